Context: an optimization exercise on an open-source flow, tuned for a short achievable clock period and few clock cycles. The choices shown serve that exercise and are no tape-out recipe.
The RTL was checked by simulation tests, not by an equivalence proof against the original design.
Order is by start time. A run may have started before the one above it ended, and the first run may already hold edits.
Some runs may be left out. An edit can pass the tests and still lose a function that they never use.

--- design/flow/constraint.sdc ---
create_clock -name core_clock -period 7.0 [get_ports {clock}]
set_input_delay 1.4000 -clock core_clock [delete_from_list [all_inputs] [get_ports {clock}]]
set_output_delay 1.4000 -clock core_clock [all_outputs]
set_load 0.01 [all_outputs]
--- design/flow/run.sh ---
#!/bin/bash
# synth_recipe.tcl (not shown) runs the flow's synth.tcl, then flattens the netlist and writes it again
# the make line also repeats each setting of config.mk as NAME=value (left out here)
make -C /OpenROAD-flow-scripts/flow DESIGN_CONFIG=/design/flow/config.mk WORK_HOME=/design/flow/orfs CLKGATE_MAP_FILE= SYNTH_SCRIPT=/design/flow/synth_recipe.tcl finish
--- design/flow/config.mk ---
export PLATFORM = sky130hd
export DESIGN_NAME = mipsCore
export DESIGN_NICKNAME = mipsCore
export VERILOG_FILES = /design/flow/design.v
export SDC_FILE = /design/flow/constraint.sdc
export NUM_CORES = 4
export LEC_CHECK = 0
export CAP_MARGIN = 20
export CORE_MARGIN = 2
export CORE_UTILIZATION = 40
export SLEW_MARGIN = 20
--- design/flow/design.v ---
`timescale 1ns/1ps
package isaPkg;
	typedef enum logic [5:0] {
		opSpecial = 6'b000000,
		opJ = 6'b000010,
		opBeq = 6'b000100,
		opBne = 6'b000101,
		opLui = 6'b001111,
		opLw = 6'b100011,
		opLbu = 6'b100100,
		opSb = 6'b101000,
		opSw = 6'b101011
	} opcodeT;
	typedef enum logic [5:0] {
		fnBreak = 6'b001101,
		fnAdd = 6'b100000,
		fnSub = 6'b100010,
		fnAnd = 6'b100100,
		fnXor = 6'b100110
	} functT;
	typedef struct packed {
		opcodeT opcode;
		logic [5-1:0] rs;
		logic [5-1:0] rt;
		logic [5-1:0] rd;
		logic [4:0] shamt;
		functT funct;
	} rFormatT;
	typedef struct packed {
		opcodeT opcode;
		logic [5-1:0] rs;
		logic [5-1:0] rt;
		logic [15:0] imm;
	} iFormatT;
	typedef union packed {
		rFormatT r;
		iFormatT i;
	} instrWord;
endpackage
`timescale 1ns/1ps
package ctrlPkg;
	typedef enum logic [3:0] {
		stReset,
		stFetch,
		stDecode,
		stMemAddr,
		stMemRead,
		stLoadWriteBack,
		stMemWrite,
		stRExec,
		stRWriteBack,
		stOverflow,
		stBranch,
		stJump,
		stLui,
		stHalt
	} ctrlStateT;
	typedef enum logic [2:0] {
		aluAdd = 3'b001,
		aluSub = 3'b010,
		aluAnd = 3'b011,
		aluXor = 3'b110,
		aluLui = 3'b111
	} aluOpT;
	typedef enum logic {srcAPc, srcARegA} srcASelT;
	typedef enum logic [1:0] {srcBRegB, srcBStep, srcBImm, srcBBranch} srcBSelT;
	typedef enum logic [1:0] {pcAluResult, pcAluOut, pcJumpTarget, pcExcVector} pcSrcT;
	typedef enum logic {wbAluOut, wbLoadData} wbSrcT;
	typedef enum logic {accWord, accByte} accessSizeT;
endpackage
`timescale 1ns/1ps
module controlUnit (
	input logic clock,
	input logic reset,
	input isaPkg::instrWord instr,
	input logic busDone,
	input logic zero,
	input logic overflow,
	output logic busReq,
	output logic busWrite,
	output ctrlPkg::accessSizeT accessSize,
	output logic useAluOutAddr,
	output logic irLoad,
	output logic mdrLoad,
	output logic regWrite,
	output logic regDstRd,
	output ctrlPkg::wbSrcT wbSrc,
	output logic abLoad,
	output ctrlPkg::aluOpT aluOp,
	output ctrlPkg::srcASelT srcASel,
	output ctrlPkg::srcBSelT srcBSel,
	output logic aluOutLoad,
	output logic pcWrite,
	output logic pcWriteCond,
	output logic branchOnEqual,
	output ctrlPkg::pcSrcT pcSrc,
	output logic epcWrite,
	output logic halted
);
	ctrlPkg::ctrlStateT state;
	ctrlPkg::ctrlStateT nextState;
	isaPkg::opcodeT opcode;
	isaPkg::functT funct;
	ctrlPkg::accessSizeT memSize;
	assign opcode = instr.r.opcode;
	assign funct = instr.r.funct;
	assign memSize = (opcode == isaPkg::opLbu || opcode == isaPkg::opSb) ? ctrlPkg::accByte : ctrlPkg::accWord;
	assign halted = (state == ctrlPkg::stHalt);
	always_ff @(posedge clock) begin
		if (reset)
			state <= ctrlPkg::stReset;
		else
			state <= nextState;
	end
	always_comb begin
		busReq = 1'b0;
		busWrite = 1'b0;
		accessSize = ctrlPkg::accWord;
		useAluOutAddr = 1'b0;
		irLoad = 1'b0;
		mdrLoad = 1'b0;
		regWrite = 1'b0;
		regDstRd = 1'b0;
		wbSrc = ctrlPkg::wbAluOut;
		abLoad = 1'b0;
		aluOp = ctrlPkg::aluAdd;
		srcASel = ctrlPkg::srcAPc;
		srcBSel = ctrlPkg::srcBStep;
		aluOutLoad = 1'b0;
		pcWrite = 1'b0;
		pcWriteCond = 1'b0;
		branchOnEqual = 1'b0;
		pcSrc = ctrlPkg::pcAluResult;
		epcWrite = 1'b0;
		nextState = state;
		case (state)
			ctrlPkg::stReset: nextState = ctrlPkg::stFetch;
			ctrlPkg::stFetch: begin
				busReq = 1'b1;
				irLoad = 1'b1;
				pcWrite = busDone;  
				if (busDone)
					nextState = ctrlPkg::stDecode;
			end
			ctrlPkg::stDecode: begin
				abLoad = 1'b1;
				srcBSel = ctrlPkg::srcBBranch;  
				aluOutLoad = 1'b1;
				case (opcode)
					isaPkg::opSpecial: begin
						case (funct)
							isaPkg::fnAdd, isaPkg::fnSub, isaPkg::fnAnd, isaPkg::fnXor: nextState = ctrlPkg::stRExec;
							isaPkg::fnBreak: nextState = ctrlPkg::stHalt;
							default: nextState = ctrlPkg::stFetch;
						endcase
					end
					isaPkg::opLw, isaPkg::opLbu, isaPkg::opSw, isaPkg::opSb: nextState = ctrlPkg::stMemAddr;
					isaPkg::opBeq, isaPkg::opBne: nextState = ctrlPkg::stBranch;
					isaPkg::opJ: nextState = ctrlPkg::stJump;
					isaPkg::opLui: nextState = ctrlPkg::stLui;
					default: nextState = ctrlPkg::stFetch;  
				endcase
			end
			ctrlPkg::stMemAddr: begin
				srcASel = ctrlPkg::srcARegA;
				srcBSel = ctrlPkg::srcBImm;
				aluOutLoad = 1'b1;
				if (opcode == isaPkg::opLw || opcode == isaPkg::opLbu)
					nextState = ctrlPkg::stMemRead;
				else
					nextState = ctrlPkg::stMemWrite;
			end
			ctrlPkg::stMemRead: begin
				busReq = 1'b1;
				useAluOutAddr = 1'b1;
				accessSize = memSize;
				mdrLoad = 1'b1;
				if (busDone)
					nextState = ctrlPkg::stLoadWriteBack;
			end
			ctrlPkg::stLoadWriteBack: begin
				regWrite = 1'b1;
				wbSrc = ctrlPkg::wbLoadData;
				nextState = ctrlPkg::stFetch;
			end
			ctrlPkg::stMemWrite: begin
				busReq = 1'b1;
				busWrite = 1'b1;
				useAluOutAddr = 1'b1;
				accessSize = memSize;
				if (busDone)
					nextState = ctrlPkg::stFetch;
			end
			ctrlPkg::stRExec: begin
				srcASel = ctrlPkg::srcARegA;
				srcBSel = ctrlPkg::srcBRegB;
				aluOutLoad = 1'b1;
				case (funct)
					isaPkg::fnSub: aluOp = ctrlPkg::aluSub;
					isaPkg::fnAnd: aluOp = ctrlPkg::aluAnd;
					isaPkg::fnXor: aluOp = ctrlPkg::aluXor;
					default: aluOp = ctrlPkg::aluAdd;
				endcase
				nextState = overflow ? ctrlPkg::stOverflow : ctrlPkg::stRWriteBack;
			end
			ctrlPkg::stRWriteBack: begin
				regWrite = 1'b1;
				regDstRd = (opcode == isaPkg::opSpecial);  
				nextState = ctrlPkg::stFetch;
			end
			ctrlPkg::stOverflow: begin
				epcWrite = 1'b1;
				pcWrite = 1'b1;
				pcSrc = ctrlPkg::pcExcVector;
				nextState = ctrlPkg::stFetch;
			end
			ctrlPkg::stBranch: begin
				srcASel = ctrlPkg::srcARegA;
				srcBSel = ctrlPkg::srcBRegB;
				aluOp = ctrlPkg::aluSub;
				pcWriteCond = 1'b1;
				branchOnEqual = (opcode == isaPkg::opBeq);
				pcSrc = ctrlPkg::pcAluOut;
				nextState = ctrlPkg::stFetch;
			end
			ctrlPkg::stJump: begin
				pcWrite = 1'b1;
				pcSrc = ctrlPkg::pcJumpTarget;
				nextState = ctrlPkg::stFetch;
			end
			ctrlPkg::stLui: begin
				srcBSel = ctrlPkg::srcBImm;
				aluOp = ctrlPkg::aluLui;
				aluOutLoad = 1'b1;
				nextState = ctrlPkg::stRWriteBack;
			end
			ctrlPkg::stHalt: nextState = ctrlPkg::stHalt;
			default: nextState = ctrlPkg::stFetch;
		endcase
	end
endmodule
`timescale 1ns/1ps
module aluUnit (
	input logic clock,
	input logic reset,
	input logic [32-1:0] a,
	input logic [32-1:0] b,
	input ctrlPkg::aluOpT aluOp,
	input logic aluOutLoad,
	output logic [32-1:0] result,
	output logic [32-1:0] aluOut,
	output logic zero,
	output logic overflow
);
	localparam int Msb = 32 - 1;
	localparam int Half = 32 / 2;
	logic [32-1:0] sum;
	logic [32-1:0] diff;
	assign sum = a + b;
	assign diff = a - b;
	assign zero = (result == '0);
	always_comb begin
		case (aluOp)
			ctrlPkg::aluSub: result = diff;
			ctrlPkg::aluAnd: result = a & b;
			ctrlPkg::aluXor: result = a ^ b;
			ctrlPkg::aluLui: result = {b[Half-1:0], {Half{1'b0}}};
			default: result = sum;
		endcase
	end
	always_comb begin
		case (aluOp)
			ctrlPkg::aluAdd: overflow = (a[Msb] == b[Msb]) && (sum[Msb] != a[Msb]);
			ctrlPkg::aluSub: overflow = (a[Msb] != b[Msb]) && (diff[Msb] != a[Msb]);
			default: overflow = 1'b0;
		endcase
	end
	always_ff @(posedge clock) begin
		if (reset)
			aluOut <= '0;
		else if (aluOutLoad)
			aluOut <= result;
	end
endmodule
`timescale 1ns/1ps
module registerFile (
	input logic clock,
	input logic reset,
	input logic [5-1:0] readAddrA,
	input logic [5-1:0] readAddrB,
	input logic [5-1:0] writeAddr,
	input logic [32-1:0] writeData,
	input logic writeEnable,
	output logic [32-1:0] readDataA,
	output logic [32-1:0] readDataB
);
	logic [32-1:0] regs [32];
	always_ff @(posedge clock) begin
		if (reset) begin
			for (int i = 0; i < 32; i++)
				regs[i] <= '0;
		end else if (writeEnable && writeAddr != '0) begin  
			regs[writeAddr] <= writeData;
		end
	end
	assign readDataA = regs[readAddrA];
	assign readDataB = regs[readAddrB];
endmodule
`timescale 1ns/1ps
module pcUnit (
	input logic clock,
	input logic reset,
	input ctrlPkg::pcSrcT pcSrc,
	input logic [32-1:0] aluResult,
	input logic [32-1:0] aluOut,
	input logic [25:0] jumpIndex,
	input logic pcWrite,
	input logic pcWriteCond,
	input logic branchOnEqual,
	input logic zero,
	input logic epcWrite,
	output logic [32-1:0] pc
);
	logic [32-1:0] nextPc;
	logic [32-1:0] epc;
	logic pcLoad;
	assign pcLoad = pcWrite || (pcWriteCond && (zero == branchOnEqual));
	always_comb begin
		case (pcSrc)
			ctrlPkg::pcAluResult: nextPc = aluResult;
			ctrlPkg::pcAluOut: nextPc = aluOut;  
			ctrlPkg::pcJumpTarget: nextPc = {pc[32-1:28], jumpIndex, 2'b00};
			default: nextPc = 32'h80;
		endcase
	end
	always_ff @(posedge clock) begin
		if (reset) begin
			pc <= 32'h0;
			epc <= '0;
		end else begin
			if (pcLoad)
				pc <= nextPc;
			if (epcWrite)
				epc <= pc - 32'd4;  
		end
	end
endmodule
`timescale 1ns/1ps
module busInterface (
	input logic clock,
	input logic reset,
	input logic busReq,
	input logic busWrite,
	input ctrlPkg::accessSizeT accessSize,
	input logic useAluOutAddr,
	input logic [32-1:0] pc,
	input logic [32-1:0] aluOut,
	input logic [32-1:0] storeData,
	input logic irLoad,
	input logic mdrLoad,
	input logic [32-1:0] wbDatR,
	input logic wbAck,
	output logic busDone,
	output isaPkg::instrWord instr,
	output logic [32-1:0] loadData,
	output logic [32-1:0] wbAdr,
	output logic [32-1:0] wbDatW,
	output logic [3:0] wbSel,
	output logic wbWe,
	output logic wbCyc,
	output logic wbStb
);
	logic [7:0] laneByte;
	logic isByte;
	assign isByte = (accessSize == ctrlPkg::accByte);
	assign wbAdr = useAluOutAddr ? aluOut : pc;
	assign wbCyc = busReq;
	assign wbStb = busReq;
	assign wbWe = busReq && busWrite;
	assign wbSel = isByte ? 4'b0001 << wbAdr[1:0] : 4'b1111;  
	assign wbDatW = isByte ? {4{storeData[7:0]}} : storeData;
	assign busDone = wbAck;
	assign laneByte = wbDatR[{wbAdr[1:0], 3'b000} +: 8];
	always_ff @(posedge clock) begin
		if (reset)
			instr <= '0;
		else if (irLoad && wbAck)
			instr <= wbDatR;
	end
	always_ff @(posedge clock) begin
		if (mdrLoad && wbAck)
			loadData <= isByte ? {{(32-8){1'b0}}, laneByte} : wbDatR;
	end
endmodule
`timescale 1ns/1ps
module mipsCore (
	input logic clock,
	input logic reset,
	input logic [32-1:0] wbDatR,
	input logic wbAck,
	output logic [32-1:0] wbAdr,
	output logic [32-1:0] wbDatW,
	output logic [3:0] wbSel,
	output logic wbWe,
	output logic wbCyc,
	output logic wbStb,
	output logic halted
);
	isaPkg::instrWord instr;
	logic busReq;
	logic busWrite;
	logic busDone;
	ctrlPkg::accessSizeT accessSize;
	logic useAluOutAddr;
	logic irLoad;
	logic mdrLoad;
	logic regWrite;
	logic regDstRd;
	ctrlPkg::wbSrcT wbSrc;
	logic abLoad;
	ctrlPkg::aluOpT aluOp;
	ctrlPkg::srcASelT srcASel;
	ctrlPkg::srcBSelT srcBSel;
	logic aluOutLoad;
	logic pcWrite;
	logic pcWriteCond;
	logic branchOnEqual;
	ctrlPkg::pcSrcT pcSrc;
	logic epcWrite;
	logic zero;
	logic overflow;
	logic [32-1:0] pc;
	logic [32-1:0] aluA;
	logic [32-1:0] aluB;
	logic [32-1:0] aluResult;
	logic [32-1:0] aluOut;
	logic [32-1:0] regA;
	logic [32-1:0] regB;
	logic [32-1:0] readDataA;
	logic [32-1:0] readDataB;
	logic [32-1:0] loadData;
	logic [32-1:0] signExtImm;
	logic [5-1:0] writeAddr;
	logic [32-1:0] writeData;
	assign signExtImm = {{(32-16){instr.i.imm[15]}}, instr.i.imm};
	assign aluA = (srcASel == ctrlPkg::srcARegA) ? regA : pc;
	assign writeAddr = regDstRd ? instr.r.rd : instr.i.rt;
	assign writeData = (wbSrc == ctrlPkg::wbLoadData) ? loadData : aluOut;
	always_comb begin
		case (srcBSel)
			ctrlPkg::srcBRegB: aluB = regB;
			ctrlPkg::srcBStep: aluB = 32'd4;
			ctrlPkg::srcBImm: aluB = signExtImm;
			default: aluB = signExtImm << 2;  
		endcase
	end
	always_ff @(posedge clock) begin
		if (abLoad) begin
			regA <= readDataA;
			regB <= readDataB;
		end
	end
	controlUnit control (.*);
	aluUnit alu (
		.*,
		.a(aluA),
		.b(aluB),
		.result(aluResult)
	);
	registerFile regs (
		.*,
		.readAddrA(instr.r.rs),
		.readAddrB(instr.r.rt),
		.writeEnable(regWrite)
	);
	pcUnit pcu (
		.*,
		.jumpIndex(instr[25:0])
	);
	busInterface bus (
		.*,
		.storeData(regB)
	);
endmodule
==> results of run 1 <==
[critical path: cells and delay by family, from the launching register on]
kind	cells	cell delay, ps
adders and majority gates	1	380
AOI/OAI and AO/OA	8	2560
and+or+nand+nor	8	2140
buffers and inverters	5	910
DFF	1	550
[metal layers]
metal	track usage	wire length, microns	vias up
met4	0.134	12600	6
met3	0.0611	26500	602
met2	0.479	121000	3093
met1	0.368	90100	24700
li1	-	-	19500
met5	0	53	-
[worst paths after layout]
kind,end,slack [ps]
max,pcu.pc[31],270
min,pcu.pc[11],530
max reg2reg,pcu.pc[31],270
min reg2reg,pcu.pc[11],530
[cell usage in the layout (no fill, tap or decap), types with 22 or more instances in the layout]
| master | netlist | routed |
|---|---|---|
| nor2_1 | 1158 | 1155 |
| edfxtp_1 | 1120 | 1120 |
| mux4_2 | 640 | 640 |
| nand2_1 | 372 | 344 |
| a21oi_1 | 213 | 213 |
| buf_4 | 17 | 207 |
| clkbuf_16 | 0 | 124 |
| clkdlybuf4s50_1 | 0 | 105 |
| mux2_2 | 98 | 98 |
| inv_1 | 90 | 90 |
| dfxtp_1 | 100 | 90 |
| o21ai_0 | 71 | 70 |
| ha_1 | 64 | 64 |
| nor3_1 | 48 | 47 |
| a211oi_1 | 47 | 47 |
| nand3_1 | 41 | 38 |
| and2_1 | 36 | 33 |
| mux2i_4 | 0 | 32 |
| conb_1 | 1 | 32 |
| clkbuf_1 | 412 | 31 |
| nand2b_2 | 0 | 29 |
| nand2_2 | 0 | 28 |
| nor2b_1 | 27 | 27 |
| clkinv_1 | 2 | 27 |
| a22oi_1 | 24 | 24 |
| clkinv_2 | 0 | 23 |
| a222oi_1 | 23 | 23 |
| nor4_1 | 22 | 22 |
[through the flow]
| stage | instances | cell area (sq um) | hold WS [ps] | util | setup slack, ps |
|---|---|---|---|---|---|
| after floorplan | 5180 | 66900 | 453 | - | 1400 |
| after global placement | 7186 | 71100 | 514 | 0.430 | 463 |
| after detailed placement | 7191 | 71200 | 520 | 0.431 | 374 |
| after CTS | 7411 | 75000 | 535 | 0.454 | 367 |
| after global routing | 7433 | 75600 | 541 | 0.457 | 1.64 |
| final | 7437 | 75600 | 533 | 0.457 | 267 |
[cells by family after synthesis]
kind of cell | after synthesis | synth area share
other | 1 | 0.0000561
AOI/OAI and AO/OA | 617 | 0.0624
buffers and inverters | 599 | 0.0350
DFF | 1220 | 0.534
muxes | 785 | 0.239
adders and majority gates | 65 | 0.0123
xor gates and xnor gates | 13 | 0.00170
and+or+nand+nor | 1849 | 0.116
[timing repair]
action,4_1_cts,5_1_grt
hold buffers,0,0
endpoints found under the hold margin,0,0
resized for setup,0,1
setup endpoints to repair,0,1
setup buffers,0,0
[state kept, by name, indices dropped and copies added (netlist names)]
name / cells
regs.regs: 1024
alu.aluOut: 32
bus.instr: 32
bus.loadData: 32
pcu.pc: 32
regA: 32
regB: 32
control.state: 4
[area by class of cell]
| type | count | area, sq um | share of cell area |
|---|---|---|---|
| Clock buffer | 157 | 3240 | 0.0428 |
| Tap cell | 2189 | 2740 | 0.0362 |
| Antenna cell | 4 | 10.0 | 0.000132 |
| Clock inverter | 63 | 584 | 0.00773 |
| Timing Repair Buffer | 348 | 3440 | 0.0455 |
| Inverter | 95 | 358 | 0.00473 |
| Multi-Input combinational cell | 3361 | 29500 | 0.391 |
| Sequential cell | 1220 | 35700 | 0.472 |
[synthesized netlist by cell type, types with 9 or more instances]
cell type	number	area share
nor3_1	48	0.0036
nand2b_1	51	0.0048
o21ai_0	71	0.0053
a21oi_1	213	0.016
clkbuf_1	412	0.023
nand3b_1	10	0.0011
or2_2	9	0.00084
inv_1	90	0.0051
a21o_1	18	0.0020
mux4_2	640	0.22
mux2_2	98	0.017
o21a_1	12	0.0013
mux2i_1	47	0.0070
ha_1	64	0.012
a221o_1	12	0.0018
nand4_1	15	0.0014
o211ai_1	16	0.0018
a31oi_1	21	0.0020
nor4_1	22	0.0021
a22oi_1	24	0.0027
o21ai_1	11	0.00082
o22ai_1	13	0.0012
o31ai_1	19	0.0021
a222oi_1	23	0.0034
nand2_1	372	0.021
a211oi_1	47	0.0053
nand3_1	41	0.0031
buf_1	57	0.0032
edfxtp_1	1120	0.50
a211o_1	9	0.0012
nor2b_1	27	0.0025
o21bai_1	11	0.0012
dfxtp_1	100	0.030
and2_1	36	0.0034
xnor2_1	9	0.0012
buf_4	17	0.0019
buf_2	17	0.0013
and3_1	21	0.0020
nor2_1	1158	0.065
==> impl_metrics.yaml, run 1 <==
sta:
  worst_pin_slew_ps: 1180
  hold_viol: 0
  setup_tns_ps: 0
  max_slew_margin: 0.215
  skew_ps: 38.4
  fin_crit_ps: 6730
  drv_slew: 0
  period_share: 0.962
  setup_viol: 0
  rsz0062_at_grt: "no"
  fmax_mhz: 149
setup_path:
  endpoint_kind: "flop"
  cp_common_cell: "buf_4"
  cpPeakStageDelay_ps: 660
  cp-start-kind: "flop"
  crit_path_top_delay_cell: "nor2_4"
  crit_type: "reg2reg"
  cp.required_ps: 7560
  path_max_fanout: 28
  r2r-start: "control.state[3]"
  crit_chain: "buf_4 -> nand2b_1 -> o21ai_1 -> o21ai_0 -> inv_1 -> ha_1 -> nor2b_1 -> a311oi_1 -> a211oi_1 -> nor3_2 -> o41a_1 -> buf_4 -> a21oi_1 -> nor3_1 -> nor4b_1 -> buf_4 -> nor4_1 -> nand4_1 -> buf_4 -> o21ai_2 -> nor2_4 -> a311oi_1"
  worstPathArrival_ps: 7300
  reg2regPathDepth: 22
  crit_path_start: "control.state[3]"
global_route:
  grt_usage: 0.291
  grt_pass1_vias: 47100
  overflow: 0
  grt_antenna_before_repair: 12
  grt_max_degree: 94
  grt_pass1_wl_microns: 350000
synthesis:
  yosysWarningCount: 6
  synth_edf_count: 1120
  syn_area_per_cell_sq_um: 13.0
  syn_area_sq_mm: 0.0668
  synth.yosys.seq_area_share: 0.534
  async_flop_share: 0
  syn_inst: 5149
  synth_ff_type: "edfxtp_1"
  synth.distinct_cells: 96
  synth-seq-cells: 1220
die:
  start_util: 0.404
  fp.dieH_microns: 413
  core_area_sq_mm: 0.165
  die_area_sq_mm: 0.170
  die_w_microns: 413
  ios: 107
  rows: 149
drt:
  via_per_inst: 6.45
  wl_per_cell_microns: 33.6
  vias: 48000
  drt_iter0_markers: 7196
  detail-route-antenna-nets: 0
  dr.pass1.iters: 10
  remaining_drc_errors: 0
  wirelength_microns: 250000
cts:
  htreeDepth: 3
  clockBufferDepth: 3
  insertion_delay_ps: 760
  root_buffer: "clkbuf_16"
  cts_tree: "built"
  cts_buffers: 121
  clock_sinks: 1220
  clk_pin_slew_ps: 60
cells_and_area:
  areaGrowthSynthToFinish_pct: 13.2
  fill_cells: 14600
  drive_above_1_share: 0.248
  nNetsFinal: 5247
place:
  io_buffer_count: 106
  dpl.hpwl_microns: 158000
  gp_congestion: 1.02
min_path:
  whs_path_depth: 2
  hp-start: "pcu.pc[11]"
  hold_class: "reg2reg"
job:
  cap_violations: 0
run_status:
  outcome: "finished clean"
Testbench counts, summed over its fixed seeds: cycles 80,987.
Power of run 1 is not shown: the default activity estimate is doubtful for this run.
==> run 2, diff against run 1 <==
==> design/flow/design.v (replaced) <==
`timescale 1ns/1ps
package isaPkg;
	typedef enum logic [5:0] {
		opSpecial = 6'b000000,
		opJ = 6'b000010,
		opBeq = 6'b000100,
		opBne = 6'b000101,
		opLui = 6'b001111,
		opLw = 6'b100011,
		opLbu = 6'b100100,
		opSb = 6'b101000,
		opSw = 6'b101011
	} opcodeT;
	typedef enum logic [5:0] {
		fnBreak = 6'b001101,
		fnAdd = 6'b100000,
		fnSub = 6'b100010,
		fnAnd = 6'b100100,
		fnXor = 6'b100110
	} functT;
	typedef struct packed {
		opcodeT opcode;
		logic [5-1:0] rs;
		logic [5-1:0] rt;
		logic [5-1:0] rd;
		logic [4:0] shamt;
		functT funct;
	} rFormatT;
	typedef struct packed {
		opcodeT opcode;
		logic [5-1:0] rs;
		logic [5-1:0] rt;
		logic [15:0] imm;
	} iFormatT;
	typedef union packed {
		rFormatT r;
		iFormatT i;
	} instrWord;
endpackage
`timescale 1ns/1ps
package ctrlPkg;
	typedef enum logic [3:0] {
		stReset,
		stFetch,
		stDecode,
		stMemAddr,
		stMemRead,
		stLoadWriteBack,
		stMemWrite,
		stRExec,
		stRWriteBack,
		stOverflow,
		stBranch,
		stJump,
		stLui,
		stHalt
	} ctrlStateT;
	typedef enum logic [2:0] {
		aluAdd = 3'b001,
		aluSub = 3'b010,
		aluAnd = 3'b011,
		aluXor = 3'b110,
		aluLui = 3'b111
	} aluOpT;
	typedef enum logic {srcAPc, srcARegA} srcASelT;
	typedef enum logic [1:0] {srcBRegB, srcBStep, srcBImm, srcBBranch} srcBSelT;
	typedef enum logic [1:0] {pcAluResult, pcAluOut, pcJumpTarget, pcExcVector} pcSrcT;
	typedef enum logic {wbAluOut, wbLoadData} wbSrcT;
	typedef enum logic {accWord, accByte} accessSizeT;
endpackage
`timescale 1ns/1ps
module mipsCore (
	input logic clock,
	input logic reset,
	input logic [32-1:0] wbDatR,
	input logic wbAck,
	output logic [32-1:0] wbAdr,
	output logic [32-1:0] wbDatW,
	output logic [3:0] wbSel,
	output logic wbWe,
	output logic wbCyc,
	output logic wbStb,
	output logic halted
);
	localparam int IW = 5;             
	localparam int NL = 1 << IW;
	localparam int TW = 10 - IW;       
	localparam int DW = 5;             
	localparam int DN = 1 << DW;
	localparam int DT = 10 - DW;
	localparam int WIN = 15;           
	localparam int KEEP = 48;          
	logic busStb;
	logic busWe;
	logic busFetch;
	logic busLoad;
	logic [31:0] busAdr;
	logic [31:0] busDat;
	logic [3:0] busSel;
	logic busFree;
	assign busFree = !busStb || wbAck;
	assign wbCyc = busStb;
	assign wbStb = busStb;
	assign wbAdr = busAdr;
	assign wbDatW = busDat;
	assign wbSel = busSel;
	assign wbWe = busWe;
	logic [31:0] regs [32];
	logic [31:0] icData [NL];
	logic [9:0] icTgt [NL];
	logic [TW-1:0] icTag [NL];
	logic [NL-1:0] icPT;
	logic [NL-1:0] icValid;
	logic fbValid;
	logic fbPT;
	logic [31:0] fbAdr;
	logic [31:0] fbData;
	logic [9:0] fbTgt;
	logic [31:0] dcData [DN];
	logic [DT-1:0] dcTag [DN];
	logic [DN-1:0] dcValid;
	logic [31:0] fpc;
	logic [31:0] ppc;
	logic brkStop;
	logic dValid;
	logic dPT;
	logic [31:0] dIR;
	logic [31:0] dPc4;
	logic xValid;
	logic [31:0] xOpA;
	logic [31:0] xOpB;
	logic [31:0] xRt;
	logic [31:0] xAlt;
	logic xCin, xAdd, xSub, xAnd, xXor, xWr, xLoad, xStore, xByte, xBr, xBne, xJ, xPT, xBrk;
	logic [4:0] xDest;
	logic wWe;
	logic wTrap;
	logic [4:0] wRd;
	logic [31:0] wRes;
	logic lValid;
	logic [4:0] lRd;
	logic [31:0] lData;
	logic mValid;
	logic mByte;
	logic [31:0] mAdr;
	logic [4:0] mRd;
	logic lmValid;
	logic lmOnBus;
	logic lmByte;
	logic [31:0] lmAdr;
	logic [4:0] lmRd;
	logic sbValid;
	logic sbNew;
	logic [31:0] sbAdr;
	logic [31:0] sbDat;
	logic [3:0] sbSel;
	logic haltReg;
	logic sbIssue;
	logic lmIssue;
	logic pfIssue;
	logic [5:0] pdOp;
	logic pdJ;
	logic pdBr;
	logic [16:0] pdBrT;
	logic pdPT;
	logic [9:0] pdTgt;
	assign pdOp = wbDatR[31:26];
	assign pdJ = pdOp == 6'h02;
	assign pdBr = pdOp == 6'h04 || pdOp == 6'h05;
	assign pdBrT = {7'd0, busAdr[11:2]} + 17'd1 + {wbDatR[15], wbDatR[15:0]};
	assign pdPT = busAdr[31:12] == 20'd0 &&
		((pdJ && wbDatR[25:10] == 16'd0) ||
		(pdBr && pdBrT[16:10] == 7'd0 &&
		(wbDatR[15] || ((wbDatR[25:21] == wbDatR[20:16]) != wbDatR[26]))));
	assign pdTgt = pdJ ? wbDatR[9:0] : pdBrT[9:0];
	logic [IW-1:0] fIdx;
	logic fHitC;
	logic fHitR;
	logic fHit;
	logic [31:0] fWord;
	logic fPT;
	logic [9:0] fTgt;
	logic [31:0] fpc4;
	logic [31:0] fNext;
	assign fIdx = fpc[IW+1:2];
	assign fHitC = fpc[31:12] == 20'd0 && icValid[fIdx] && icTag[fIdx] == fpc[11:IW+2];
	assign fHitR = fbValid && fbAdr[31:2] == fpc[31:2];
	assign fHit = fHitC || fHitR;
	assign fWord = fHitC ? icData[fIdx] : fbData;
	assign fPT = fHitC ? icPT[fIdx] : fbPT;
	assign fTgt = fHitC ? icTgt[fIdx] : fbTgt;
	assign fpc4 = fpc + 32'd4;
	assign fNext = fPT ? {20'd0, fTgt, 2'b00} : fpc4;
	logic [5:0] dOp;
	logic [5:0] dFn;
	logic [4:0] dRs;
	logic [4:0] dRtF;
	logic [4:0] dRdF;
	assign dOp = dIR[31:26];
	assign dFn = dIR[5:0];
	assign dRs = dIR[25:21];
	assign dRtF = dIR[20:16];
	assign dRdF = dIR[15:11];
	logic dAdd, dSub, dAnd, dXor, dBrk, dLui, dLoad, dStore, dByte, dBr, dBne, dJ, dWr;
	logic [4:0] dDest;
	assign dAdd = dOp == 6'h00 && dFn == 6'h20;
	assign dSub = dOp == 6'h00 && dFn == 6'h22;
	assign dAnd = dOp == 6'h00 && dFn == 6'h24;
	assign dXor = dOp == 6'h00 && dFn == 6'h26;
	assign dBrk = dOp == 6'h00 && dFn == 6'h0D;
	assign dLui = dOp == 6'h0F;
	assign dLoad = dOp == 6'h23 || dOp == 6'h24;
	assign dStore = dOp == 6'h2B || dOp == 6'h28;
	assign dByte = dOp == 6'h24 || dOp == 6'h28;
	assign dBr = (dOp == 6'h04 || dOp == 6'h05) && dIR[15:0] != 16'd0;   
	assign dBne = dOp == 6'h05;
	assign dJ = dOp == 6'h02;
	assign dDest = dLui ? dRtF : dRdF;
	assign dWr = (dAdd || dSub || dAnd || dXor || dLui) && dDest != 5'd0;
	logic [4:0] xLdRd;
	logic hXr;
	logic hX;
	logic hM;
	logic hL;
	logic dHaz;
	assign xLdRd = (xValid && xLoad) ? xDest : 5'd0;
	assign hXr = xValid && xWr && (dRs == xDest || dRtF == xDest);
	assign hX = xLdRd != 5'd0 && (dRs == xLdRd || dRtF == xLdRd || dRdF == xLdRd);
	assign hM = mValid && mRd != 5'd0 && (dRs == mRd || dRtF == mRd || dRdF == mRd);
	assign hL = lmValid && lmRd != 5'd0 && (dRs == lmRd || dRtF == lmRd || dRdF == lmRd);
	assign dHaz = hXr || hX || hM || hL;
	logic [31:0] ra;
	logic [31:0] rb;
	logic [31:0] dImm;
	always_comb begin
		if (wWe && wRd == dRs)
			ra = wRes;
		else if (lValid && lRd == dRs)
			ra = lData;
		else
			ra = regs[dRs];
		if (wWe && wRd == dRtF)
			rb = wRes;
		else if (lValid && lRd == dRtF)
			rb = lData;
		else
			rb = regs[dRtF];
	end
	assign dImm = {{16{dIR[15]}}, dIR[15:0]};
	logic [31:0] sum;
	logic [31:0] xRes;
	logic ovf;
	logic taken;
	logic xHold;
	logic xGo;
	logic xAdv;
	logic dGo;
	logic dEn;
	logic redirect;
	logic [31:0] redirectPc;
	assign sum = xOpA + xOpB + {31'd0, xCin};
	assign ovf = (xAdd || xSub) && xOpA[31] == xOpB[31] && sum[31] != xOpA[31];
	always_comb begin
		if (xAnd)
			xRes = xOpA & xRt;
		else if (xXor)
			xRes = xOpA ^ xRt;
		else
			xRes = sum;
	end
	assign taken = (xOpA == xRt) != xBne;
	logic idle;
	assign idle = !sbValid && !busStb && !mValid && !lmValid;
	assign xHold = (xStore && (sbValid || mValid || lmValid)) || (xLoad && mValid && lmValid) || xBrk;
	assign xGo = xValid && !xHold && !wTrap;
	assign redirect = wTrap || (xValid && ((xBr && taken != xPT) || (xJ && !xPT)));
	assign redirectPc = wTrap ? 32'h80 : xAlt;
	assign xAdv = !xValid || !xHold || wTrap;
	assign dEn = !dValid || (!dHaz && xAdv);
	assign dGo = dValid && !dHaz && xAdv && !redirect;
	always_ff @(posedge clock) begin
		if (reset) begin
			for (int i = 0; i < 32; i++)
				regs[i] <= '0;
		end else begin
			if (lValid)
				regs[lRd] <= lData;
			if (wWe)
				regs[wRd] <= wRes;
		end
	end
	always_ff @(posedge clock) begin
		if (reset) begin
			wWe <= 1'b0;
			wTrap <= 1'b0;
		end else begin
			wWe <= xGo && xWr && !ovf;
			wTrap <= xGo && ovf;
		end
	end
	always_ff @(posedge clock) begin
		wRd <= xDest;
		wRes <= xRes;
	end
	always_ff @(posedge clock) begin
		if (reset) begin
			fpc <= 32'h0;
			dValid <= 1'b0;
		end else if (redirect) begin
			fpc <= redirectPc;
			dValid <= 1'b0;
		end else if (dEn) begin
			dValid <= fHit && !haltReg;
			if (fHit && !haltReg)
				fpc <= fNext;
		end
	end
	always_ff @(posedge clock) begin
		if (dEn) begin
			dIR <= fWord;
			dPc4 <= fpc4;
			dPT <= fPT;
		end
	end
	always_ff @(posedge clock) begin
		if (reset)
			xValid <= 1'b0;
		else if (xAdv)
			xValid <= dGo;
	end
	always_ff @(posedge clock) begin
		if (xAdv) begin
			xOpA <= dLui ? {dIR[15:0], 16'h0000} : ra;
			xOpB <= dSub ? ~rb : ((dLoad || dStore) ? dImm : (dLui ? 32'd0 : rb));
			xCin <= dSub;
			xRt <= rb;
			xAdd <= dAdd;
			xSub <= dSub;
			xAnd <= dAnd;
			xXor <= dXor;
			xWr <= dWr;
			xDest <= dLoad ? dRtF : dDest;
			xLoad <= dLoad;
			xStore <= dStore;
			xByte <= dByte;
			xBr <= dBr;
			xBne <= dBne;
			xJ <= dJ;
			xPT <= dPT;
			xBrk <= dBrk;
			xAlt <= dPT ? dPc4 : (dJ ? {dPc4[31:28], dIR[25:0], 2'b00} : dPc4 + {dImm[29:0], 2'b00});
		end
	end
	logic [DW-1:0] mIdx;
	logic mHit;
	logic mDrain;
	assign mIdx = mAdr[DW+1:2];
	assign mHit = mAdr[31:12] == 20'd0 && dcValid[mIdx] && dcTag[mIdx] == mAdr[11:DW+2];
	assign mDrain = mValid && !lmValid;
	logic [31:0] lWord;
	logic [1:0] lLane;
	logic lByte;
	assign lWord = mDrain ? dcData[mIdx] : wbDatR;
	assign lLane = mDrain ? mAdr[1:0] : busAdr[1:0];
	assign lByte = mDrain ? mByte : lmByte;
	always_ff @(posedge clock) begin
		if (reset) begin
			mValid <= 1'b0;
			lmValid <= 1'b0;
			lmOnBus <= 1'b0;
			sbValid <= 1'b0;
			sbNew <= 1'b0;
			lValid <= 1'b0;
		end else begin
			if (xGo && xLoad)
				mValid <= 1'b1;
			else if (mDrain)
				mValid <= 1'b0;
			if (mDrain && !mHit) begin
				lmValid <= 1'b1;
				lmOnBus <= 1'b0;
			end else if (busLoad && wbAck) begin
				lmValid <= 1'b0;
				lmOnBus <= 1'b0;
			end else if (lmIssue) begin
				lmOnBus <= 1'b1;
			end
			lValid <= ((mDrain && mHit) || (busLoad && wbAck)) && (mDrain ? mRd : lmRd) != 5'd0;
			sbNew <= xGo && xStore;
			if (xGo && xStore)
				sbValid <= 1'b1;
			else if (sbIssue)
				sbValid <= 1'b0;
		end
	end
	always_ff @(posedge clock) begin
		lRd <= mDrain ? mRd : lmRd;
		lData <= lByte ? {24'h0, lWord[{lLane, 3'b000} +: 8]} : lWord;
		if (xGo && xLoad) begin
			mAdr <= sum;
			mRd <= xDest;
			mByte <= xByte;
		end
		if (mDrain) begin
			lmAdr <= mAdr;
			lmRd <= mRd;
			lmByte <= mByte;
		end
		if (xGo && xStore) begin
			sbAdr <= sum;
			sbSel <= xByte ? (4'b0001 << sum[1:0]) : 4'b1111;
			sbDat <= xByte ? {4{xRt[7:0]}} : xRt;
		end
	end
	logic [DW-1:0] lIdx;
	logic [DW-1:0] sIdx;
	assign lIdx = busAdr[DW+1:2];
	assign sIdx = sbAdr[DW+1:2];
	always_ff @(posedge clock) begin
		if (reset) begin
			dcValid <= '0;
		end else if (busLoad && wbAck) begin
			if (busAdr[31:12] == 20'd0)
				dcValid[lIdx] <= 1'b1;
		end else if (sbNew) begin
			dcValid[sIdx] <= sbSel == 4'b1111 && sbAdr[31:12] == 20'd0;
		end
	end
	always_ff @(posedge clock) begin
		if (busLoad && wbAck) begin
			dcData[lIdx] <= wbDatR;
			dcTag[lIdx] <= busAdr[11:DW+2];
		end else if (sbNew) begin
			dcData[sIdx] <= sbDat;
			dcTag[sIdx] <= sbAdr[11:DW+2];
		end
	end
	logic [IW-1:0] pIdx;
	logic pCacheable;
	logic pHit;
	logic [9:0] pDist;
	logic pStream;
	logic fInFlight;
	logic pResync;
	logic rsQ;
	logic pInWin;
	logic stopAll;
	logic pfWant;
	assign pIdx = ppc[IW+1:2];
	assign pCacheable = ppc[31:12] == 20'd0;
	assign pHit = pCacheable && icValid[pIdx] && icTag[pIdx] == ppc[11:IW+2];
	assign pDist = ppc[11:2] - fpc[11:2];
	assign pStream = ppc[31:12] == fpc[31:12] && pDist < KEEP;
	assign fInFlight = busStb && busFetch && busAdr[31:2] == fpc[31:2];
	assign pResync = !pStream || (!fHit && !fInFlight && ppc != fpc);   
	assign pInWin = pDist < WIN;
	assign stopAll = haltReg || (xValid && xBrk) || (dValid && dBrk);
	assign pfWant = !rsQ && pStream && pInWin && !pHit && (pCacheable || ppc == fpc) && !stopAll &&
		(!brkStop || ppc == fpc);
	assign sbIssue = busFree && sbValid;
	assign lmIssue = busFree && !sbValid && lmValid && !lmOnBus;
	assign pfIssue = busFree && !sbValid && !(lmValid && !lmOnBus) && pfWant;
	always_ff @(posedge clock) begin
		if (reset) begin
			ppc <= 32'h0;
			brkStop <= 1'b0;
			rsQ <= 1'b0;
		end else begin
			rsQ <= pResync && !rsQ;
			if (rsQ)
				ppc <= fpc;
			else if (pfIssue || (pStream && pHit && pInWin))
				ppc <= ppc + 32'd4;
			if (rsQ)
				brkStop <= 1'b0;
			else if (busFetch && wbAck && wbDatR[31:26] == 6'h00 && wbDatR[5:0] == 6'h0D)
				brkStop <= 1'b1;
		end
	end
	always_ff @(posedge clock) begin
		if (reset) begin
			icValid <= '0;
			fbValid <= 1'b0;
		end else if (busFetch && wbAck) begin
			fbValid <= 1'b1;
			if (busAdr[31:12] == 20'd0)
				icValid[busAdr[IW+1:2]] <= 1'b1;
		end
	end
	always_ff @(posedge clock) begin
		if (busFetch && wbAck) begin
			icData[busAdr[IW+1:2]] <= wbDatR;
			icTag[busAdr[IW+1:2]] <= busAdr[11:IW+2];
			icPT[busAdr[IW+1:2]] <= pdPT;
			icTgt[busAdr[IW+1:2]] <= pdTgt;
			fbAdr <= busAdr;
			fbData <= wbDatR;
			fbPT <= pdPT;
			fbTgt <= pdTgt;
		end
	end
	always_ff @(posedge clock) begin
		if (reset) begin
			busStb <= 1'b0;
			busWe <= 1'b0;
			busFetch <= 1'b0;
			busLoad <= 1'b0;
		end else if (sbIssue) begin
			busStb <= 1'b1;
			busWe <= 1'b1;
			busFetch <= 1'b0;
			busLoad <= 1'b0;
		end else if (lmIssue) begin
			busStb <= 1'b1;
			busWe <= 1'b0;
			busFetch <= 1'b0;
			busLoad <= 1'b1;
		end else if (pfIssue) begin
			busStb <= 1'b1;
			busWe <= 1'b0;
			busFetch <= 1'b1;
			busLoad <= 1'b0;
		end else if (wbAck) begin
			busStb <= 1'b0;
			busWe <= 1'b0;
			busFetch <= 1'b0;
			busLoad <= 1'b0;
		end
	end
	always_ff @(posedge clock) begin
		if (sbIssue) begin
			busAdr <= sbAdr;
			busSel <= sbSel;
			busDat <= sbDat;
		end else if (lmIssue) begin
			busAdr <= lmAdr;
			busSel <= lmByte ? (4'b0001 << lmAdr[1:0]) : 4'b1111;
		end else if (pfIssue) begin
			busAdr <= ppc;
			busSel <= 4'b1111;
		end
	end
	logic haltNow;
	assign haltNow = xValid && xBrk && idle && !wTrap;
	always_ff @(posedge clock) begin
		if (reset)
			haltReg <= 1'b0;
		else if (haltNow)
			haltReg <= 1'b1;
	end
	assign halted = haltReg || haltNow;
endmodule
--- a/design/flow/config.mk
+++ b/design/flow/config.mk
@@ -8,4 +8,5 @@
 export CAP_MARGIN = 20
 export CORE_MARGIN = 2
 export CORE_UTILIZATION = 40
+export SETUP_SLACK_MARGIN = 3.5
 export SLEW_MARGIN = 20
==> run 2 against run 1 <==
Against the previous run: setup slack improved by 3000 ps; sequential share of layout area rose by 8.8 points; die area rose to 3.0 times the previous value; fmax rose by 80%; utilization rose by 1.4 points; still clean on timing, DRC and antenna; sequential cell count rose by 3260; cell area rose to 3.1 times the previous value; synthesized area rose to 3.0 times the previous value; critical path depth fell by 17; clock skew rose by 90 ps; cell count rose to 2.6 times the previous value; synthesized cell count rose by 120%.
==> impl_metrics.yaml, run 2 <==
drt:
  vias: 123000
  detail-route-antenna-nets: 0
  wl_per_cell_microns: 36.8
  wirelength_microns: 699000
  remaining_drc_errors: 0
  dr.pass1.iters: 6
  via_per_inst: 6.48
  drt_iter0_markers: 17500
cts:
  insertion_delay_ps: 1090
  cts_buffers: 466
  cts_tree: "built"
  clock_sinks: 4480
  root_buffer: "clkbuf_16"
  clk_pin_slew_ps: 60
  htreeDepth: 5
  clockBufferDepth: 4
synthesis:
  yosysTopAreaCellShare: 0.631
  synth_most_common_cell: "edfxtp_1"
  synthTopCellsByCount: "edfxtp_1 (4234), mux4_2 (1521), a22o_1 (1031)"
  async_flop_share: 0
  synth_edf_count: 4234
  syn_area_sq_mm: 0.201
  synth-seq-cells: 4480
  synth_top_cell_by_area: "edfxtp_1"
  yosysWarningCount: 1
  syn_area_per_cell_sq_um: 17.4
  synth.yosys.seq_area_share: 0.656
  synthTopCellsByArea: "edfxtp_1 (63%), mux4_2 (17%), a22o_1 (4.5%)"
  syn_inst: 11500
  synth.distinct_cells: 89
  synth_ff_type: "edfxtp_1"
global_route:
  grt_usage: 0.266
  grt_pass1_wl_microns: 962000
  grt_pass1_vias: 121000
  grt_max_degree: 88
  overflow: 0
  grt_antenna_before_repair: 47
die:
  die_w_microns: 714
  rows: 260
  die_area_sq_mm: 0.509
  fp.dieH_microns: 714
  ios: 107
  start_util: 0.402
  core_area_sq_mm: 0.501
sta:
  worst_pin_slew_ps: 1320
  period_share: 0.533
  setup_viol: 0
  skew_ps: 128
  setup_tns_ps: 0
  hold_viol: 0
  fmax_mhz: 268
  drv_slew: 0
  max_slew_margin: 0.120
  rsz0062_at_grt: "yes"
  fin_crit_ps: 3730
place:
  dpl.hpwl_microns: 425000
  gp_congestion: 0.906
  io_buffer_count: 106
setup_path:
  crit_type: "in2reg"
  worstPathArrival_ps: 4350
  cp-start-kind: "input port"
  path_max_fanout: 42
  endpoint_kind: "flop"
  cp.required_ps: 7620
run_status:
  outcome: "finished clean"
cells_and_area:
  nNetsFinal: 12100
  drive_above_1_share: 0.316
  areaGrowthSynthToFinish_pct: 17.2
  final_common_cell: "edfxtp_1"
  final_cell_mix: "edfxtp_1 (4234), mux4_2 (1521), a22o_1 (1030), buf_4 (572), nand2_1 (498)"
job:
  cap_violations: 0
min_path:
  hold_class: "reg2reg"
==> run 2: cell types whose count changed in the layout (fill, tap and decap cells not counted), moves of 107 or more <==
cell	delta
xnor2_1	+161
a22o_1	+1025
mux2i_1	+194
edfxtp_1	+3114
nand2_1	+154
o21ai_0	+186
mux4_2	+881
clkbuf_16	+357
nor2_1	-874
buf_4	+365
nor2_4	+107
==> run 2: logic make-up (layout without fill, tap and decap cells) <==
kind of cell	after synthesis	after routing	synth area share
and+or+nand+nor	1478	1511	0.0342
buffers and inverters	1198	1899	0.0233
other	0	31	0
xor gates and xnor gates	282	282	0.0123
AOI/OAI and AO/OA	2096	2098	0.0777
muxes	1882	1882	0.189
DFF	4480	4480	0.656
adders and majority gates	128	128	0.00814
==> run 2: final timing paths <==
| path | start | end | slack [ps] | cells past startpoint |
|---|---|---|---|---|
| hold / removal | mAdr[22] | lmAdr[22] | 450 | 0 |
| hold reg to reg | mAdr[22] | lmAdr[22] | 450 | 0 |
| setup / recovery | wbAck | busAdr[27] | 3270 | 5 |
| setup reg to reg | xOpA[2] | fpc[15] | 3330 | 16 |
==> run 2: critical path, stage by stage <==
cell             delay (ps)
clkdlybuf4s50_1         560
nor2b_2                 520
nand2b_1                520
inv_4                   290
o21ai_0                1030
==> run 2: metrics by stage <==
step	setup slack [ps]	util	cells	cell area [sq um]	hold WS, ps
final	3270	0.471	19000	236000	454
after global routing	3230	0.471	19000	236000	464
after CTS	3330	0.465	18900	233000	446
after detailed placement	1650	0.423	17700	212000	439
after global placement	1560	0.422	17700	212000	436
after floorplan	3120	-	11500	202000	363
==> run 2: metal layers <==
| layer | vias to the layer above | GRT usage | share of wire | wire length (microns) |
|---|---|---|---|---|
| met2 | 7844 | 0.426 | 0.47 | 329000 |
| met3 | 1521 | 0.0562 | 0.10 | 72400 |
| met4 | 16 | 0.125 | 0.056 | 39000 |
| met1 | 65100 | 0.350 | 0.37 | 259000 |
| met5 | - | 0 | 0.00014 | 95 |
| li1 | 48600 | - | - | - |
==> run 2: area by class of cell <==
cell class | instances | area, sq um
tap | 6681 | 8360
timing repair buffer | 948 | 10400
fill | 41500 | 265000
antenna | 31 | 77.6
clock buffer | 590 | 12400
clock inverter | 266 | 2880
multi-input combinational | 5901 | 69300
sequential | 4480 | 132000
inverter | 95 | 419
==> run 2: repair_timing <==
item,in CTS,in global routing
gates cloned,61,16
hold buffers,0,0
pin swaps,122,118
resized for setup,558,370
setup endpoints to repair,3175,1049
setup buffers,256,92
Testbench counts for the RTL of run 2, summed over its fixed seeds: cycles 27,622.
Power of run 2 is not shown: the default activity estimate is doubtful for this run.
==> run 3, diff against run 2 <==
--- a/design/flow/design.v
+++ b/design/flow/design.v
@@ -89,7 +89,9 @@
 	localparam int DN = 1 << DW;
 	localparam int DT = 10 - DW;
 	localparam int WIN = 15;           
-	localparam int KEEP = 48;          
+	localparam int FQ = 32;            
+	localparam int FQW = 5;
+	localparam int KEEP = 80;          
 	logic busStb;
 	logic busWe;
 	logic busFetch;
@@ -154,6 +156,15 @@
 	logic [31:0] sbAdr;
 	logic [31:0] sbDat;
 	logic [3:0] sbSel;
+	logic sb1Valid;
+	logic [31:0] sb1Adr;
+	logic [31:0] sb1Dat;
+	logic [3:0] sb1Sel;
+	logic [31:0] uAdr;
+	logic [31:0] uDat;
+	logic [3:0] uSel;
+	logic [31:0] nDat;
+	logic [3:0] nSel;
 	logic haltReg;
 	logic sbIssue;
 	logic lmIssue;
@@ -224,7 +235,7 @@
 	logic hL;
 	logic dHaz;
 	assign xLdRd = (xValid && xLoad) ? xDest : 5'd0;
-	assign hXr = xValid && xWr && (dRs == xDest || dRtF == xDest);
+	assign hXr = xValid && xWr && (xAdd || xSub) && (dRs == xDest || dRtF == xDest);
 	assign hX = xLdRd != 5'd0 && (dRs == xLdRd || dRtF == xLdRd || dRdF == xLdRd);
 	assign hM = mValid && mRd != 5'd0 && (dRs == mRd || dRtF == mRd || dRdF == mRd);
 	assign hL = lmValid && lmRd != 5'd0 && (dRs == lmRd || dRtF == lmRd || dRdF == lmRd);
@@ -232,14 +243,22 @@
 	logic [31:0] ra;
 	logic [31:0] rb;
 	logic [31:0] dImm;
+	logic xFast;
+	logic [31:0] xFastRes;
+	assign xFast = xValid && xWr && !xAdd && !xSub;
+	assign xFastRes = xAnd ? (xOpA & xRt) : (xXor ? (xOpA ^ xRt) : xOpA);
 	always_comb begin
-		if (wWe && wRd == dRs)
+		if (xFast && xDest == dRs)
+			ra = xFastRes;
+		else if (wWe && wRd == dRs)
 			ra = wRes;
 		else if (lValid && lRd == dRs)
 			ra = lData;
 		else
 			ra = regs[dRs];
-		if (wWe && wRd == dRtF)
+		if (xFast && xDest == dRtF)
+			rb = xFastRes;
+		else if (wWe && wRd == dRtF)
 			rb = wRes;
 		else if (lValid && lRd == dRtF)
 			rb = lData;
@@ -270,8 +289,8 @@
 	end
 	assign taken = (xOpA == xRt) != xBne;
 	logic idle;
-	assign idle = !sbValid && !busStb && !mValid && !lmValid;
-	assign xHold = (xStore && (sbValid || mValid || lmValid)) || (xLoad && mValid && lmValid) || xBrk;
+	assign idle = !sbValid && !sb1Valid && !busStb && !mValid && !lmValid;
+	assign xHold = (xStore && (sb1Valid || mValid || lmValid)) || (xLoad && mValid && lmValid) || xBrk;
 	assign xGo = xValid && !xHold && !wTrap;
 	assign redirect = wTrap || (xValid && ((xBr && taken != xPT) || (xJ && !xPT)));
 	assign redirectPc = wTrap ? 32'h80 : xAlt;
@@ -369,6 +388,7 @@
 			lmValid <= 1'b0;
 			lmOnBus <= 1'b0;
 			sbValid <= 1'b0;
+			sb1Valid <= 1'b0;
 			sbNew <= 1'b0;
 			lValid <= 1'b0;
 		end else begin
@@ -387,10 +407,13 @@
 			end
 			lValid <= ((mDrain && mHit) || (busLoad && wbAck)) && (mDrain ? mRd : lmRd) != 5'd0;
 			sbNew <= xGo && xStore;
-			if (xGo && xStore)
+			if (sbIssue) begin
+				sbValid <= sb1Valid || (xGo && xStore);
+				sb1Valid <= sb1Valid && xGo && xStore;
+			end else if (xGo && xStore) begin
 				sbValid <= 1'b1;
-			else if (sbIssue)
-				sbValid <= 1'b0;
+				sb1Valid <= sbValid;
+			end
 		end
 	end
 	always_ff @(posedge clock) begin
@@ -406,16 +429,30 @@
 			lmRd <= mRd;
 			lmByte <= mByte;
 		end
-		if (xGo && xStore) begin
+		if (sbIssue && sb1Valid) begin
+			sbAdr <= sb1Adr;
+			sbSel <= sb1Sel;
+			sbDat <= sb1Dat;
+		end else if (sbIssue || !sbValid) begin
 			sbAdr <= sum;
-			sbSel <= xByte ? (4'b0001 << sum[1:0]) : 4'b1111;
-			sbDat <= xByte ? {4{xRt[7:0]}} : xRt;
+			sbSel <= nSel;
+			sbDat <= nDat;
+		end
+		if (xGo && xStore) begin
+			sb1Adr <= sum;
+			sb1Sel <= nSel;
+			sb1Dat <= nDat;
+			uAdr <= sum;
+			uSel <= nSel;
+			uDat <= nDat;
 		end
 	end
+	assign nSel = xByte ? (4'b0001 << sum[1:0]) : 4'b1111;
+	assign nDat = xByte ? {4{xRt[7:0]}} : xRt;
 	logic [DW-1:0] lIdx;
 	logic [DW-1:0] sIdx;
 	assign lIdx = busAdr[DW+1:2];
-	assign sIdx = sbAdr[DW+1:2];
+	assign sIdx = uAdr[DW+1:2];
 	always_ff @(posedge clock) begin
 		if (reset) begin
 			dcValid <= '0;
@@ -423,7 +460,7 @@
 			if (busAdr[31:12] == 20'd0)
 				dcValid[lIdx] <= 1'b1;
 		end else if (sbNew) begin
-			dcValid[sIdx] <= sbSel == 4'b1111 && sbAdr[31:12] == 20'd0;
+			dcValid[sIdx] <= uSel == 4'b1111 && uAdr[31:12] == 20'd0;
 		end
 	end
 	always_ff @(posedge clock) begin
@@ -431,10 +468,44 @@
 			dcData[lIdx] <= wbDatR;
 			dcTag[lIdx] <= busAdr[11:DW+2];
 		end else if (sbNew) begin
-			dcData[sIdx] <= sbDat;
-			dcTag[sIdx] <= sbAdr[11:DW+2];
+			dcData[sIdx] <= uDat;
+			dcTag[sIdx] <= uAdr[11:DW+2];
 		end
 	end
+	logic [31:0] fqData [FQ];
+	logic [9:0] fqTgt [FQ];
+	logic [FQ-1:0] fqPT;
+	logic [FQW-1:0] fqHead;
+	logic [FQW:0] fqCount;
+	logic [31:0] fqHAdr;
+	logic fqEmpty;
+	logic [9:0] hDist;
+	logic [9:0] bDist;
+	logic [31:0] fqTAdr;
+	logic fillAck;
+	logic bAhead;
+	logic fillToFq;
+	logic fillToC;
+	logic fqDrain;
+	logic fqDrop;
+	logic fqPop;
+	logic fpcInFq;
+	assign fqEmpty = fqCount == '0;
+	assign hDist = fqHAdr[11:2] - fpc[11:2];
+	assign bDist = busAdr[11:2] - fpc[11:2];
+	assign fqTAdr = fqHAdr + {25'd0, fqCount, 2'b00};
+	assign fillAck = busFetch && wbAck;
+	assign bAhead = bDist >= WIN && bDist < 10'd512;
+	logic toFqQ;
+	logic toCQ;
+	logic drainQ;
+	logic dropQ;
+	assign fillToFq = fillAck && !rsQ && toFqQ;
+	assign fillToC = fillAck && toCQ && !fillToFq;
+	assign fqDrain = !fqEmpty && drainQ && !fillToC;
+	assign fqDrop = !fqEmpty && dropQ;
+	assign fqPop = fqDrain || fqDrop;
+	assign fpcInFq = !fqEmpty && {1'b0, fpc[11:2] - fqHAdr[11:2]} < {5'd0, fqCount};
 	logic [IW-1:0] pIdx;
 	logic pCacheable;
 	logic pHit;
@@ -443,7 +514,7 @@
 	logic fInFlight;
 	logic pResync;
 	logic rsQ;
-	logic pInWin;
+	logic pRoom;
 	logic stopAll;
 	logic pfWant;
 	assign pIdx = ppc[IW+1:2];
@@ -452,11 +523,11 @@
 	assign pDist = ppc[11:2] - fpc[11:2];
 	assign pStream = ppc[31:12] == fpc[31:12] && pDist < KEEP;
 	assign fInFlight = busStb && busFetch && busAdr[31:2] == fpc[31:2];
-	assign pResync = !pStream || (!fHit && !fInFlight && ppc != fpc);   
-	assign pInWin = pDist < WIN;
+	assign pResync = !pStream || (!fHit && !fInFlight && !fpcInFq && ppc != fpc);   
+	assign pRoom = pDist < WIN + FQ - 2 && fqCount < FQ - 1;
 	assign stopAll = haltReg || (xValid && xBrk) || (dValid && dBrk);
-	assign pfWant = !rsQ && pStream && pInWin && !pHit && (pCacheable || ppc == fpc) && !stopAll &&
-		(!brkStop || ppc == fpc);
+	assign pfWant = !rsQ && pStream && pRoom && !(pHit && fqEmpty) && (pCacheable || ppc == fpc) &&
+		!stopAll && (!brkStop || ppc == fpc);
 	assign sbIssue = busFree && sbValid;
 	assign lmIssue = busFree && !sbValid && lmValid && !lmOnBus;
 	assign pfIssue = busFree && !sbValid && !(lmValid && !lmOnBus) && pfWant;
@@ -469,30 +540,69 @@
 			rsQ <= pResync && !rsQ;
 			if (rsQ)
 				ppc <= fpc;
-			else if (pfIssue || (pStream && pHit && pInWin))
+			else if (pfIssue || (pStream && pHit && fqEmpty && pRoom))
 				ppc <= ppc + 32'd4;
 			if (rsQ)
 				brkStop <= 1'b0;
-			else if (busFetch && wbAck && wbDatR[31:26] == 6'h00 && wbDatR[5:0] == 6'h0D)
+			else if (fillAck && wbDatR[31:26] == 6'h00 && wbDatR[5:0] == 6'h0D)
 				brkStop <= 1'b1;
 		end
 	end
 	always_ff @(posedge clock) begin
+		toFqQ <= busAdr[31:12] == 20'd0 && (fqEmpty ? bAhead : busAdr[31:2] == fqTAdr[31:2]);
+		toCQ <= busAdr[31:12] == 20'd0 && !bAhead;
+		if (fqPop) begin
+			drainQ <= hDist < WIN - 2;
+			dropQ <= hDist >= 10'd511;
+		end else begin
+			drainQ <= hDist < WIN - 1;
+			dropQ <= hDist >= 10'd512;
+		end
+	end
+	always_ff @(posedge clock) begin
+		if (reset || rsQ) begin
+			fqCount <= '0;
+		end else begin
+			if (fillToFq && !fqPop)
+				fqCount <= fqCount + 1'b1;
+			else if (fqPop && !fillToFq)
+				fqCount <= fqCount - 1'b1;
+		end
+	end
+	always_ff @(posedge clock) begin
+		if (fqPop) begin
+			fqHAdr <= fqHAdr + 32'd4;
+			fqHead <= fqHead + 1'b1;
+		end else if (fqEmpty) begin
+			fqHAdr <= busAdr;
+		end
+		if (fillToFq) begin
+			fqData[fqHead + fqCount[FQW-1:0]] <= wbDatR;
+			fqPT[fqHead + fqCount[FQW-1:0]] <= pdPT;
+			fqTgt[fqHead + fqCount[FQW-1:0]] <= pdTgt;
+		end
+	end
+	logic [IW-1:0] cIdx;
+	assign cIdx = fillToC ? busAdr[IW+1:2] : fqHAdr[IW+1:2];
+	always_ff @(posedge clock) begin
 		if (reset) begin
 			icValid <= '0;
 			fbValid <= 1'b0;
-		end else if (busFetch && wbAck) begin
-			fbValid <= 1'b1;
-			if (busAdr[31:12] == 20'd0)
-				icValid[busAdr[IW+1:2]] <= 1'b1;
+		end else begin
+			if (fillAck)
+				fbValid <= 1'b1;
+			if (fillToC || fqDrain)
+				icValid[cIdx] <= 1'b1;
 		end
 	end
 	always_ff @(posedge clock) begin
-		if (busFetch && wbAck) begin
-			icData[busAdr[IW+1:2]] <= wbDatR;
-			icTag[busAdr[IW+1:2]] <= busAdr[11:IW+2];
-			icPT[busAdr[IW+1:2]] <= pdPT;
-			icTgt[busAdr[IW+1:2]] <= pdTgt;
+		if (fillToC || fqDrain) begin
+			icData[cIdx] <= fillToC ? wbDatR : fqData[fqHead];
+			icTag[cIdx] <= fillToC ? busAdr[11:IW+2] : fqHAdr[11:IW+2];
+			icPT[cIdx] <= fillToC ? pdPT : fqPT[fqHead];
+			icTgt[cIdx] <= fillToC ? pdTgt : fqTgt[fqHead];
+		end
+		if (fillAck) begin
 			fbAdr <= busAdr;
 			fbData <= wbDatR;
 			fbPT <= pdPT;
==> run 3 against run 2 <==
Against the previous run: synthesized area increased by 31%; fmax decreased by 6.2%; clock skew decreased by 14 ps; synthesized cell count grew 29%; die area is 31% higher; count of clock-buffer cells in the layout up 196; global-route usage is 1.1 points lower; cell area up 32%; critical path depth grew 12; utilization increased by 0.16 points; critical path type is now reg2reg; worst hold slack lost 47 ps; still clean on timing, DRC and antenna.
==> impl_metrics.yaml, run 3 <==
cells_and_area:
  stdcell_count: 24800
  multi_input_area_sq_mm: 0.0879
  drive_above_1_share: 0.318
  final_common_cell: "edfxtp_1"
  nNetsFinal: 15800
  final_cell_mix: "edfxtp_1 (5713), mux4_2 (1915), a22o_1 (1028), buf_4 (770), clkbuf_16 (648)"
  regArea_sq_mm: 0.177
  fill_cells: 54500
  areaGrowthSynthToFinish_pct: 17.8
drt:
  met3_wirelength_microns: 96000
  vias: 158000
  detail-route-antenna-nets: 0
  dr.pass1.iters: 8
  remaining_drc_errors: 0
  via_per_inst: 6.38
  wirelength_microns: 883000
  dr_wl_met2_microns: 393000
  wl_per_cell_microns: 35.6
  top_layer: "met5"
  wl_met1_microns: 349000
  drt_iter0_markers: 24100
die:
  rows: 298
  start_util: 0.401
  die_area_sq_mm: 0.666
  core_area_sq_mm: 0.658
  die_w_microns: 816
  fp.dieH_microns: 816
  ios: 107
sta:
  setup_tns_ps: 0
  setup_viol: 0
  fmax_mhz: 251
  skew_ps: 114
  hold_viol: 0
  period_share: 0.569
  rsz0062_at_grt: "yes"
  worst_pin_slew_ps: 1210
  max_slew_margin: 0.180
  drv_slew: 0
  layout_setup_ws_ps: 3020
  fin_crit_ps: 3980
synthesis:
  synth.yosys.seq_area_share: 0.670
  synth.distinct_cells: 91
  synth_edf_count: 5713
  yosysWarningCount: 1
  syn_inst: 14900
  synth_ff_type: "edfxtp_1"
  syn_area_per_cell_sq_um: 17.7
  synth_top_cell_by_area: "edfxtp_1"
  synthTopCellsByCount: "edfxtp_1 (5713), mux4_2 (1915), a22o_1 (1028)"
  async_flop_share: 0
  syn_area_sq_mm: 0.264
  synth-seq-cells: 5975
  synthTopCellsByArea: "edfxtp_1 (65%), mux4_2 (16%), a22o_1 (3.4%)"
  synth_most_common_cell: "edfxtp_1"
  yosysTopAreaCellShare: 0.650
global_route:
  overflow: 0
  grt_pass1_vias: 151000
  grt_usage: 0.255
  grt_pass1_wl_microns: 1210000
  grt_max_degree: 93
  grt_antenna_before_repair: 66
setup_path:
  path_max_fanout: 8
  reg2regPathDepth: 17
  cp-start-kind: "flop"
  worstPathArrival_ps: 4890
  crit_type: "reg2reg"
  endpoint_kind: "flop"
  cp.required_ps: 7900
cts:
  insertion_delay_ps: 1160
  postCtsHoldBufs: 0
  root_buffer: "clkbuf_16"
  cts_tree: "built"
  cts_buffers: 621
  clockBufferDepth: 4
  htreeDepth: 6
  clk_pin_slew_ps: 60
  clock_sinks: 5975
place:
  numPlacedInstances: 23000
  io_buffer_count: 106
  place_ws_ps: 1250
  gp_congestion: 0.913
  dpl.hpwl_microns: 528000
min_path:
  hold_class: "reg2reg"
  whs_path_depth: 0
job:
  cap_violations: 0
run_status:
  outcome: "finished clean"
==> run 3: cell types whose count changed in the layout (fill, tap and decap cells not counted), moves of 50 or more <==
cell and change:
a21oi_1 +137, buf_12 +96, buf_4 +198, buf_6 +62, clkbuf_16 +167, edfxtp_1 +1479
ha_1 +61, mux2i_1 +82, mux4_2 +394, nand2_1 +102, nand2b_1 +66, nor2_1 +158
o21ai_0 +52, xnor2_1 +50
==> run 3: worst max-delay path, stage by stage (launching register included) <==
cell and delay [ps]:
edfxtp_1 370, buf_12 120, buf_6 90, buf_12 100, clkinvlp_4 160, ha_4 370
inv_4 40, fa_2 380, nor2b_4 150, o2111ai_2 130, nand3_2 110, o2111a_1 230
nor2_2 70, o2111ai_2 210, o31ai_4 120, a41o_4 370, mux2_4 400, mux2_2 290
==> run 3: area by class of cell <==
cell class	count	share of cell area
inverters	147	0.00208
repair buffers	1303	0.0470
well taps	8700	0.0350
clock buffers	786	0.0532
flip-flops and latches	5975	0.569
clock inverters	325	0.00999
multi-input cells	7518	0.283
repair inverters	3	0.0000845
diodes	71	0.000571
==> run 3: path summary, 6_finish.rpt <==
kind	start	endpoint	slack (ps)
setup / recovery	busAdr[3]	icPT[6]	3020
hold / removal	sbDat[30]	busDat[30]	410
setup reg to reg	busAdr[3]	icPT[6]	3020
hold reg to reg	sbDat[30]	busDat[30]	410
==> run 3: repair_timing <==
action | 4_1_cts | 5_1_grt
hold endpoints to repair | 0 | 0
resized for setup | 1049 | 372
setup buffers | 397 | 134
setup endpoints to repair | 5677 | 4655
gates cloned | 61 | 23
pin swaps | 217 | 139
==> run 3: cell families after synthesis <==
logic type,share of synthesized area
buffers and inverters,0.0202
muxes,0.185
AOI/OAI and AO/OA,0.0681
xor gates and xnor gates,0.0129
and+or+nand+nor,0.0347
adders and majority gates,0.00937
DFF,0.670
==> run 3: per-stage QoR <==
stage               cell area, sq um  hold WS [ps]   util
detailed placement            279000           405  0.424
global placement              279000           404  0.423
finish                        311000           407  0.472
CTS                           307000           398  0.467
floorplan                     265000           363      -
global route                  311000           415  0.472
==> run 3: metal layers <==
metal / GRT usage / vias to the layer above
met1: 0.363 / 84100
li1: - / 62800
met2: 0.383 / 9860
met3: 0.0555 / 1657
met5: 0 / -
met4: 0.109 / 16
Testbench counts for the RTL of run 3, summed over its fixed seeds: cycles 25,728.
Power of run 3 is not shown: the default activity estimate is doubtful for this run.
==> run 4, diff against run 3 <==
--- a/design/flow/design.v
+++ b/design/flow/design.v
@@ -97,6 +97,7 @@
 	logic busFetch;
 	logic busLoad;
 	logic [31:0] busAdr;
+	logic [10:0] busA1;                
 	logic [31:0] busDat;
 	logic [3:0] busSel;
 	logic busFree;
@@ -178,7 +179,7 @@
 	assign pdOp = wbDatR[31:26];
 	assign pdJ = pdOp == 6'h02;
 	assign pdBr = pdOp == 6'h04 || pdOp == 6'h05;
-	assign pdBrT = {7'd0, busAdr[11:2]} + 17'd1 + {wbDatR[15], wbDatR[15:0]};
+	assign pdBrT = {6'd0, busA1} + {wbDatR[15], wbDatR[15:0]};
 	assign pdPT = busAdr[31:12] == 20'd0 &&
 		((pdJ && wbDatR[25:10] == 16'd0) ||
 		(pdBr && pdBrT[16:10] == 7'd0 &&
@@ -648,6 +649,7 @@
 		end else if (pfIssue) begin
 			busAdr <= ppc;
 			busSel <= 4'b1111;
+			busA1 <= {1'b0, ppc[11:2]} + 11'd1;
 		end
 	end
 	logic haltNow;
@@ -658,5 +660,5 @@
 		else if (haltNow)
 			haltReg <= 1'b1;
 	end
-	assign halted = haltReg || haltNow;
+	assign halted = haltReg;
 endmodule
==> run 4 against run 3 <==
Against the previous run: worst hold slack lost 22 ps; non-clock buffer count down 142; global-route usage increased by 0.70 points; critical path type unchanged; still clean; fmax up 4.7%.
==> impl_metrics.yaml, run 4 <==
run_status:
  outcome: "finished clean"
drt:
  wl_per_cell_microns: 36.7
  via_per_inst: 6.45
  met3_wirelength_microns: 107000
  vias: 159000
  dr_wl_met2_microns: 399000
  wl_met1_microns: 353000
  dr.pass1.iters: 7
  drt_iter0_markers: 25000
  detail-route-antenna-nets: 0
  remaining_drc_errors: 0
  wirelength_microns: 906000
  top_layer: "met5"
synthesis:
  synth.distinct_cells: 95
  synthTopCellsByArea: "edfxtp_1 (65%), mux4_2 (17%), a22o_1 (3.4%)"
  synth_most_common_cell: "edfxtp_1"
  synth_edf_count: 5724
  synth_ff_type: "edfxtp_1"
  synth-seq-cells: 5986
  async_flop_share: 0
  synth_top_cell_by_area: "edfxtp_1"
  yosysTopAreaCellShare: 0.650
  yosysWarningCount: 1
  synth.yosys.seq_area_share: 0.670
  syn_inst: 14900
  synthTopCellsByCount: "edfxtp_1 (5724), mux4_2 (1945), a22o_1 (1029)"
  syn_area_per_cell_sq_um: 17.8
  syn_area_sq_mm: 0.264
global_route:
  grt_max_degree: 99
  grt_pass1_wl_microns: 1230000
  grt_usage: 0.263
  overflow: 0
  grt_pass1_vias: 152000
  grt_antenna_before_repair: 53
cts:
  postCtsHoldBufs: 0
  insertion_delay_ps: 1170
  root_buffer: "clkbuf_16"
  clock_sinks: 5986
  clockBufferDepth: 4
  clk_pin_slew_ps: 60
  cts_tree: "built"
  cts_buffers: 626
  htreeDepth: 6
die:
  die_w_microns: 817
  core_area_sq_mm: 0.658
  rows: 298
  die_area_sq_mm: 0.667
  ios: 107
  fp.dieH_microns: 817
  start_util: 0.401
setup_path:
  cp-start-kind: "flop"
  path_max_fanout: 5
  cp.required_ps: 8040
  crit_type: "reg2reg"
  endpoint_kind: "flop"
  reg2regPathDepth: 12
  worstPathArrival_ps: 4840
sta:
  fin_crit_ps: 3800
  skew_ps: 90.2
  worst_pin_slew_ps: 1180
  period_share: 0.543
  max_slew_margin: 0.209
  fmax_mhz: 263
  rsz0062_at_grt: "yes"
  setup_tns_ps: 0
  drv_slew: 0
  setup_viol: 0
  hold_viol: 0
place:
  io_buffer_count: 106
  gp_congestion: 0.920
  numPlacedInstances: 23000
  placed_area_sq_mm: 0.279
  dpl.hpwl_microns: 531000
job:
  cap_violations: 0
cells_and_area:
  fin_area_sq_mm: 0.309
  stdcell_count: 24700
  final_cell_mix: "edfxtp_1 (5724), mux4_2 (1945), a22o_1 (1029), buf_4 (735), nand2_1 (675)"
  drive_above_1_share: 0.309
  areaGrowthSynthToFinish_pct: 16.9
  final_common_cell: "edfxtp_1"
  nNetsFinal: 15600
min_path:
  hold_class: "reg2reg"
  whs_path_depth: 0
[run 4: cell count changes after synthesis, moves of 25 or more]
| cell | before | now |
|---|---|---|
| o21ai_0 | 382 | 412 |
| nand2_1 | 657 | 706 |
| buf_2 | 24 | 60 |
| o211ai_1 | 37 | 12 |
| buf_1 | 263 | 222 |
| mux2i_1 | 412 | 344 |
| nor2_1 | 591 | 623 |
| mux4_2 | 1915 | 1945 |
| nor2b_1 | 70 | 38 |
[run 4: critical path, cell delays in order (launching register included)]
cell	delay (ps)
edfxtp_1	460
ha_4	310
nor4_4	440
nand4_1	290
o21a_1	280
o211a_1	270
o31ai_4	300
nand2b_1	190
buf_4	190
a211oi_4	260
buf_6	170
or4b_1	440
o311ai_1	80
[run 4: cells by family after synthesis]
logic type / after synthesis / synth area share
flip-flops: 5986 / 0.670
multiplexers: 2444 / 0.186
AO/OA/AOI/OAI: 2428 / 0.0664
AND/OR/NAND/NOR: 2012 / 0.0348
buffers and inverters: 1427 / 0.0208
XOR/XNOR: 389 / 0.0129
adder cells (fa/ha/maj): 187 / 0.00917
[run 4: worst paths after layout]
check,startpoint,endpoint,slack [ps]
setup / recovery,xOpA[12],fpc[29],3200
hold / removal,sbDat[7],busDat[7],380
setup reg to reg,xOpA[12],fpc[29],3200
hold reg to reg,sbDat[7],busDat[7],380
[run 4: layout make-up]
| class | count | area [sq um] |
|---|---|---|
| Antenna cell | 53 | 133 |
| Clock buffer | 783 | 16600 |
| Clock inverter | 353 | 3620 |
| Fill cell | 54900 | 350000 |
| Inverter | 169 | 697 |
| Multi-Input combinational cell | 7468 | 87200 |
| Sequential cell | 5986 | 177000 |
| Tap cell | 8700 | 10900 |
| Timing Repair Buffer | 1161 | 12500 |
[run 4: stage by stage]
| stage | hold slack [ps] | utilization | worst slack (ps) |
|---|---|---|---|
| after floorplan | 363 | - | 2600 |
| after CTS | 418 | 0.463 | 3230 |
| after global placement | 407 | 0.424 | 1130 |
| final | 385 | 0.469 | 3200 |
| after global routing | 422 | 0.469 | 3180 |
| after detailed placement | 410 | 0.424 | 1100 |
[run 4: what timing repair did]
item                       in CTS  in global routing
setup endpoints to repair    6126               1527
gates cloned                   38                 20
setup buffers                 245                153
pin swaps                     109                136
gates resized for setup       660                427
[run 4: layer usage]
metal,vias to the layer above,global-route usage
li1,62400,-
met4,18,0.110
met2,10300,0.389
met3,1967,0.0719
met1,84600,0.367
met5,-,0
Testbench counts for the RTL of run 4, summed over its fixed seeds: cycles 25,776.
Power of run 4 is not shown: the default activity estimate is doubtful for this run.
==> run 5, diff against run 4 <==
--- a/design/flow/design.v
+++ b/design/flow/design.v
@@ -69,6 +69,34 @@
 	typedef enum logic {accWord, accByte} accessSizeT;
 endpackage
 `timescale 1ns/1ps
+module aluUnit (
+	input logic [31:0] a,
+	input logic [31:0] b,
+	input logic cin,
+	output logic [31:0] s
+);
+	logic [31:0] g [6];
+	logic [31:0] p [6];
+	assign g[0] = (a & b) | {31'd0, (a[0] ^ b[0]) & cin};
+	assign p[0] = a ^ b;
+	genvar k;
+	genvar i;
+	generate
+		for (k = 0; k < 5; k++) begin : g_level
+			for (i = 0; i < 32; i++) begin : g_bit
+				if (i >= (1 << k)) begin : g_merge
+					assign g[k + 1][i] = g[k][i] | (p[k][i] & g[k][i - (1 << k)]);
+					assign p[k + 1][i] = p[k][i] & p[k][i - (1 << k)];
+				end else begin : g_pass
+					assign g[k + 1][i] = g[k][i];
+					assign p[k + 1][i] = p[k][i];
+				end
+			end
+		end
+	endgenerate
+	assign s = p[0] ^ {g[5][30:0], cin};
+endmodule
+`timescale 1ns/1ps
 module mipsCore (
 	input logic clock,
 	input logic reset,
@@ -278,7 +306,12 @@
 	logic dEn;
 	logic redirect;
 	logic [31:0] redirectPc;
-	assign sum = xOpA + xOpB + {31'd0, xCin};
+	aluUnit adder (
+		.a(xOpA),
+		.b(xOpB),
+		.cin(xCin),
+		.s(sum)
+	);
 	assign ovf = (xAdd || xSub) && xOpA[31] == xOpB[31] && sum[31] != xOpA[31];
 	always_comb begin
 		if (xAnd)
@@ -516,6 +549,10 @@
 	logic pResync;
 	logic rsQ;
 	logic pRoom;
+	logic pcValid;                     
+	logic [31:0] pcAdr;
+	logic [10:0] pcA1;
+	logic pcTake;
 	logic stopAll;
 	logic pfWant;
 	assign pIdx = ppc[IW+1:2];
@@ -523,25 +560,33 @@
 	assign pHit = pCacheable && icValid[pIdx] && icTag[pIdx] == ppc[11:IW+2];
 	assign pDist = ppc[11:2] - fpc[11:2];
 	assign pStream = ppc[31:12] == fpc[31:12] && pDist < KEEP;
-	assign fInFlight = busStb && busFetch && busAdr[31:2] == fpc[31:2];
+	assign fInFlight = (busStb && busFetch && busAdr[31:2] == fpc[31:2]) || (pcValid && pcAdr[31:2] == fpc[31:2]);
 	assign pResync = !pStream || (!fHit && !fInFlight && !fpcInFq && ppc != fpc);   
-	assign pRoom = pDist < WIN + FQ - 2 && fqCount < FQ - 1;
+	assign pRoom = pDist < WIN + FQ - 3 && fqCount < FQ - 2;
 	assign stopAll = haltReg || (xValid && xBrk) || (dValid && dBrk);
 	assign pfWant = !rsQ && pStream && pRoom && !(pHit && fqEmpty) && (pCacheable || ppc == fpc) &&
 		!stopAll && (!brkStop || ppc == fpc);
 	assign sbIssue = busFree && sbValid;
 	assign lmIssue = busFree && !sbValid && lmValid && !lmOnBus;
-	assign pfIssue = busFree && !sbValid && !(lmValid && !lmOnBus) && pfWant;
+	assign pfIssue = busFree && !sbValid && !(lmValid && !lmOnBus) && pcValid && !rsQ && !stopAll;
+	assign pcTake = pfWant && (!pcValid || pfIssue);
 	always_ff @(posedge clock) begin
 		if (reset) begin
 			ppc <= 32'h0;
 			brkStop <= 1'b0;
 			rsQ <= 1'b0;
+			pcValid <= 1'b0;
 		end else begin
 			rsQ <= pResync && !rsQ;
 			if (rsQ)
+				pcValid <= 1'b0;
+			else if (pcTake)
+				pcValid <= 1'b1;
+			else if (pfIssue)
+				pcValid <= 1'b0;
+			if (rsQ)
 				ppc <= fpc;
-			else if (pfIssue || (pStream && pHit && fqEmpty && pRoom))
+			else if (pcTake || (pStream && pHit && fqEmpty && pRoom && !pcValid))
 				ppc <= ppc + 32'd4;
 			if (rsQ)
 				brkStop <= 1'b0;
@@ -561,6 +606,12 @@
 		end
 	end
 	always_ff @(posedge clock) begin
+		if (pcTake) begin
+			pcAdr <= ppc;
+			pcA1 <= {1'b0, ppc[11:2]} + 11'd1;
+		end
+	end
+	always_ff @(posedge clock) begin
 		if (reset || rsQ) begin
 			fqCount <= '0;
 		end else begin
@@ -647,9 +698,9 @@
 			busAdr <= lmAdr;
 			busSel <= lmByte ? (4'b0001 << lmAdr[1:0]) : 4'b1111;
 		end else if (pfIssue) begin
-			busAdr <= ppc;
+			busAdr <= pcAdr;
 			busSel <= 4'b1111;
-			busA1 <= {1'b0, ppc[11:2]} + 11'd1;
+			busA1 <= pcA1;
 		end
 	end
 	logic haltNow;
==> run 5 against run 4 <==
Against the previous run: via count increased by 1.8%; count of clock-buffer cells in the layout increased by 50; wire length increased by 2.8%; synthesized area increased by 0.68%; global-route usage increased by 0.57 points; setup slack got worse by 260 ps; utilization increased by 0.44 points; fmax decreased by 6.3%; worst hold slack improved by 33 ps; synthesized cell count increased by 0.61%; die area increased by 0.68%; highest routed layer unchanged.
==> impl_metrics.yaml, run 5 <==
die:
  rows: 299
  die_area_sq_mm: 0.672
  ios: 107
  fp.dieH_microns: 820
  start_util: 0.401
  die_w_microns: 820
  core_area_sq_mm: 0.663
min_path:
  hold_class: "reg2reg"
job:
  cap_violations: 0
sta:
  fin_crit_ps: 4060
  drv_slew: 0
  setup_viol: 0
  rsz0062_at_grt: "yes"
  fmax_mhz: 246
  skew_ps: 138
  hold_viol: 0
  max_slew_margin: 0.182
  setup_tns_ps: 0
  period_share: 0.580
  layout_setup_ws_ps: 2940
  worst_pin_slew_ps: 1230
place:
  io_buffer_count: 106
  dpl.hpwl_microns: 558000
  place_ws_ps: 522
  gp_congestion: 0.960
drt:
  dr.pass1.iters: 8
  drt_iter0_markers: 25400
  via_per_inst: 6.45
  remaining_drc_errors: 0
  wl_per_cell_microns: 37.1
  vias: 162000
  detail-route-antenna-nets: 0
  wirelength_microns: 932000
synthesis:
  synth_most_common_cell: "edfxtp_1"
  synth_edf_count: 5767
  async_flop_share: 0
  synth.yosys.seq_area_share: 0.671
  syn_area_sq_mm: 0.266
  synth.distinct_cells: 92
  syn_inst: 15000
  synthTopCellsByCount: "edfxtp_1 (5767), mux4_2 (1942), a22o_1 (1048)"
  synth-seq-cells: 6030
  synth_top_cell_by_area: "edfxtp_1"
  synthTopCellsByArea: "edfxtp_1 (65%), mux4_2 (16%), a22o_1 (3.4%)"
  yosysTopAreaCellShare: 0.651
  synth_ff_type: "edfxtp_1"
  syn_area_per_cell_sq_um: 17.8
  yosysWarningCount: 4
setup_path:
  endpoint_kind: "flop"
  cp_common_cell: "or4_4"
  crit_path_top_delay_cell: "mux4_2"
  cpPeakStageDelay_ps: 570
  crit_type: "reg2reg"
  path_max_fanout: 7
  cp.required_ps: 7950
  cp-start-kind: "flop"
  worstPathArrival_ps: 5010
  crit_chain: "mux4_2 -> a22oi_2 -> nand2_2 -> or4_4 -> a2111o_1 -> o31ai_4 -> nand3_2 -> or4_4 -> or3_1 -> a311oi_1"
global_route:
  grt_antenna_before_repair: 79
  grt_pass1_vias: 154000
  overflow: 0
  grt_usage: 0.268
  grt_pass1_wl_microns: 1270000
  grt_max_degree: 112
cells_and_area:
  areaGrowthSynthToFinish_pct: 18.0
  final_common_cell: "edfxtp_1"
  fill_cells: 55100
  nNetsFinal: 15900
  drive_above_1_share: 0.316
  final_cell_mix: "edfxtp_1 (5767), mux4_2 (1944), a22o_1 (1048), buf_4 (833), clkbuf_16 (673)"
cts:
  clk_pin_slew_ps: 60
  htreeDepth: 6
  insertion_delay_ps: 1150
  postCtsHoldBufs: 0
  root_buffer: "clkbuf_16"
  cts_tree: "built"
  clock_sinks: 6030
  clockBufferDepth: 4
  cts_buffers: 639
run_status:
  outcome: "finished clean"
run 5: cell types whose count changed after synthesis, moves of 20 or more:
cell	delta
nand2_1	-83
buf_2	-45
nor2_1	-20
edfxtp_1	+43
a21oi_1	-42
xnor2_1	+40
a32o_1	+20
nor4_1	+21
nor2b_1	+23
inv_1	+26
clkbuf_1	+51
o22ai_1	-25
run 5: final timing paths:
path	end	slack [ps]	cells past startpoint	from
max	ppc[29]	2940	10	flop
min	busA1[6]	420	0	pcA1[6]
max reg2reg	ppc[29]	2940	10	flop
min reg2reg	busA1[6]	420	0	pcA1[6]
run 5: cell type report:
type	count	area, sq um	area share
clock inverter	334	3550	0.0113
inverter	196	791	0.00252
sequential	6030	179000	0.569
clock buffer	833	17000	0.0542
timing repair buffer	1322	14600	0.0465
multi-input combinational	7478	88100	0.281
timing repair inverter	1	5.00	0.0000159
tap	8879	11100	0.0354
antenna	59	148	0.000470
run 5: metrics by stage:
| step | hold WS (ps) | instances | cell area (sq um) | utilization |
|---|---|---|---|---|
| 4_1_cts | 418 | 24800 | 309000 | 0.467 |
| 5_1_grt | 422 | 25100 | 314000 | 0.473 |
| 3_5_place_dp | 405 | 23300 | 281000 | 0.424 |
| 6_report | 418 | 25100 | 314000 | 0.473 |
| 3_3_place_gp | 401 | 23300 | 281000 | 0.424 |
| 2_1_floorplan | 363 | 15000 | 267000 | - |
run 5: cell families after synthesis:
| family | Yosys count | synth area share |
|---|---|---|
| buf+inv | 1473 | 0.0210 |
| simple gates | 1987 | 0.0348 |
| xor+xnor | 410 | 0.0135 |
| flops | 6030 | 0.671 |
| fa+ha+maj | 188 | 0.00912 |
| compound gates | 2445 | 0.0673 |
| mux | 2431 | 0.184 |
run 5: routing by layer:
layer,global-route usage,wire (microns),up-vias
met5,0.000494,241,-
li1,-,-,63200
met3,0.0751,114000,2199
met4,0.121,51100,30
met1,0.374,359000,85700
met2,0.393,407000,11000
run 5: critical path: cells and delay by family, from the launching register on:
kind | cells | cell delay, ps
multiplexers | 1 | 570
AO/OA/AOI/OAI | 4 | 1320
flip-flops | 1 | 460
AND/OR/NAND/NOR | 5 | 1540
run 5: timing repair:
action                                  in CTS  in global routing
cloned                                      53                 29
gates resized for setup                    882                431
endpoints found under the setup margin    7102               2438
setup buffers                              309                194
pin swaps                                  182                154
Testbench counts for the RTL of run 5, summed over its fixed seeds: cycles 25,905.
Power of run 5 is not shown: the default activity estimate is doubtful for this run.
==> run 6, diff against run 5 <==
--- a/design/flow/design.v
+++ b/design/flow/design.v
@@ -222,13 +222,17 @@
 	logic [9:0] fTgt;
 	logic [31:0] fpc4;
 	logic [31:0] fNext;
+	logic missQ;                       
+	logic [31:0] fpcM;                 
+	logic [31:0] fpcP;                 
+	assign fpcP = missQ ? fpcM : fpc;
 	assign fIdx = fpc[IW+1:2];
 	assign fHitC = fpc[31:12] == 20'd0 && icValid[fIdx] && icTag[fIdx] == fpc[11:IW+2];
 	assign fHitR = fbValid && fbAdr[31:2] == fpc[31:2];
 	assign fHit = fHitC || fHitR;
-	assign fWord = fHitC ? icData[fIdx] : fbData;
-	assign fPT = fHitC ? icPT[fIdx] : fbPT;
-	assign fTgt = fHitC ? icTgt[fIdx] : fbTgt;
+	assign fWord = fHitR ? fbData : icData[fIdx];
+	assign fPT = fHitR ? fbPT : icPT[fIdx];
+	assign fTgt = fHitR ? fbTgt : icTgt[fIdx];
 	assign fpc4 = fpc + 32'd4;
 	assign fNext = fPT ? {20'd0, fTgt, 2'b00} : fpc4;
 	logic [5:0] dOp;
@@ -359,16 +363,29 @@
 		if (reset) begin
 			fpc <= 32'h0;
 			dValid <= 1'b0;
+			missQ <= 1'b0;
 		end else if (redirect) begin
 			fpc <= redirectPc;
 			dValid <= 1'b0;
+			missQ <= 1'b0;
+		end else if (missQ) begin
+			fpc <= fpcM;
+			missQ <= 1'b0;
+			if (dEn)
+				dValid <= 1'b0;
+		end else if (dEn && !haltReg) begin
+			dValid <= fHit;
+			missQ <= !fHit;
+			fpc <= fNext;
 		end else if (dEn) begin
-			dValid <= fHit && !haltReg;
-			if (fHit && !haltReg)
-				fpc <= fNext;
+			dValid <= 1'b0;
 		end
 	end
 	always_ff @(posedge clock) begin
+		if (!missQ)
+			fpcM <= fpc;
+	end
+	always_ff @(posedge clock) begin
 		if (dEn) begin
 			dIR <= fWord;
 			dPc4 <= fpc4;
@@ -525,8 +542,8 @@
 	logic fqPop;
 	logic fpcInFq;
 	assign fqEmpty = fqCount == '0;
-	assign hDist = fqHAdr[11:2] - fpc[11:2];
-	assign bDist = busAdr[11:2] - fpc[11:2];
+	assign hDist = fqHAdr[11:2] - fpcP[11:2];
+	assign bDist = busAdr[11:2] - fpcP[11:2];
 	assign fqTAdr = fqHAdr + {25'd0, fqCount, 2'b00};
 	assign fillAck = busFetch && wbAck;
 	assign bAhead = bDist >= WIN && bDist < 10'd512;
@@ -539,7 +556,7 @@
 	assign fqDrain = !fqEmpty && drainQ && !fillToC;
 	assign fqDrop = !fqEmpty && dropQ;
 	assign fqPop = fqDrain || fqDrop;
-	assign fpcInFq = !fqEmpty && {1'b0, fpc[11:2] - fqHAdr[11:2]} < {5'd0, fqCount};
+	assign fpcInFq = !fqEmpty && {1'b0, fpcP[11:2] - fqHAdr[11:2]} < {5'd0, fqCount};
 	logic [IW-1:0] pIdx;
 	logic pCacheable;
 	logic pHit;
@@ -558,14 +575,14 @@
 	assign pIdx = ppc[IW+1:2];
 	assign pCacheable = ppc[31:12] == 20'd0;
 	assign pHit = pCacheable && icValid[pIdx] && icTag[pIdx] == ppc[11:IW+2];
-	assign pDist = ppc[11:2] - fpc[11:2];
-	assign pStream = ppc[31:12] == fpc[31:12] && pDist < KEEP;
-	assign fInFlight = (busStb && busFetch && busAdr[31:2] == fpc[31:2]) || (pcValid && pcAdr[31:2] == fpc[31:2]);
-	assign pResync = !pStream || (!fHit && !fInFlight && !fpcInFq && ppc != fpc);   
+	assign pDist = missQ ? ppc[11:2] - fpcM[11:2] : ppc[11:2] - fpc[11:2];
+	assign pStream = ppc[31:12] == fpcP[31:12] && pDist < KEEP;
+	assign fInFlight = (busStb && busFetch && busAdr[31:2] == fpcP[31:2]) || (pcValid && pcAdr[31:2] == fpcP[31:2]);
+	assign pResync = !pStream || (!missQ && !fHit && !fInFlight && !fpcInFq && ppc != fpcP);   
 	assign pRoom = pDist < WIN + FQ - 3 && fqCount < FQ - 2;
 	assign stopAll = haltReg || (xValid && xBrk) || (dValid && dBrk);
-	assign pfWant = !rsQ && pStream && pRoom && !(pHit && fqEmpty) && (pCacheable || ppc == fpc) &&
-		!stopAll && (!brkStop || ppc == fpc);
+	assign pfWant = !rsQ && pStream && pRoom && !(pHit && fqEmpty) && (pCacheable || ppc == fpcP) &&
+		!stopAll && (!brkStop || ppc == fpcP);
 	assign sbIssue = busFree && sbValid;
 	assign lmIssue = busFree && !sbValid && lmValid && !lmOnBus;
 	assign pfIssue = busFree && !sbValid && !(lmValid && !lmOnBus) && pcValid && !rsQ && !stopAll;
@@ -585,7 +602,7 @@
 			else if (pfIssue)
 				pcValid <= 1'b0;
 			if (rsQ)
-				ppc <= fpc;
+				ppc <= fpcP;
 			else if (pcTake || (pStream && pHit && fqEmpty && pRoom && !pcValid))
 				ppc <= ppc + 32'd4;
 			if (rsQ)
==> run 6 against run 5 <==
Against the previous run: critical path type unchanged; first-iteration DRC count shrank 0.95%; die area grew 0.46%; cell count grew 0.25%; non-clock buffer count shrank 138; still clean on timing, DRC and antenna; largest cell class unchanged; synthesized cell count grew 0.94%; fmax grew 7.8%; sequential share of layout area grew 0.55 points; cell area shrank 0.58%; register-to-register slack gained 290 ps.
==> impl_metrics.yaml, run 6 <==
sta:
  skew_ps: 152
  fin_crit_ps: 3760
  drv_slew: 0
  hold_viol: 0
  fmax_mhz: 266
  setup_viol: 0
  period_share: 0.538
  rsz0062_at_grt: "yes"
  setup_tns_ps: 0
  worst_pin_slew_ps: 1240
  max_slew_margin: 0.168
die:
  core_area_sq_mm: 0.667
  start_util: 0.401
  fp.dieH_microns: 821
  rows: 300
  ios: 107
  die_area_sq_mm: 0.675
  die_w_microns: 821
drt:
  drt_iter0_markers: 25200
  remaining_drc_errors: 0
  dr.pass1.iters: 8
  vias: 162000
  detail-route-antenna-nets: 0
  via_per_inst: 6.42
  wl_per_cell_microns: 36.4
  wirelength_microns: 916000
cts:
  cts_tree: "built"
  root_buffer: "clkbuf_16"
  clk_pin_slew_ps: 60
  insertion_delay_ps: 1160
  clockBufferDepth: 4
  htreeDepth: 6
  cts_buffers: 634
  postCtsHoldBufs: 0
  clock_sinks: 6063
synthesis:
  synth_most_common_cell: "edfxtp_1"
  synth_edf_count: 5767
  synth.distinct_cells: 94
  synth.yosys.seq_area_share: 0.670
  synth_top_cell_by_area: "edfxtp_1"
  syn_inst: 15100
  yosysTopAreaCellShare: 0.648
  yosysWarningCount: 4
  synthTopCellsByCount: "edfxtp_1 (5767), mux4_2 (1975), a22o_1 (1048)"
  synth-seq-cells: 6063
  synthTopCellsByArea: "edfxtp_1 (65%), mux4_2 (17%), a22o_1 (3.4%)"
  syn_area_sq_mm: 0.267
  async_flop_share: 0
  syn_area_per_cell_sq_um: 17.7
  synth_ff_type: "edfxtp_1"
run_status:
  outcome: "finished clean"
cells_and_area:
  drive_above_1_share: 0.300
  nNetsFinal: 15900
  final_common_cell: "edfxtp_1"
  stdcell_count: 25200
  final_cell_mix: "edfxtp_1 (5767), mux4_2 (1975), a22o_1 (1047), buf_4 (762), nand2_1 (711)"
  areaGrowthSynthToFinish_pct: 16.7
global_route:
  globalRouteMet1Util: 0.369
  grt_antenna_before_repair: 80
  use_met3: 0.0577
  top_usage_layer: "met2"
  grt_usage: 0.262
  overflow: 0
  grt_max_degree: 83
  met2_usage: 0.388
  grt_pass1_vias: 153000
  grt_pass1_wl_microns: 1250000
setup_path:
  r2r-start: "busA1[0]"
  endpoint_kind: "flop"
  crit_type: "reg2reg"
  worstPathArrival_ps: 4610
  path_max_fanout: 8
  r2r_slack_ps: 3240
  r2r_end: "icPT[6]"
  cp-start-kind: "flop"
  reg2regPathDepth: 14
  cp.required_ps: 7840
min_path:
  hold_class: "reg2reg"
  hp-start: "mAdr[11]"
  whs_path_depth: 0
  hold_end: "lmAdr[11]"
place:
  dpl.hpwl_microns: 540000
  io_buffer_count: 106
  gp_congestion: 0.911
  numPlacedInstances: 23500
job:
  cap_violations: 0
==> run 6: cell families (layout without fill, tap and decap cells) <==
| logic type | after synthesis | after routing | share of synthesized area |
|---|---|---|---|
| flip-flops | 6063 | 6063 | 0.670 |
| AO/OA/AOI/OAI | 2456 | 2461 | 0.0671 |
| multiplexers | 2355 | 2355 | 0.182 |
| AND/OR/NAND/NOR | 2159 | 2173 | 0.0369 |
| buffers and inverters | 1462 | 2499 | 0.0213 |
| XOR/XNOR | 417 | 417 | 0.0137 |
| adder cells (fa/ha/maj) | 192 | 192 | 0.00927 |
| other | 0 | 126 | 0 |
==> run 6: stage by stage <==
| step | cell area, sq um | setup slack, ps | hold slack, ps | utilization |
|---|---|---|---|---|
| 6_report | 312000 | 3240 | 377 | 0.468 |
| 5_1_grt | 312000 | 3180 | 425 | 0.468 |
| 4_1_cts | 308000 | 3300 | 382 | 0.462 |
| 3_5_place_dp | 282000 | 1130 | 407 | 0.424 |
| 3_3_place_gp | 282000 | 1160 | 408 | 0.423 |
| 2_1_floorplan | 268000 | 1960 | 363 | - |
==> run 6: cell type report <==
class / count / area (sq um)
Tap cell: 8909 / 11100
Clock buffer: 825 / 17100
Multi-Input combinational cell: 7598 / 87900
Inverter: 169 / 681
Timing Repair Buffer: 1184 / 12600
Sequential cell: 6063 / 179000
Antenna cell: 126 / 315
Timing Repair inverter: 3 / 37.5
Clock inverter: 318 / 2950
Fill cell: 55700 / 355000
==> run 6: worst max-delay path: stages, from the launching register on <==
cell       delay [ps]
edfxtp_1          500
ha_2              260
inv_2              40
fa_2              400
nor2b_4           140
o2111ai_2         120
nand4b_1          160
a32o_2            290
o21a_1            160
o21ai_1            70
a21o_1            210
a41o_2            300
a21o_4            340
buf_12            190
mux2_2            260
==> run 6: routing by layer <==
| metal | vias up | wire [microns] |
|---|---|---|
| met4 | 18 | 50600 |
| met3 | 1812 | 105000 |
| li1 | 63400 | - |
| met2 | 10600 | 404000 |
| met5 | - | 113 |
| met1 | 85900 | 356000 |
==> run 6: worst max-delay path by stage <==
stage	from	end	slack, ps	cells past startpoint
floorplan	wbAck	fqCount[5]	1960	17
global placement	wbAck	icData[13][21]	1160	8
detailed placement	wbAck	icData[13][21]	1130	8
CTS	flop	ppc[26]	3300	11
global route	busA1[0]	icPT[6]	3180	14
finish	busA1[0]	icPT[6]	3240	14
==> run 6: what timing repair did <==
action | in CTS | in global routing
setup endpoints to repair | 7843 | 4141
setup buffers | 291 | 123
resized for setup | 583 | 368
pin swaps | 113 | 114
gates cloned | 35 | 20
Testbench counts for the RTL of run 6, summed over its fixed seeds: cycles 25,972.
Power of run 6 is not shown: the default activity estimate is doubtful for this run.
==> run 7, diff against run 6 <==
--- a/design/flow/design.v
+++ b/design/flow/design.v
@@ -208,9 +208,12 @@
 	assign pdJ = pdOp == 6'h02;
 	assign pdBr = pdOp == 6'h04 || pdOp == 6'h05;
 	assign pdBrT = {6'd0, busA1} + {wbDatR[15], wbDatR[15:0]};
+	logic pdNear;
+	assign pdNear = (wbDatR[15:7] == 9'h000 || wbDatR[15:7] == 9'h1FF) &&
+		busA1[10] == 1'b0 && busA1[9:7] != 3'd0 && busA1[9:7] != 3'd7;
 	assign pdPT = busAdr[31:12] == 20'd0 &&
 		((pdJ && wbDatR[25:10] == 16'd0) ||
-		(pdBr && pdBrT[16:10] == 7'd0 &&
+		(pdBr && pdNear &&
 		(wbDatR[15] || ((wbDatR[25:21] == wbDatR[20:16]) != wbDatR[26]))));
 	assign pdTgt = pdJ ? wbDatR[9:0] : pdBrT[9:0];
 	logic [IW-1:0] fIdx;
@@ -576,25 +579,33 @@
 	assign pCacheable = ppc[31:12] == 20'd0;
 	assign pHit = pCacheable && icValid[pIdx] && icTag[pIdx] == ppc[11:IW+2];
 	assign pDist = missQ ? ppc[11:2] - fpcM[11:2] : ppc[11:2] - fpc[11:2];
+	logic pStreamQ;
+	logic pRoomQ;
 	assign pStream = ppc[31:12] == fpcP[31:12] && pDist < KEEP;
 	assign fInFlight = (busStb && busFetch && busAdr[31:2] == fpcP[31:2]) || (pcValid && pcAdr[31:2] == fpcP[31:2]);
 	assign pResync = !pStream || (!missQ && !fHit && !fInFlight && !fpcInFq && ppc != fpcP);   
 	assign pRoom = pDist < WIN + FQ - 3 && fqCount < FQ - 2;
 	assign stopAll = haltReg || (xValid && xBrk) || (dValid && dBrk);
-	assign pfWant = !rsQ && pStream && pRoom && !(pHit && fqEmpty) && (pCacheable || ppc == fpcP) &&
-		!stopAll && (!brkStop || ppc == fpcP);
+	logic ppcAtF;
+	assign ppcAtF = missQ ? ppc[31:2] == fpcM[31:2] : ppc[31:2] == fpc[31:2];
+	assign pfWant = !rsQ && pStreamQ && pRoomQ && !(pHit && fqEmpty) && !stopAll &&
+		((pCacheable && !brkStop) || ppcAtF);
 	assign sbIssue = busFree && sbValid;
 	assign lmIssue = busFree && !sbValid && lmValid && !lmOnBus;
 	assign pfIssue = busFree && !sbValid && !(lmValid && !lmOnBus) && pcValid && !rsQ && !stopAll;
 	assign pcTake = pfWant && (!pcValid || pfIssue);
 	always_ff @(posedge clock) begin
 		if (reset) begin
-			ppc <= 32'h0;
+			ppc <= 32'h0 + 32'd4;
 			brkStop <= 1'b0;
 			rsQ <= 1'b0;
 			pcValid <= 1'b0;
+			pStreamQ <= 1'b1;
+			pRoomQ <= 1'b1;
 		end else begin
 			rsQ <= pResync && !rsQ;
+			pStreamQ <= pStream && pDist < KEEP - 1 && !rsQ;
+			pRoomQ <= pDist < WIN + FQ - 4 && fqCount < FQ - 3 && !rsQ;
 			if (rsQ)
 				pcValid <= 1'b0;
 			else if (pcTake)
@@ -603,7 +614,7 @@
 				pcValid <= 1'b0;
 			if (rsQ)
 				ppc <= fpcP;
-			else if (pcTake || (pStream && pHit && fqEmpty && pRoom && !pcValid))
+			else if (pcTake || (pStreamQ && pHit && fqEmpty && pRoomQ && !pcValid))
 				ppc <= ppc + 32'd4;
 			if (rsQ)
 				brkStop <= 1'b0;
@@ -680,9 +691,9 @@
 	end
 	always_ff @(posedge clock) begin
 		if (reset) begin
-			busStb <= 1'b0;
+			busStb <= 1'b1;
 			busWe <= 1'b0;
-			busFetch <= 1'b0;
+			busFetch <= 1'b1;
 			busLoad <= 1'b0;
 		end else if (sbIssue) begin
 			busStb <= 1'b1;
@@ -707,7 +718,11 @@
 		end
 	end
 	always_ff @(posedge clock) begin
-		if (sbIssue) begin
+		if (reset) begin
+			busAdr <= 32'h0;
+			busSel <= 4'b1111;
+			busA1 <= 11'd1;   
+		end else if (sbIssue) begin
 			busAdr <= sbAdr;
 			busSel <= sbSel;
 			busDat <= sbDat;
==> run 7 against run 6 <==
Against the previous run: die area is essentially flat; via count rose by 0.24%; synthesized cell count grew 0.45%; count of clock-buffer cells in the layout decreased by 48; cell count rose by 0.17%; largest cell class unchanged.
==> impl_metrics.yaml, run 7 <==
synthesis:
  synthTopCellsByArea: "edfxtp_1 (64%), mux4_2 (17%), a22o_1 (3.4%)"
  synth_most_common_cell: "edfxtp_1"
  synth_top_cell_by_area: "edfxtp_1"
  synth-seq-cells: 6065
  syn_area_per_cell_sq_um: 17.6
  syn_area_sq_mm: 0.267
  synth_edf_count: 5720
  synth.distinct_cells: 91
  synth.yosys.seq_area_share: 0.668
  yosysTopAreaCellShare: 0.642
  yosysWarningCount: 4
  synth_ff_type: "edfxtp_1"
  synthTopCellsByCount: "edfxtp_1 (5720), mux4_2 (1980), a22o_1 (1028)"
  syn_inst: 15200
  async_flop_share: 0
cts:
  root_buffer: "clkbuf_16"
  cts_tree: "built"
  insertion_delay_ps: 1160
  cts_buffers: 624
  clk_pin_slew_ps: 70
  clockBufferDepth: 4
  clock_sinks: 6065
  htreeDepth: 6
drt:
  via_per_inst: 6.42
  dr_wl_met2_microns: 398000
  wl_met1_microns: 359000
  detail-route-antenna-nets: 0
  wl_per_cell_microns: 36.2
  top_layer: "met5"
  dr.pass1.iters: 8
  vias: 162000
  met3_wirelength_microns: 106000
  drt_iter0_markers: 25100
  wirelength_microns: 914000
  remaining_drc_errors: 0
global_route:
  grt_antenna_before_repair: 78
  grt_usage: 0.261
  overflow: 0
  grt_pass1_vias: 154000
  grt_pass1_wl_microns: 1250000
  grt_max_degree: 101
setup_path:
  cp.required_ps: 8070
  cp_top_family: "simple AND/OR/NAND/NOR gates"
  path_max_fanout: 4
  crit_chain: "ha_2 -> fa_2 -> a21o_1 -> a21o_1 -> a21o_1 -> a21oi_4 -> buf_4 -> buf_12 -> or2_2 -> and3_1 -> o22ai_1 -> or4_1 -> or4_4 -> o41ai_4"
  endpoint_kind: "flop"
  cp_common_cell: "a21o_1"
  crit_path_top_delay_cell: "or4_1"
  worstPathArrival_ps: 5210
  cp-start-kind: "flop"
  crit_type: "reg2reg"
  path_buf_inv: 2
  cpPeakStageDelay_ps: 540
sta:
  setup_tns_ps: 0
  fin_crit_ps: 4140
  hold_viol: 0
  drv_slew: 0
  period_share: 0.591
  fmax_mhz: 242
  hold_slack_ps: 436
  rsz0062_at_grt: "yes"
  max_slew_margin: 0.213
  skew_ps: 94.3
  worst_pin_slew_ps: 1180
  setup_viol: 0
  layout_setup_ws_ps: 2860
die:
  die_area_sq_mm: 0.675
  die_w_microns: 822
  start_util: 0.401
  rows: 300
  fp.dieH_microns: 822
  ios: 107
  core_area_sq_mm: 0.667
run_status:
  outcome: "finished clean"
cells_and_area:
  nNetsFinal: 16000
  drive_above_1_share: 0.307
  areaGrowthSynthToFinish_pct: 17.0
  fill_cells: 55700
  final_common_cell: "edfxtp_1"
  final_util: 0.469
  final_cell_mix: "edfxtp_1 (5720), mux4_2 (1986), a22o_1 (1028), buf_4 (784), nand2_1 (669)"
place:
  gp_congestion: 0.927
  place_ws_ps: 855
  dpl.hpwl_microns: 548000
  io_buffer_count: 106
min_path:
  hold_class: "reg2reg"
job:
  cap_violations: 0
==> run 7: cell count changes in the layout (fill, tap and decap cells not counted), sizes merged, moves of 39 or more <==
cell / delta
diode: -53
dfxtp: +49
edfxtp: -47
a211oi: +45
clkbuf: -45
buf: +41
nand2: -39
==> run 7: per-layer routing <==
metal,track usage,vias to the layer above
li1,-,63600
met4,0.122,22
met2,0.381,10800
met3,0.0620,1785
met1,0.372,85900
met5,0,-
==> run 7: kinds of logic after synthesis <==
logic type	synth area share
AOI/OAI and AO/OA	0.0668
xor gates and xnor gates	0.0136
adders and majority gates	0.00901
buffers and inverters	0.0214
DFF	0.668
muxes	0.184
and+or+nand+nor	0.0371
==> run 7: worst paths after layout <==
path / start / to / slack [ps] / depth (start not counted)
worst max-delay path: fqHAdr[2] / toFqQ / 2860 / 14
worst min-delay path: mAdr[16] / lmAdr[16] / 440 / 0
worst max register to register: fqHAdr[2] / toFqQ / 2860 / 14
worst min register to register: mAdr[16] / lmAdr[16] / 440 / 0
==> run 7: metrics by stage <==
step | instance area, sq um | cells
2_1_floorplan | 268000 | 15200
3_3_place_gp | 283000 | 23600
3_5_place_dp | 283000 | 23600
4_1_cts | 310000 | 25000
5_1_grt | 313000 | 25200
6_report | 313000 | 25200
==> run 7: area by class of cell <==
type	instances	area (sq um)	share of cell area
timing repair buffer	1236	13400	0.0430
sequential	6065	179000	0.572
multi-input combinational	7652	88200	0.282
inverter	169	676	0.00216
clock buffer	777	16600	0.0531
clock inverter	356	3630	0.0116
antenna	73	183	0.000584
tap	8909	11100	0.0356
==> run 7: repair_timing <==
item	CTS	global route
resized for setup	684	273
cloned	30	20
pin swaps	91	88
setup buffers	279	137
endpoints found under the setup margin	7795	2789
hold buffers	0	0
Testbench counts for the RTL of run 7, summed over its fixed seeds: cycles 25,981.
Power of run 7 is not shown: the default activity estimate is doubtful for this run.
==> run 8, diff against run 7 <==
--- a/design/flow/config.mk
+++ b/design/flow/config.mk
@@ -8,5 +8,5 @@
 export CAP_MARGIN = 20
 export CORE_MARGIN = 2
 export CORE_UTILIZATION = 40
-export SETUP_SLACK_MARGIN = 3.5
+export SETUP_SLACK_MARGIN = 3.7
 export SLEW_MARGIN = 20
==> run 8 against run 7 <==
Against the previous run: setup slack worse by 9.7 ps; synthesized cell count stayed put; global-route usage is 0.49 points higher; utilization is 1.1 points higher; count of clock-buffer cells in the layout stayed put; via count is 1.9% higher; fmax is 0.23% lower; cell count is 1.6% higher; wire length is 2.6% higher; synthesized area stayed put; critical path depth stayed put; critical endpoint unchanged; largest cell class unchanged.
==> impl_metrics.yaml, run 8 <==
cells_and_area:
  drive_above_1_share: 0.342
  regArea_sq_mm: 0.179
  final_common_cell: "edfxtp_1"
  stdcell_count: 25600
  fill_cells: 55000
  final_cell_mix: "edfxtp_1 (5720), mux4_2 (1986), a22o_1 (1028), buf_4 (981), clkbuf_16 (675)"
  nNetsFinal: 16400
  multi_input_area_sq_mm: 0.0903
  final_util: 0.481
  areaGrowthSynthToFinish_pct: 19.8
cts:
  cts_tree: "built"
  clockBufferDepth: 4
  cts_buffers: 624
  htreeDepth: 6
  root_buffer: "clkbuf_16"
  clk_pin_slew_ps: 70
  clock_sinks: 6065
  postCtsHoldBufs: 0
  insertion_delay_ps: 1150
global_route:
  grt_usage: 0.266
  overflow: 0
  grt_max_degree: 101
  grt_pass1_vias: 156000
  grt_pass1_wl_microns: 1270000
  grt_antenna_before_repair: 81
sta:
  setup_tns_ps: 0
  fmax_mhz: 241
  period_share: 0.592
  setup_viol: 0
  max_slew_margin: 0.182
  hold_slack_ps: 441
  hold_viol: 0
  skew_ps: 106
  fin_crit_ps: 4150
  rsz0062_at_grt: "yes"
  drv_slew: 0
  worst_pin_slew_ps: 1230
setup_path:
  endpoint_kind: "flop"
  crit_type: "reg2reg"
  cp-start-kind: "flop"
  worstPathArrival_ps: 5210
  path_max_fanout: 4
  reg2regPathDepth: 14
  cp.required_ps: 8070
job:
  cap_violations: 0
drt:
  wl_per_cell_microns: 36.6
  dr.pass1.iters: 7
  drt_iter0_markers: 25700
  remaining_drc_errors: 0
  via_per_inst: 6.44
  wirelength_microns: 938000
  vias: 165000
  detail-route-antenna-nets: 0
synthesis:
  synth-seq-cells: 6065
  synth.distinct_cells: 91
  synth_most_common_cell: "edfxtp_1"
  syn_inst: 15200
  yosysTopAreaCellShare: 0.642
  synth_edf_count: 5720
  syn_area_sq_mm: 0.267
  synthTopCellsByArea: "edfxtp_1 (64%), mux4_2 (17%), a22o_1 (3.4%)"
  async_flop_share: 0
  yosysWarningCount: 4
  synth_top_cell_by_area: "edfxtp_1"
  synth.yosys.seq_area_share: 0.668
  syn_area_per_cell_sq_um: 17.6
  synthTopCellsByCount: "edfxtp_1 (5720), mux4_2 (1980), a22o_1 (1028)"
  synth_ff_type: "edfxtp_1"
run_status:
  outcome: "finished clean"
die:
  die_w_microns: 822
  fp.dieH_microns: 822
  die_area_sq_mm: 0.675
  rows: 300
  ios: 107
  core_area_sq_mm: 0.667
  start_util: 0.401
place:
  dpl.hpwl_microns: 548000
  numPlacedInstances: 23600
  io_buffer_count: 106
  gp_congestion: 0.927
min_path:
  hold_class: "reg2reg"
  whs_path_depth: 0
[run 8: cell counts after synthesis]
Identical to the previous run, type by type.
[run 8: repair_timing]
action,CTS,global route
setup buffers,495,285
hold endpoints to repair,0,0
resized for setup,1199,534
setup endpoints to repair,8793,4076
gates cloned,63,47
pin swaps,177,231
[run 8: critical path, stage by stage (launching register included)]
cell,delay (ps)
edfxtp_1,530
ha_2,260
fa_2,340
a21o_1,200
a21o_1,210
a21o_1,220
a21oi_4,200
buf_4,150
buf_12,120
or2_2,140
and3_1,140
o22ai_1,90
or4_1,540
or4_4,520
o41ai_4,380
[run 8: final timing paths]
path,from,end,slack (ps)
worst max-delay path,fqHAdr[2],toFqQ,2850
worst min-delay path,mAdr[16],lmAdr[16],440
worst max register to register,fqHAdr[2],toFqQ,2850
worst min register to register,mAdr[16],lmAdr[16],440
[run 8: cell families (layout without fill, tap and decap cells)]
group	after synthesis	count (layout)	synth area share
flops	6065	6065	0.668
compound gates	2465	2474	0.0668
mux	2411	2412	0.184
simple gates	2158	2170	0.0371
buf+inv	1471	2957	0.0214
xor+xnor	416	416	0.0136
fa+ha+maj	186	186	0.00901
other cells	0	57	0
[run 8: through the flow]
step	setup slack, ps	area, sq um
final	2850	320000
after global routing	2780	320000
after CTS	2990	314000
after detailed placement	855	283000
after global placement	797	283000
after floorplan	2660	268000
[run 8: per-layer routing]
metal / track usage / part of all wire / wire length, microns
met3: 0.0639 / 0.12 / 115000
met4: 0.129 / 0.058 / 54300
met1: 0.380 / 0.39 / 364000
met2: 0.385 / 0.43 / 404000
met5: 0 / 0.00020 / 185
[run 8: layout make-up]
class                      count  area share
antenna                       57    0.000445
inverter                     169     0.00217
sequential                  6065       0.558
multi-input combinational   7658       0.282
clock buffer                 777      0.0519
timing repair inverter         1   0.0000234
timing repair buffer        1654      0.0592
tap                         8909      0.0348
clock inverter               356      0.0113
Power of run 8 is not shown: the default activity estimate is doubtful for this run.
==> run 9, diff against run 8 <==
--- a/design/flow/design.v
+++ b/design/flow/design.v
@@ -535,7 +535,7 @@
 	logic fqEmpty;
 	logic [9:0] hDist;
 	logic [9:0] bDist;
-	logic [31:0] fqTAdr;
+	logic [10:0] fqNext;               
 	logic fillAck;
 	logic bAhead;
 	logic fillToFq;
@@ -547,7 +547,6 @@
 	assign fqEmpty = fqCount == '0;
 	assign hDist = fqHAdr[11:2] - fpcP[11:2];
 	assign bDist = busAdr[11:2] - fpcP[11:2];
-	assign fqTAdr = fqHAdr + {25'd0, fqCount, 2'b00};
 	assign fillAck = busFetch && wbAck;
 	assign bAhead = bDist >= WIN && bDist < 10'd512;
 	logic toFqQ;
@@ -623,7 +622,9 @@
 		end
 	end
 	always_ff @(posedge clock) begin
-		toFqQ <= busAdr[31:12] == 20'd0 && (fqEmpty ? bAhead : busAdr[31:2] == fqTAdr[31:2]);
+		toFqQ <= busAdr[31:12] == 20'd0 && (fqEmpty ? bAhead : {1'b0, busAdr[11:2]} == fqNext);
+		if (fillToFq)
+			fqNext <= busA1;
 		toCQ <= busAdr[31:12] == 20'd0 && !bAhead;
 		if (fqPop) begin
 			drainQ <= hDist < WIN - 2;
--- a/design/flow/config.mk
+++ b/design/flow/config.mk
@@ -8,5 +8,5 @@
 export CAP_MARGIN = 20
 export CORE_MARGIN = 2
 export CORE_UTILIZATION = 40
-export SETUP_SLACK_MARGIN = 3.7
+export SETUP_SLACK_MARGIN = 3.5
 export SLEW_MARGIN = 20
==> run 9 against run 8 <==
Against the previous run: global-route usage down 0.51 points; highest routed layer unchanged; cell count down 3.1%; register-to-register slack better by 430 ps; critical endpoint is now regs[27][17]; synthesized area down 0.63%; critical path type unchanged; die area down 0.63%.
==> impl_metrics.yaml, run 9 <==
global_route:
  overflow: 0
  grt_pass1_wl_microns: 1240000
  grt_usage: 0.261
  grt_max_degree: 99
  grt_antenna_before_repair: 55
  grt_pass1_vias: 153000
die:
  die_w_microns: 819
  fp.dieH_microns: 819
  start_util: 0.401
  die_area_sq_mm: 0.671
  ios: 107
  core_area_sq_mm: 0.663
  rows: 299
drt:
  via_per_inst: 6.39
  drt_iter0_markers: 23500
  wl_per_cell_microns: 36.4
  remaining_drc_errors: 0
  detail-route-antenna-nets: 0
  dr.pass1.iters: 7
  wirelength_microns: 904000
  vias: 159000
setup_path:
  crit_type: "reg2reg"
  cp-start-kind: "flop"
  r2r_slack_ps: 3280
  r2r-start: "lValid"
  worstPathArrival_ps: 4470
  cp.required_ps: 7750
  endpoint_kind: "flop"
  reg2regPathDepth: 6
  path_max_fanout: 23
  r2r_end: "regs[27][17]"
cts:
  clock_sinks: 6056
  clk_pin_slew_ps: 60
  root_buffer: "clkbuf_16"
  clockBufferDepth: 4
  insertion_delay_ps: 1150
  htreeDepth: 6
  cts_tree: "built"
  postCtsHoldBufs: 0
  cts_buffers: 644
synthesis:
  syn_inst: 14900
  synth_edf_count: 5711
  async_flop_share: 0
  syn_area_sq_mm: 0.266
  synth.distinct_cells: 90
  yosysTopAreaCellShare: 0.645
  synth_most_common_cell: "edfxtp_1"
  yosysWarningCount: 4
  synth_top_cell_by_area: "edfxtp_1"
  synth.yosys.seq_area_share: 0.671
  synthTopCellsByArea: "edfxtp_1 (65%), mux4_2 (17%), a22o_1 (3.5%)"
  syn_area_per_cell_sq_um: 17.8
  synthTopCellsByCount: "edfxtp_1 (5711), mux4_2 (1979), a22o_1 (1047)"
  synth_ff_type: "edfxtp_1"
  synth-seq-cells: 6056
cells_and_area:
  regArea_sq_mm: 0.179
  final_common_cell: "edfxtp_1"
  final_cell_mix: "edfxtp_1 (5711), mux4_2 (1979), a22o_1 (1047), buf_4 (752), clkbuf_16 (675)"
  drive_above_1_share: 0.311
  stdcell_count: 24900
  nNetsFinal: 15700
  fin_area_sq_mm: 0.310
  fill_cells: 55300
  areaGrowthSynthToFinish_pct: 16.7
  multi_input_area_sq_mm: 0.0868
sta:
  period_share: 0.531
  worst_pin_slew_ps: 1400
  setup_tns_ps: 0
  setup_viol: 0
  drv_slew: 0
  layout_setup_ws_ps: 3280
  rsz0062_at_grt: "yes"
  fmax_mhz: 269
  max_slew_margin: 0.0689
  fin_crit_ps: 3720
  hold_viol: 0
  skew_ps: 68.8
place:
  placed_area_sq_mm: 0.281
  numPlacedInstances: 23200
  dpl.hpwl_microns: 532000
  io_buffer_count: 106
  gp_congestion: 0.907
  place_ws_ps: 1280
min_path:
  whs_path_depth: 0
  hold_end: "busDat[14]"
  hold_class: "reg2reg"
  hp-start: "sbDat[14]"
run_status:
  outcome: "finished clean"
job:
  cap_violations: 0
[run 9: cell types whose count changed in the layout (fill, tap and decap cells not counted), sizes merged, moves of 26 or more]
cell and change:
nor3 -27, mux2 +26, nor2 -34, mux2i +28
nand2 -66, xnor2 -36, xor2 -42, diode -43
a211oi -42, buf -458
[run 9: how the worst max path moves through the flow]
stage	start	endpoint	slack, ps
2_1_floorplan	wbAck	fqCount[5]	1990
3_3_place_gp	wbDatR[21]	icPT[19]	1160
3_5_place_dp	wbAck	icPT[30]	1280
4_1_cts	flop	ppc[25]	3340
5_1_grt	flop	xOpB[20]	3290
6_report	lValid	regs[27][17]	3280
[run 9: kinds of logic after synthesis]
family                   count (synthesis)  share of synthesized area
AO/OA/AOI/OAI                         2426                     0.0667
XOR/XNOR                               337                     0.0111
adder cells (fa/ha/maj)                179                    0.00871
buffers and inverters                 1459                     0.0216
flip-flops                            6056                      0.671
multiplexers                          2458                      0.186
AND/OR/NAND/NOR                       1980                     0.0341
[run 9: layer usage]
metal,GRT usage,wire [microns]
met1,0.364,351000
met2,0.399,408000
met3,0.0603,101000
met4,0.105,44100
met5,0,570
[run 9: repair_timing]
action	in CTS	in global routing
endpoints found under the setup margin	7984	2902
pin swaps	76	83
setup buffers	229	171
resized for setup	739	307
gates cloned	35	25
[run 9: area by class of cell]
class,count,area share
Inverter,182,0.00230
Multi-Input combinational cell,7394,0.280
Timing Repair inverter,1,0.0000161
Tap cell,8879,0.0358
Timing Repair Buffer,1166,0.0405
Clock inverter,344,0.00986
Sequential cell,6056,0.576
Antenna cell,14,0.000113
Clock buffer,826,0.0556
[run 9: worst max-delay path: stages (launching register included)]
cell      delay [ps]
dfxtp_1          470
inv_1            200
nor2_1           680
nand3_1          260
buf_4            300
o221ai_4         640
buf_4            640
[run 9: through the flow]
step	hold WS (ps)	util
2_1_floorplan	360	-
3_3_place_gp	402	0.424
3_5_place_dp	406	0.424
4_1_cts	418	0.463
5_1_grt	426	0.468
6_report	400	0.468
Testbench counts for the RTL of run 9, summed over its fixed seeds: cycles 25,981.
Power of run 9 is not shown: the default activity estimate is doubtful for this run.
==> run 10, diff against run 9 <==
--- a/design/flow/design.v
+++ b/design/flow/design.v
@@ -559,9 +559,7 @@
 	assign fqDrop = !fqEmpty && dropQ;
 	assign fqPop = fqDrain || fqDrop;
 	assign fpcInFq = !fqEmpty && {1'b0, fpcP[11:2] - fqHAdr[11:2]} < {5'd0, fqCount};
-	logic [IW-1:0] pIdx;
 	logic pCacheable;
-	logic pHit;
 	logic [9:0] pDist;
 	logic pStream;
 	logic fInFlight;
@@ -574,9 +572,7 @@
 	logic pcTake;
 	logic stopAll;
 	logic pfWant;
-	assign pIdx = ppc[IW+1:2];
 	assign pCacheable = ppc[31:12] == 20'd0;
-	assign pHit = pCacheable && icValid[pIdx] && icTag[pIdx] == ppc[11:IW+2];
 	assign pDist = missQ ? ppc[11:2] - fpcM[11:2] : ppc[11:2] - fpc[11:2];
 	logic pStreamQ;
 	logic pRoomQ;
@@ -587,7 +583,7 @@
 	assign stopAll = haltReg || (xValid && xBrk) || (dValid && dBrk);
 	logic ppcAtF;
 	assign ppcAtF = missQ ? ppc[31:2] == fpcM[31:2] : ppc[31:2] == fpc[31:2];
-	assign pfWant = !rsQ && pStreamQ && pRoomQ && !(pHit && fqEmpty) && !stopAll &&
+	assign pfWant = !rsQ && pStreamQ && pRoomQ && !stopAll &&
 		((pCacheable && !brkStop) || ppcAtF);
 	assign sbIssue = busFree && sbValid;
 	assign lmIssue = busFree && !sbValid && lmValid && !lmOnBus;
@@ -613,7 +609,7 @@
 				pcValid <= 1'b0;
 			if (rsQ)
 				ppc <= fpcP;
-			else if (pcTake || (pStreamQ && pHit && fqEmpty && pRoomQ && !pcValid))
+			else if (pcTake)
 				ppc <= ppc + 32'd4;
 			if (rsQ)
 				brkStop <= 1'b0;
==> run 10 against run 9 <==
Against the previous run: critical endpoint is now fpc[9]; synthesized area shrank 0.66%; worst hold slack lost 29 ps; die area shrank 0.66%; setup slack lost 19 ps; first-iteration DRC count shrank 2.9%; register-to-register slack lost 20 ps; cell count shrank 0.58%; cell area shrank 0.36%; sequential cell count shrank 5.
==> impl_metrics.yaml, run 10 <==
run_status:
  outcome: "finished clean"
synthesis:
  synth-seq-cells: 6051
  yosysTopAreaCellShare: 0.650
  synthTopCellsByArea: "edfxtp_1 (65%), mux4_2 (16%), a22o_1 (3.5%)"
  synth_top_cell_by_area: "edfxtp_1"
  synth.distinct_cells: 94
  syn_area_sq_mm: 0.264
  synth_most_common_cell: "edfxtp_1"
  synthTopCellsByCount: "edfxtp_1 (5711), mux4_2 (1901), a22o_1 (1043)"
  synth.yosys.seq_area_share: 0.675
  yosysWarningCount: 4
  synth_ff_type: "edfxtp_1"
  synth_edf_count: 5711
  syn_inst: 14800
  syn_area_per_cell_sq_um: 17.8
  async_flop_share: 0
setup_path:
  cp_top_family: "simple AND/OR/NAND/NOR gates"
  path_max_fanout: 7
  cp-start-kind: "flop"
  cp.required_ps: 8030
  path_buf_inv: 6
  crit_chain: "ha_4 -> nor4_4 -> nand2_1 -> nor4_2 -> buf_4 -> mux2_4 -> a311oi_4 -> buf_12 -> nand2_8 -> buf_6 -> nor2_4 -> buf_6 -> buf_12 -> buf_16 -> a21oi_2 -> o32ai_2"
  crit_type: "reg2reg"
  worstPathArrival_ps: 4760
  cpPeakStageDelay_ps: 470
  crit_path_top_delay_cell: "edfxtp_1"
  endpoint_kind: "flop"
drt:
  wirelength_microns: 902000
  drt_iter0_markers: 22800
  vias: 159000
  dr.pass1.iters: 8
  remaining_drc_errors: 0
  via_per_inst: 6.41
  wl_per_cell_microns: 36.5
  detail-route-antenna-nets: 0
cells_and_area:
  areaGrowthSynthToFinish_pct: 17.1
  multi_input_area_sq_mm: 0.0853
  nNetsFinal: 15700
  regArea_sq_mm: 0.179
  fill_cells: 54900
  drive_above_1_share: 0.303
  final_cell_mix: "edfxtp_1 (5711), mux4_2 (1901), a22o_1 (1043), buf_4 (731), clkbuf_16 (664)"
  final_common_cell: "edfxtp_1"
global_route:
  grt_pass1_vias: 151000
  grt_max_degree: 106
  grt_antenna_before_repair: 62
  grt_pass1_wl_microns: 1230000
  grt_usage: 0.261
  overflow: 0
cts:
  cts_buffers: 635
  clk_pin_slew_ps: 60
  root_buffer: "clkbuf_16"
  clockBufferDepth: 4
  insertion_delay_ps: 1160
  htreeDepth: 6
  cts_tree: "built"
  postCtsHoldBufs: 0
  clock_sinks: 6051
die:
  die_w_microns: 816
  rows: 298
  die_area_sq_mm: 0.666
  start_util: 0.401
  fp.dieH_microns: 816
  core_area_sq_mm: 0.658
  ios: 107
sta:
  period_share: 0.534
  drv_slew: 0
  worst_pin_slew_ps: 1260
  layout_setup_ws_ps: 3260
  max_slew_margin: 0.162
  fmax_mhz: 268
  setup_tns_ps: 0
  hold_viol: 0
  rsz0062_at_grt: "yes"
  fin_crit_ps: 3740
  setup_viol: 0
  skew_ps: 101
place:
  dpl.hpwl_microns: 534000
  place_ws_ps: 398
  io_buffer_count: 106
  gp_congestion: 0.919
min_path:
  hold_class: "reg2reg"
job:
  cap_violations: 0
## run 10: cells by family after synthesis
group           count (synthesis)  synth area share
compound gates               2444            0.0683
xor+xnor                      348            0.0116
fa+ha+maj                     178           0.00872
buf+inv                      1432            0.0216
flops                        6051             0.675
mux                          2306             0.178
simple gates                 2080            0.0358
## run 10: final cells by class
type / count / area share
tap: 8700 / 0.0352
clock inverter: 344 / 0.0102
multi-input combinational: 7378 / 0.276
antenna: 48 / 0.000389
timing repair inverter: 3 / 0.0000607
timing repair buffer: 1203 / 0.0433
clock buffer: 797 / 0.0545
inverter: 193 / 0.00256
sequential: 6051 / 0.578
## run 10: path summary, 6_finish.rpt
| kind | from | to | slack (ps) | depth (start not counted) |
|---|---|---|---|---|
| hold / removal | sbDat[7] | busDat[7] | 370 | 0 |
| setup / recovery | xOpA[21] | fpc[9] | 3260 | 16 |
| setup reg to reg | xOpA[21] | fpc[9] | 3260 | 16 |
| hold reg to reg | sbDat[7] | busDat[7] | 370 | 0 |
## run 10: what timing repair did
| item | 4_1_cts | 5_1_grt |
|---|---|---|
| setup buffers | 258 | 180 |
| cloned | 48 | 26 |
| resized for setup | 669 | 262 |
| setup endpoints to repair | 7357 | 2900 |
| pin swaps | 106 | 81 |
## run 10: metrics by stage
stage               utilization  cell area (sq um)  instances  hold slack [ps]
floorplan                     -             265000      14800              360
finish                    0.470             309000      24700              371
global placement          0.424             279000      23000              405
detailed placement        0.424             279000      23000              405
CTS                       0.464             305000      24500              399
global route              0.469             309000      24700              407
## run 10: per-layer routing
layer / up-vias / routed length [microns] / global-route usage
li1: 62400 / - / -
met1: 84300 / 345000 / 0.361
met2: 10000 / 406000 / 0.397
met3: 1841 / 107000 / 0.0657
met4: 18 / 43800 / 0.103
met5: - / 145 / 0
Testbench counts for the RTL of run 10, summed over its fixed seeds: cycles 25,982.
Power of run 10 is not shown: the default activity estimate is doubtful for this run.
==> run 11, diff against run 10 <==
--- a/design/flow/design.v
+++ b/design/flow/design.v
@@ -271,7 +271,7 @@
 	logic hL;
 	logic dHaz;
 	assign xLdRd = (xValid && xLoad) ? xDest : 5'd0;
-	assign hXr = xValid && xWr && (xAdd || xSub) && (dRs == xDest || dRtF == xDest);
+	assign hXr = xValid && xWr && (dRs == xDest || dRtF == xDest);
 	assign hX = xLdRd != 5'd0 && (dRs == xLdRd || dRtF == xLdRd || dRdF == xLdRd);
 	assign hM = mValid && mRd != 5'd0 && (dRs == mRd || dRtF == mRd || dRdF == mRd);
 	assign hL = lmValid && lmRd != 5'd0 && (dRs == lmRd || dRtF == lmRd || dRdF == lmRd);
@@ -279,22 +279,14 @@
 	logic [31:0] ra;
 	logic [31:0] rb;
 	logic [31:0] dImm;
-	logic xFast;
-	logic [31:0] xFastRes;
-	assign xFast = xValid && xWr && !xAdd && !xSub;
-	assign xFastRes = xAnd ? (xOpA & xRt) : (xXor ? (xOpA ^ xRt) : xOpA);
 	always_comb begin
-		if (xFast && xDest == dRs)
-			ra = xFastRes;
-		else if (wWe && wRd == dRs)
+		if (wWe && wRd == dRs)
 			ra = wRes;
 		else if (lValid && lRd == dRs)
 			ra = lData;
 		else
 			ra = regs[dRs];
-		if (xFast && xDest == dRtF)
-			rb = xFastRes;
-		else if (wWe && wRd == dRtF)
+		if (wWe && wRd == dRtF)
 			rb = wRes;
 		else if (lValid && lRd == dRtF)
 			rb = lData;
==> run 11 against run 10 <==
Against the previous run: synthesized area shrank 0.46%; via count shrank 4.1%; clock skew shrank 28 ps.
==> impl_metrics.yaml, run 11 <==
drt:
  drt_iter0_markers: 21100
  wl_per_cell_microns: 35.4
  wl_met1_microns: 339000
  dr.pass1.iters: 8
  remaining_drc_errors: 0
  met3_wirelength_microns: 84100
  top_layer: "met5"
  dr_wl_met2_microns: 399000
  wirelength_microns: 859000
  vias: 152000
  detail-route-antenna-nets: 0
  via_per_inst: 6.27
sta:
  skew_ps: 73.4
  period_share: 0.531
  setup_tns_ps: 0
  hold_viol: 0
  max_slew_margin: 0.129
  worst_pin_slew_ps: 1290
  fin_crit_ps: 3720
  layout_setup_ws_ps: 3280
  fmax_mhz: 269
  setup_viol: 0
  drv_slew: 0
  rsz0062_at_grt: "yes"
  hold_slack_ps: 410
setup_path:
  worstPathArrival_ps: 4700
  endpoint_kind: "flop"
  cp-start-kind: "flop"
  cp_top_family: "compound AO/OA/AOI/OAI gates"
  crit_type: "reg2reg"
  crit_path_top_delay_cell: "fa_1"
  crit_chain: "buf_12 -> buf_12 -> mux2i_4 -> clkinvlp_4 -> buf_4 -> buf_4 -> fa_1 -> nor2b_2 -> o21ai_2 -> a21oi_2 -> a211oi_2 -> xnor2_1 -> a2111oi_4 -> o31ai_2 -> a21oi_2 -> o21ai_0 -> and2_1"
  cpPeakStageDelay_ps: 430
  reg2regPathDepth: 17
  path_buf_inv: 5
  path_max_fanout: 7
  path_depth: 17
  cp.required_ps: 7980
die:
  core_area_sq_mm: 0.654
  start_util: 0.402
  die_area_sq_mm: 0.663
  fp.dieH_microns: 814
  ios: 107
  rows: 297
  die_w_microns: 814
place:
  gp_congestion: 0.907
  io_buffer_count: 106
  dpl.hpwl_microns: 515000
  placed_area_sq_mm: 0.278
  place_ws_ps: 1180
cells_and_area:
  regArea_sq_mm: 0.178
  final_common_cell: "edfxtp_1"
  final_cell_mix: "edfxtp_1 (5711), mux4_2 (1910), a22o_1 (1054), buf_4 (694), clkbuf_16 (663)"
  fill_cells: 54300
  fin_area_sq_mm: 0.306
  multi_input_area_sq_mm: 0.0841
  nNetsFinal: 15300
  areaGrowthSynthToFinish_pct: 16.4
  drive_above_1_share: 0.306
cts:
  clk_pin_slew_ps: 60
  htreeDepth: 6
  cts_tree: "built"
  insertion_delay_ps: 1140
  clockBufferDepth: 4
  root_buffer: "clkbuf_16"
  cts_buffers: 648
  clock_sinks: 6051
global_route:
  grt_pass1_wl_microns: 1180000
  grt_pass1_vias: 147000
  overflow: 0
  grt_max_degree: 93
  grt_usage: 0.250
  grt_antenna_before_repair: 36
synthesis:
  synth_edf_count: 5711
  syn_inst: 14500
  synth_top_cell_by_area: "edfxtp_1"
  syn_area_sq_mm: 0.263
  async_flop_share: 0
  syn_area_per_cell_sq_um: 18.1
  yosysTopAreaCellShare: 0.653
  synth_ff_type: "edfxtp_1"
  synthTopCellsByArea: "edfxtp_1 (65%), mux4_2 (16%), a22o_1 (3.5%)"
  synth_most_common_cell: "edfxtp_1"
  synth.yosys.seq_area_share: 0.679
  synth.distinct_cells: 97
  synthTopCellsByCount: "edfxtp_1 (5711), mux4_2 (1910), a22o_1 (1054)"
  synth-seq-cells: 6051
  yosysWarningCount: 4
min_path:
  whs_path_depth: 0
  hold_class: "reg2reg"
run_status:
  outcome: "finished clean"
job:
  cap_violations: 0
## run 11: path summary, 6_finish.rpt
kind | slack (ps) | to | startpoint
worst max-delay path | 3280 | toFqQ | missQ
worst min-delay path | 410 | busDat[3] | sbDat[3]
worst max register to register | 3280 | toFqQ | missQ
worst min register to register | 410 | busDat[3] | sbDat[3]
## run 11: layout make-up
class,count,area share
timing repair inverter,3,0.0000613
multi-input combinational,7099,0.275
inverter,171,0.00231
sequential,6051,0.583
antenna,29,0.000237
clock inverter,349,0.0114
clock buffer,822,0.0559
tap,8671,0.0355
timing repair buffer,1069,0.0365
## run 11: metrics by stage
| stage | instances | utilization |
|---|---|---|
| finish | 24300 | 0.468 |
| global route | 24200 | 0.467 |
| CTS | 24100 | 0.463 |
| detailed placement | 22700 | 0.425 |
| global placement | 22700 | 0.424 |
| floorplan | 14500 | - |
## run 11: timing repair
| action | in CTS | in global routing |
|---|---|---|
| hold endpoints to repair | 0 | 0 |
| setup buffers | 217 | 119 |
| pin swaps | 73 | 67 |
| hold buffers | 0 | 0 |
| setup endpoints to repair | 7258 | 2173 |
| gates cloned | 23 | 15 |
| gates resized for setup | 639 | 253 |
## run 11: kinds of logic (layout without fill, tap and decap cells)
family / Yosys count / count (layout) / share of synthesized area
AOI/OAI and AO/OA: 2290 / 2294 / 0.0640
DFF: 6051 / 6051 / 0.679
and+or+nand+nor: 1864 / 1871 / 0.0323
adders and majority gates: 179 / 179 / 0.00881
muxes: 2397 / 2398 / 0.183
buffers and inverters: 1402 / 2414 / 0.0209
other: 0 / 29 / 0
xor gates and xnor gates: 356 / 357 / 0.0119
## run 11: per-layer routing
metal  vias to the layer above  global-route usage
met4                        10              0.0913
met5                         -                   0
li1                      61000                   -
met2                      8342               0.393
met3                      1531              0.0482
met1                     81200               0.350
Testbench counts for the RTL of run 11, summed over its fixed seeds: cycles 26,032.
Power of run 11 is not shown: the default activity estimate is doubtful for this run.

## re-timing with driven ports
In the flow no input, the clock included, has a driving cell. The finished layouts below were timed again as built, in two steps.
Step 1, drivers: a clkbuf_16 drives clock and a buf_2 each remaining input, both assumed.
Step 2 also shifts input and output timing later by t, the mid clock arrival at the registers, as if the neighbouring blocks saw the same clock.
Three values: ideal, step 1, step 2; two values: the first two.
run	t (ns)	setup slack, ns	hold WS [ns]	worst setup path at the end	pins driven straight from the clock port
run 1	0.826	0.267 / 0.267 / 0.267	0.533 / 0.533 / 0.533	register to register	1
run 2	1.137	3.266 / 3.241 / 2.132	0.454 / 0.454 / 0.454	input to register	1
run 3	1.240	3.018 / 2.984 / 2.261	0.407 / 0.407 / 0.407	input to register	1
run 4	1.260	3.197 / 3.197 / 2.042	0.385 / 0.385 / 0.385	input to register	1
run 5	1.216	2.942 / 2.942 / 2.063	0.418 / 0.418 / 0.418	input to register	1
run 6	1.214	3.236 / 3.051 / 1.837	0.377 / 0.377 / 0.377	input to register	1
run 7	1.245	2.863 / 2.863 / 2.132	0.436 / 0.436 / 0.436	input to register	1
run 8	1.251	2.853 / 2.853 / 2.246	0.441 / 0.441 / 0.441	input to register	1
run 9	1.247	3.283 / 3.283 / 2.180	0.400 / 0.400 / 0.400	input to register	1
run 10	1.229	3.264 / 3.264 / 2.114	0.371 / 0.371 / 0.371	input to register	1
run 11	1.241	3.284 / 3.284 / 2.175	0.410 / 0.406 / 0.410	input to register	1
After both steps setup and hold are still met in every run listed. For run 6, which loses most, drivers alone change the setup slack by -0.185 ns; drivers and shift together by -1.399 ns.
